From an optimization exercise on the open Yosys and OpenROAD flow, aimed at small area; shortcuts taken in it are not production practice. RTL that was checked went through simulation tests only; none was proved equivalent to the original. Runs are listed by start time; runs that overlapped did not see each other's results, and the first one shown may already differ from the original design. Some runs may be left out. An edit can pass the tests and still lose a function that they never use. Function not checked in run 3: the RTL went through the layout flow alone. Power figures rest on the tool's default switching activity, not on a simulated workload.

File: design/flow/config.mk
export PLATFORM = sky130hd
export DESIGN_NAME = rope_step_scheduler
export DESIGN_NICKNAME = rope_step_scheduler
export VERILOG_FILES = /design/flow/design.v
export SDC_FILE = /design/flow/constraint.sdc
export NUM_CORES = 4
export LEC_CHECK = 0
export CAP_MARGIN = 20
export CORE_MARGIN = 2
export CORE_UTILIZATION = 30
export SETUP_SLACK_MARGIN = 0.3
export SLEW_MARGIN = 20
File: design/flow/constraint.sdc
create_clock -name core_clock -period 7.0 [get_ports {clk}]
set_input_delay 1.4000 -clock core_clock [delete_from_list [all_inputs] [get_ports {clk}]]
set_output_delay 1.4000 -clock core_clock [all_outputs]
set_load 0.01 [all_outputs]
File: design/flow/design.v
module rope_step_scheduler #(
   parameter int CORES          = 4,
   parameter int NODES_PER_CORE = 5,
   parameter int RELAX_PASSES   = 3,
   parameter int TIMEOUT        = 1023
) (
   input  logic                                        clk,
   input  logic                                        reset,
   input  logic                                        frame_start,
   input  logic [9:0]                                  in_mouse_x,
   input  logic [9:0]                                  in_mouse_y,
   input  logic [CORES-1:0]                            core_done,
   input  logic [CORES*NODES_PER_CORE*10-1:0]          nodes_x,
   input  logic [CORES*NODES_PER_CORE*10-1:0]          nodes_y,
   output logic                                        core_step,
   output logic                                        core_phase,
   output logic [31:0]                                 mouse_x,
   output logic [31:0]                                 mouse_y,
   input  logic [$clog2(CORES*NODES_PER_CORE)-1:0]     rd_idx,
   output logic [9:0]                                  rd_x,
   output logic [9:0]                                  rd_y,
   output logic                                        busy,
   output logic                                        frame_ready,
   output logic [7:0]                                  overrun_cnt,
   output logic                                        timeout_err
);
   localparam int N      = CORES * NODES_PER_CORE;
   localparam int IDX_W  = $clog2(N);
   localparam int TMR_W  = $clog2(TIMEOUT + 1);
   localparam int PASS_W = $clog2(RELAX_PASSES + 1);
   typedef enum logic [2:0] {
      S_IDLE, S_LATCH, S_ISSUE, S_WAIT, S_COPY, S_SWAP
   } state_t;
   state_t             state_q, state_d;
   logic               phase_q, phase_d;
   logic [PASS_W-1:0]  pass_cnt_q, pass_cnt_d;
   logic [CORES-1:0]   done_seen_q, done_seen_d;
   logic [TMR_W-1:0]   timer_q, timer_d;
   logic [IDX_W-1:0]   cpy_idx_q, cpy_idx_d;
   logic               front_q, front_d;
   logic [1:0][N-1:0][9:0] bank_x_q;
   logic [1:0][N-1:0][9:0] bank_x_d;
   logic [1:0][N-1:0][9:0] bank_y_q;
   logic [1:0][N-1:0][9:0] bank_y_d;
   logic               core_step_q, core_step_d;
   logic               core_phase_q, core_phase_d;
   logic [31:0]        mouse_x_q, mouse_x_d;
   logic [31:0]        mouse_y_q, mouse_y_d;
   logic [9:0]         rd_x_q, rd_x_d;
   logic [9:0]         rd_y_q, rd_y_d;
   logic               busy_q, busy_d;
   logic               frame_ready_q, frame_ready_d;
   logic [7:0]         overrun_cnt_q, overrun_cnt_d;
   logic               timeout_err_q, timeout_err_d;
   always_comb begin
      state_d       = state_q;
      phase_d       = phase_q;
      pass_cnt_d    = pass_cnt_q;
      done_seen_d   = done_seen_q;
      timer_d       = timer_q;
      cpy_idx_d     = cpy_idx_q;
      front_d       = front_q;
      bank_x_d      = bank_x_q;
      bank_y_d      = bank_y_q;
      mouse_x_d     = mouse_x_q;
      mouse_y_d     = mouse_y_q;
      overrun_cnt_d = overrun_cnt_q;
      timeout_err_d = timeout_err_q;
      if (frame_start && (state_q != S_IDLE) && (overrun_cnt_q != 8'hFF))
         overrun_cnt_d = overrun_cnt_q + 8'd1;
      case (state_q)
         S_IDLE: begin
            if (frame_start)
               state_d = S_LATCH;
         end
         S_LATCH: begin
            mouse_x_d  = {10'b0, in_mouse_x, 12'b0};
            mouse_y_d  = {10'b0, in_mouse_y, 12'b0};
            pass_cnt_d = '0;
            phase_d    = 1'b0;
            state_d    = S_ISSUE;
         end
         S_ISSUE: begin
            done_seen_d = '0;
            timer_d     = TMR_W'(TIMEOUT);
            state_d     = S_WAIT;
         end
         S_WAIT: begin
            done_seen_d = done_seen_q | core_done;
            timer_d     = timer_q - TMR_W'(1);
            if (&done_seen_d) begin
               if (!phase_q) begin
                  phase_d    = 1'b1;
                  pass_cnt_d = '0;
                  state_d    = S_ISSUE;
               end else if (int'(pass_cnt_q) < RELAX_PASSES - 1) begin
                  pass_cnt_d = pass_cnt_q + PASS_W'(1);
                  state_d    = S_ISSUE;
               end else begin
                  cpy_idx_d = '0;
                  state_d   = S_COPY;
               end
            end else if (timer_q == TMR_W'(1)) begin
               timeout_err_d = 1'b1;
               state_d       = S_IDLE;
            end
         end
         S_COPY: begin
            bank_x_d[!front_q][cpy_idx_q] = nodes_x[cpy_idx_q*10 +: 10];
            bank_y_d[!front_q][cpy_idx_q] = nodes_y[cpy_idx_q*10 +: 10];
            if (cpy_idx_q == IDX_W'(N - 1)) begin
               cpy_idx_d = '0;
               state_d   = S_SWAP;
            end else begin
               cpy_idx_d = cpy_idx_q + IDX_W'(1);
            end
         end
         S_SWAP: begin
            front_d = !front_q;
            state_d = S_IDLE;
         end
         default: state_d = S_IDLE;
      endcase
      core_step_d   = (state_d == S_ISSUE);
      core_phase_d  = (state_d == S_ISSUE) ? phase_d : core_phase_q;
      busy_d        = (state_d != S_IDLE);
      frame_ready_d = (state_q == S_SWAP);
      rd_x_d = '0;
      rd_y_d = '0;
      if (int'(rd_idx) < N) begin
         rd_x_d = bank_x_q[front_q][rd_idx];
         rd_y_d = bank_y_q[front_q][rd_idx];
      end
   end
   always_ff @(posedge clk or posedge reset) begin
      if (reset) begin
         state_q       <= S_IDLE;
         phase_q       <= 1'b0;
         pass_cnt_q    <= '0;
         done_seen_q   <= '0;
         timer_q       <= '0;
         cpy_idx_q     <= '0;
         front_q       <= 1'b0;
         bank_x_q      <= '0;
         bank_y_q      <= '0;
         core_step_q   <= 1'b0;
         core_phase_q  <= 1'b0;
         mouse_x_q     <= '0;
         mouse_y_q     <= '0;
         rd_x_q        <= '0;
         rd_y_q        <= '0;
         busy_q        <= 1'b0;
         frame_ready_q <= 1'b0;
         overrun_cnt_q <= '0;
         timeout_err_q <= 1'b0;
      end else begin
         state_q       <= state_d;
         phase_q       <= phase_d;
         pass_cnt_q    <= pass_cnt_d;
         done_seen_q   <= done_seen_d;
         timer_q       <= timer_d;
         cpy_idx_q     <= cpy_idx_d;
         front_q       <= front_d;
         bank_x_q      <= bank_x_d;
         bank_y_q      <= bank_y_d;
         core_step_q   <= core_step_d;
         core_phase_q  <= core_phase_d;
         mouse_x_q     <= mouse_x_d;
         mouse_y_q     <= mouse_y_d;
         rd_x_q        <= rd_x_d;
         rd_y_q        <= rd_y_d;
         busy_q        <= busy_d;
         frame_ready_q <= frame_ready_d;
         overrun_cnt_q <= overrun_cnt_d;
         timeout_err_q <= timeout_err_d;
      end
   end
   assign core_step   = core_step_q;
   assign core_phase  = core_phase_q;
   assign mouse_x     = mouse_x_q;
   assign mouse_y     = mouse_y_q;
   assign rd_x        = rd_x_q;
   assign rd_y        = rd_y_q;
   assign busy        = busy_q;
   assign frame_ready = frame_ready_q;
   assign overrun_cnt = overrun_cnt_q;
   assign timeout_err = timeout_err_q;
endmodule
File: design/flow/run.sh
#!/bin/bash
# synth_recipe.tcl (not shown) runs the flow's synth.tcl, then flattens the netlist and writes it again
# the make line also repeats each setting of config.mk as NAME=value (left out here)
make -C /OpenROAD-flow-scripts/flow DESIGN_CONFIG=/design/flow/config.mk WORK_HOME=/design/flow/orfs CLKGATE_MAP_FILE= SYNTH_SCRIPT=/design/flow/synth_recipe.tcl finish
==> impl_metrics.yaml, run 1 <==
setup_path:
  worstSetupPathType: "reg2reg"
  startpoint_type: "register"
  path_max_fanout: 17
  crit_arrival_ps: 7250
  r2r-start: "cpy_idx_q[3]"
  rr_endpoint: "bank_y_q[358]"
  end_kind: "register"
  cp.required_ps: 7770
  r2r_setup_slack_ps: 520
  ff2ff_path_depth: 17
cts:
  ctsResizeCount: 0
  cts_tree: "built"
  clock-sinks: 879
  cts_buffer_depth: 3
  clk_pin_slew_ps: 60
  ctsHoldBuffers: 0
  cts_buffers: 111
  cts_setup_buffers: 0
  worstSkewPairLatency_ps: 840
  root_buffer: "clkbuf_16"
  htreeDepth: 3
timing:
  worst_slew_pin_slew_ps: 1272
  slew_viol_final: 0
  post-route-period-util_pct: 92.62
  hold_viol_final: 0
  setup_viol: 0
  max_freq_mhz: 154.2
  finalClockSkew_ps: 53.21
  setup_slack_ps: 516.4
  min_period_ps: 6484
  rsz0062_at_grt: "false"
  final.setup.tns_ps: 0
  maxSlewHeadroom_pct: 14.33
final_layout:
  final_util_pct: 36.18
  drive_gt1_share_pct: 19.80
  num-nets-final: 7432
  area_growth_pct: 20.00
  multiInputGateArea_mm2: 0.04256
  seq_area_mm2: 0.02200
  fillers: 22430
  final_cell_count_no_fill: 10140
global_route:
  antenna_found_initial: 95
  grt_pass1_vias: 64620
  gr-total-overflow: 0
  grt_use_total_pct: 37.91
  grt_pass1_wl_mm: 589.5
  grt_start_max_net_pins: 157
flow_run:
  drv_cap: 0
place:
  gp_congestion: 1.091
  pre_cts_ws_ps: 684.0
  dp_hpwl_mm: 332.6
  dp.cells: 9833
  portBuffers: 484
logic_synthesis:
  netlist_instances: 6612
  syn_area_per_cell_um2: 10.12
  synth_flop_cell: "dfrtp_1"
  synthDistinctLibCells: 94
  netlist_area_mm2: 0.06690
  synth-seq-cells: 879
  async_flop_share_pct: 100.0
  ys_seq_area_share_pct: 32.88
  synth_edf_count: 0
  yosys_warnings: 1
drt:
  vias: 69470
  ant_nets: 0
  wl_mm: 444.0
  drcViolationCount: 0
  wl_per_cell_um: 43.79
  dr.pass1.iters: 8
  dr.first_iter.drc_count: 11090
  vias_per_cell: 6.853
hold_path:
  hold-path-endpoint: "mouse_y[14]"
  min_path_type: "reg2reg"
  min_from: "mouse_y[14]"
  min_path_cells: 2
floorplanning:
  start_util_pct: 30.15
  fp.dieArea_mm2: 0.2268
  fp.dieH_um: 476.2
  coreArea_mm2: 0.2219
  io_pins: 529
  rows: 173
  die_w_um: 476.2
status:
  status: "timing/DRC/antenna clean"
## Yosys cell counts, types with 36 or more instances
library cell     n  share of area [%]
mux2i_1        509                7.6
o2bb2ai_1       57               0.75
a22o_1         278                3.6
nand3_1        162                1.2
a211oi_1       100                1.1
buf_2          222                1.7
mux2_2         109                1.8
a221oi_1        43               0.56
dfrtp_1        879                 33
a32oi_1         56               0.73
nor3_1          72               0.54
buf_4           77               0.86
o211ai_1        51               0.57
nor2_1         253                1.4
o21ai_0        602                4.5
clkbuf_1       243                1.4
a22oi_1         78               0.88
o221ai_1        36               0.47
nand2_1       1127                6.3
a21oi_1        281                2.1
nor2b_1         73               0.68
buf_1           73               0.41
a31oi_1         53               0.50
mux4_2         606                 20
o22ai_1         45               0.42
## layer usage
metal / share of wire [%] / global-route usage, % / up-vias
met3: 15 / 17.39 / 1505
met4: 9.2 / 30.15 / 56
met1: 35 / 45.02 / 34930
met5: 0.093 / 0 / -
met2: 41 / 52.46 / 6613
li1: - / - / 26360
## sequential cells by signal, indices dropped and copies added (netlist names), 2 cells and up
register and count:
bank_x_q 400, bank_y_q 400, cpy_idx_q 5, done_seen_q 4, mouse_x 10, mouse_y 10
overrun_cnt_q 8, pass_cnt_q 2, rd_x_q 10, rd_y_q 10, state_q 3, timer_q 10
## layout make-up
type	instances	share of cell area, %
Sequential cell	879	27.40
Clock inverter	55	0.8728
Tap cell	2975	4.637
Inverter	27	0.1559
Timing Repair Buffer	828	9.700
Clock buffer	153	3.920
Multi-Input combinational cell	5125	53.01
Antenna cell	96	0.2992
## kinds of logic (layout without fill, tap and decap cells)
| family | Yosys count | after routing | synth area share, % |
|---|---|---|---|
| adder cells (fa/ha/maj) | 28 | 28 | 0.5461 |
| buffers and inverters | 651 | 1063 | 4.601 |
| XOR/XNOR | 39 | 39 | 0.5873 |
| other | 1 | 140 | 0.005605 |
| multiplexers | 1224 | 1224 | 29.85 |
| AND/OR/NAND/NOR | 1900 | 1900 | 12.59 |
| AO/OA/AOI/OAI | 1890 | 1890 | 18.94 |
| flip-flops | 879 | 879 | 32.88 |
## placed cells by master, fill, tap and decap left out, types with 75 or more instances in the layout
master	instances
a211oi_1	99
a21oi_1	275
a22o_1	278
a22oi_1	75
buf_4	315
clkbuf_16	112
clkdlybuf4s50_1	482
dfrtp_1	877
diode_2	96
mux2_2	108
mux2i_1	509
mux4_2	606
nand2_1	1127
nand3_1	161
nor2_1	243
o21ai_0	599
## stage by stage
step	hold WS, ps	area [um2]
after floorplan	445.3	67070
after global placement	457.0	76170
after detailed placement	461.7	76170
after CTS	476.7	80020
after global routing	504.8	80100
final	478.2	80280
## how the worst max path moves through the flow
stage / from / depth (start not counted) / to
detailed placement: rd_idx[3] / 16 / rd_x_q[5]
global route: cpy_idx_q[3] / 17 / bank_y_q[358]
floorplan: reset / 1 / bank_x_q[0]
CTS: cpy_idx_q[3] / 16 / bank_x_q[330]
finish: cpy_idx_q[3] / 17 / bank_y_q[358]
global placement: rd_idx[3] / 16 / rd_x_q[5]
## worst max-delay path, stage by stage, from the launching register on
cell and delay, ps:
dfrtp_1 600, ha_1 330, ha_1 220, fa_1 470
xor2_1 180, ha_1 370, a31oi_2 390, xnor2_1 250
nor3_1 530, and2_1 210, ha_1 190, nand3_4 300
buf_4 390, nor3_2 450, buf_4 290, nand3_1 500
nor2_1 500, a221o_1 210
Power of run 1 is not shown: the default activity estimate is doubtful for this run.
==> run 2, diff against run 1 <==
==> design/flow/design.v (replaced) <==
module rope_step_scheduler #(
   parameter int CORES          = 4,
   parameter int NODES_PER_CORE = 5,
   parameter int RELAX_PASSES   = 3,
   parameter int TIMEOUT        = 1023
) (
   input  logic                                        clk,
   input  logic                                        reset,
   input  logic                                        frame_start,
   input  logic [9:0]                                  in_mouse_x,
   input  logic [9:0]                                  in_mouse_y,
   input  logic [CORES-1:0]                            core_done,
   input  logic [CORES*NODES_PER_CORE*10-1:0]          nodes_x,
   input  logic [CORES*NODES_PER_CORE*10-1:0]          nodes_y,
   output logic                                        core_step,
   output logic                                        core_phase,
   output logic [31:0]                                 mouse_x,
   output logic [31:0]                                 mouse_y,
   input  logic [$clog2(CORES*NODES_PER_CORE)-1:0]     rd_idx,
   output logic [9:0]                                  rd_x,
   output logic [9:0]                                  rd_y,
   output logic                                        busy,
   output logic                                        frame_ready,
   output logic [7:0]                                  overrun_cnt,
   output logic                                        timeout_err
);
   localparam int N      = CORES * NODES_PER_CORE;
   localparam int IDX_W  = $clog2(N);
   localparam int TMR_W  = $clog2(TIMEOUT + 1);
   localparam int STEP_W = $clog2(RELAX_PASSES + 1);
   typedef enum logic [2:0] {
      S_IDLE, S_LATCH, S_ISSUE, S_WAIT, S_COPY, S_SWAP
   } state_t;
   state_t             state_q, state_d;
   logic [STEP_W-1:0]  step_q, step_d;
   logic [CORES-1:0]   done_seen_q, done_seen_d;
   logic [TMR_W-1:0]   timer_q, timer_d;
   logic               valid_q;
   logic [N-1:0][19:0] line_q;      
   logic [N-1:0][19:0] front_q;     
   logic [19:0]        line_in;
   logic [IDX_W-1:0]   cpy_idx;
   logic [19:0]        mouse_q;
   logic [19:0]        rd_q, rd_d;
   logic               frame_ready_q;
   logic [7:0]         overrun_cnt_q;
   logic               timeout_err_q;
   logic               all_done, wait_end, tmo;
   assign all_done = &(done_seen_q | core_done);
   assign wait_end = (state_q == S_WAIT) && all_done;
   assign tmo      = (state_q == S_WAIT) && !all_done && (timer_q == TMR_W'(1));
   assign cpy_idx = IDX_W'(TMR_W'(TIMEOUT) - timer_q);
   always_comb begin
      state_d = state_q;
      step_d  = step_q;
      case (state_q)
         S_IDLE:  if (frame_start) state_d = S_LATCH;
         S_LATCH: begin
            step_d  = '0;
            state_d = S_ISSUE;
         end
         S_ISSUE: state_d = S_WAIT;
         S_WAIT: begin
            if (all_done) begin
               if (step_q == STEP_W'(RELAX_PASSES)) begin
                  state_d = S_COPY;
               end else begin
                  step_d  = step_q + STEP_W'(1);
                  state_d = S_ISSUE;
               end
            end else if (timer_q == TMR_W'(1)) begin
               state_d = S_IDLE;
            end
         end
         S_COPY:  if (cpy_idx == IDX_W'(N - 1)) state_d = S_SWAP;
         S_SWAP:  state_d = S_IDLE;
         default: state_d = S_IDLE;
      endcase
   end
   assign done_seen_d = (state_q == S_ISSUE) ? '0 : (done_seen_q | core_done);
   assign timer_d     = ((state_q == S_WAIT && !all_done) || state_q == S_COPY)
                        ? timer_q - TMR_W'(1) : TMR_W'(TIMEOUT);
   assign line_in = {nodes_y[cpy_idx*10 +: 10], nodes_x[cpy_idx*10 +: 10]};
   always_comb begin
      rd_d = '0;
      if (valid_q && int'(rd_idx) < N)
         rd_d = front_q[rd_idx];
   end
   always_ff @(posedge clk or posedge reset) begin
      if (reset) begin
         state_q       <= S_IDLE;
         step_q        <= '0;
         valid_q       <= 1'b0;
         mouse_q       <= '0;
         rd_q          <= '0;
         frame_ready_q <= 1'b0;
         overrun_cnt_q <= '0;
         timeout_err_q <= 1'b0;
      end else begin
         state_q       <= state_d;
         step_q        <= step_d;
         if (state_q == S_SWAP)
            valid_q <= 1'b1;
         if (state_q == S_LATCH)
            mouse_q <= {in_mouse_y, in_mouse_x};
         rd_q          <= rd_d;
         frame_ready_q <= (state_q == S_SWAP);
         if (frame_start && (state_q != S_IDLE) && (overrun_cnt_q != 8'hFF))
            overrun_cnt_q <= overrun_cnt_q + 8'd1;
         if (tmo)
            timeout_err_q <= 1'b1;
      end
   end
   always_ff @(posedge clk) begin
      done_seen_q <= done_seen_d;
      timer_q     <= timer_d;
      line_q      <= {line_q[N-2:0], line_in};
      if (state_q == S_SWAP)
         for (int i = 0; i < N; i++)
            front_q[i] <= line_q[N-1-i];
   end
   assign core_step   = (state_q == S_ISSUE);
   assign core_phase  = (step_q != '0);
   assign mouse_x     = {10'b0, mouse_q[9:0], 12'b0};
   assign mouse_y     = {10'b0, mouse_q[19:10], 12'b0};
   assign rd_x        = rd_q[9:0];
   assign rd_y        = rd_q[19:10];
   assign busy        = (state_q != S_IDLE);
   assign frame_ready = frame_ready_q;
   assign overrun_cnt = overrun_cnt_q;
   assign timeout_err = timeout_err_q;
endmodule
==> run 2 against run 1 <==
  * Still clean
  * Wire length fell by 84%
  * Global-route usage fell by 24 points
  * Non-clock buffer count fell by 320
  * Synthesized cell count fell by 74%
  * Sequential share of layout area rose by 29 points
  * Cell count fell by 65%
  * Worst hold slack got worse by 140 ps
  * Largest cell class is now sequential cells
==> impl_metrics.yaml, run 2 <==
status:
  status: "timing/DRC/antenna clean"
logic_synthesis:
  synth_area_leaders: "edfxtp_1 40%, dfxtp_1 28%, mux4_2 8.7%"
  synth_area_leader_cell: "edfxtp_1"
  async_flop_share_pct: 6.437
  netlist_area_mm2: 0.02968
  syn_area_per_cell_um2: 17.33
  ys_seq_area_share_pct: 73.13
  synth_compound_area_share_pct: 4.714
  yosys_warnings: 1
  synth_edf_count: 400
  synth_xor_area_share_pct: 0.4132
  ys_top_cells_by_count: "414 x dfxtp_1, 400 x edfxtp_1, 175 x mux2i_1"
  synth_comb_area_leader: "multiplexers"
  yosysTopAreaCellShare_pct: 40.48
  synth-seq-cells: 870
  synth_flop_cell: "dfxtp_1"
  yosys.area_share.adder_pct: 0.2108
  synthDistinctLibCells: 54
  synthSimpleGateAreaFrac_pct: 2.117
  synth.most_common_cell: "dfxtp_1"
  netlist_instances: 1712
  synthMuxAreaShare_pct: 16.11
setup_path:
  end_kind: "output port"
  rr_endpoint: "line_q[1]"
  worstSetupPathType: "reg2out"
  r2r_setup_slack_ps: 4120
  critPathLaunch: "state_q[1]"
  r2r-start: "timer_q[0]"
  cp-endpoint: "core_step"
  crit_arrival_ps: 2380
  path_max_fanout: 6
  ff2ff_path_depth: 4
  cp.required_ps: 5600
  startpoint_type: "register"
floorplanning:
  io_pins: 529
  fp.dieArea_mm2: 0.1015
  fp.dieH_um: 318.5
  start_util_pct: 30.20
  coreArea_mm2: 0.09828
  die_w_um: 318.5
  rows: 115
timing:
  max_freq_mhz: 264.9
  setup_viol: 0
  hold_viol_final: 0
  whs_ps: 334.1
  min_period_ps: 3775
  rsz0062_at_grt: "false"
  final.setup.tns_ps: 0
  post-route-period-util_pct: 53.93
  worst_slew_pin_slew_ps: 1038
  finalClockSkew_ps: 14.42
  slew_viol_final: 0
  maxSlewHeadroom_pct: 30.83
cts:
  cts_buffer_depth: 3
  ctsHoldBuffers: 0
  cts_setup_buffers: 0
  clk_pin_slew_ps: 60
  cts_tree: "built"
  htreeDepth: 3
  worstSkewPairLatency_ps: 620
  ctsResizeCount: 0
  cts_buffers: 84
  root_buffer: "clkbuf_16"
  clock-sinks: 870
flow_run:
  drv_cap: 0
global_route:
  grt_start_max_net_pins: 166
  gr-total-overflow: 0
  antenna_found_initial: 6
  grt_pass1_vias: 17550
  grt_pass1_wl_mm: 105.7
  grt_use_total_pct: 13.73
drt:
  dr.first_iter.drc_count: 1105
  wl_mm: 70.57
  vias: 16230
  wl_per_cell_um: 19.76
  vias_per_cell: 4.543
  drcViolationCount: 0
  dr.pass1.iters: 7
  ant_nets: 0
place:
  dpl-instance-area_mm2: 0.03567
  portBuffers: 484
  gp_congestion: 0.8755
  dp_hpwl_mm: 50.05
  dp.cells: 3411
hold_path:
  min_from: "line_q[373]"
  min_path_type: "reg2reg"
pwr:
  ir_drop_v: 0.0001815
  power.density_mw_per_mm2: 377.4
  total_leakage_power_nw: 14.47
final_layout:
  final_common_cell: "clkdlybuf4s50_1"
  drive_gt1_share_pct: 14.64
  num-nets-final: 2647
  fin_area_mm2: 0.03860
  final_cell_count_no_fill: 3572
  fillers: 8960
  area_growth_pct: 30.07
  most-common-layout-cells: "481 x clkdlybuf4s50_1, 411 x dfxtp_1, 400 x edfxtp_1"
  reg_top3: "front_q: 400 flops, line_q: 400 flops"
## run 2: stage by stage
| stage | util, % | setup WS (ps) | total power, mW |
|---|---|---|---|
| floorplan | - | 1032 | 8.983 |
| global placement | 36.30 | 2783 | 9.925 |
| detailed placement | 36.30 | 2772 | 10.06 |
| CTS | 39.27 | 3215 | 14.75 |
| global route | 39.27 | 3045 | 15.24 |
| finish | 39.28 | 3225 | 14.57 |
## run 2: worst min-delay path by stage
stage,end,cells past startpoint
CTS,line_q[302],0
finish,line_q[393],0
floorplan,line_q[100],0
detailed placement,line_q[138],0
global route,line_q[302],0
global placement,line_q[363],0
## run 2: cells by family (layout without fill, tap and decap cells)
family,after synthesis,in the layout
AO/OA/AOI/OAI,196,196
buffers and inverters,170,697
other,1,47
adder cells (fa/ha/maj),5,5
flip-flops,870,870
AND/OR/NAND/NOR,126,126
XOR/XNOR,14,14
multiplexers,330,330
## run 2: power breakdown
group          switching, mW  internal, mW
registers              0.733          7.12
clock network           1.83          2.82
logic                  0.947          1.12
total                   3.51          11.1
## run 2: area by class of cell
cell class | instances | area (um2) | share of cell area [%]
timing repair buffer | 508 | 5040 | 13.06
tap | 1287 | 1610 | 4.172
antenna | 3 | 7.507 | 0.01945
inverter | 31 | 116.4 | 0.3015
clock buffer | 123 | 2455 | 6.360
multi-input combinational | 715 | 7193 | 18.64
clock inverter | 35 | 467.9 | 1.212
sequential | 870 | 21710 | 56.24
## run 2: layer usage
layer | GRT usage [%] | up-vias | part of all wire [%]
li1 | - | 7473 | -
met1 | 16.47 | 8087 | 41
met2 | 24.00 | 546 | 50
met3 | 2.989 | 120 | 5.5
met4 | 5.340 | 0 | 2.9
met5 | 0 | - | 0
## run 2: worst max-delay path, stage by stage, from the launching register on
cell and delay [ps]:
dfrtp_1 420, inv_1 120, nor3_1 540, clkdlybuf4s50_1 680
==> run 3, diff against run 2 <==
--- a/design/flow/design.v
+++ b/design/flow/design.v
@@ -37,6 +37,9 @@
    logic [TMR_W-1:0]   timer_q, timer_d;
    logic               valid_q;
-   logic [N-1:0][19:0] line_q;      
-   logic [N-1:0][19:0] front_q;     
+   logic [1:0][N-1:0][19:0] ring_q;  
+   logic               front_q;     
+   logic [IDX_W-1:0]   ofs_q;       
+   logic [IDX_W:0]     rd_sum;
+   logic [IDX_W-1:0]   rd_pos;
    logic [19:0]        line_in;
    logic [IDX_W-1:0]   cpy_idx;
@@ -81,10 +84,28 @@
    assign timer_d     = ((state_q == S_WAIT && !all_done) || state_q == S_COPY)
                         ? timer_q - TMR_W'(1) : TMR_W'(TIMEOUT);
-   assign line_in = {nodes_y[cpy_idx*10 +: 10], nodes_x[cpy_idx*10 +: 10]};
+   assign rd_sum = rd_idx + ofs_q;
+   assign rd_pos = (rd_sum >= (IDX_W+1)'(N)) ? IDX_W'(rd_sum - (IDX_W+1)'(N)) : IDX_W'(rd_sum);
+   logic [N-1:0]      cpy_sel;
+   logic [1:0][N-1:0] rd_sel;
    always_comb begin
-      rd_d = '0;
-      if (valid_q && int'(rd_idx) < N)
-         rd_d = front_q[rd_idx];
+      for (int i = 0; i < N; i++) begin
+         cpy_sel[i]   = (cpy_idx == IDX_W'(i));
+         rd_sel[0][i] = valid_q && int'(rd_idx) < N && !front_q && (rd_pos == IDX_W'(i));
+         rd_sel[1][i] = valid_q && int'(rd_idx) < N &&  front_q && (rd_pos == IDX_W'(i));
+      end
    end
+   logic [N-1:0][19:0]   nodes_xy;
+   logic [2*N-1:0][19:0] ring_flat;
+   logic [2*N-1:0]       rd_sel_flat;
+   always_comb
+      for (int i = 0; i < N; i++) begin
+         nodes_xy[i]      = {nodes_y[i*10 +: 10], nodes_x[i*10 +: 10]};
+         ring_flat[i]     = ring_q[0][i];
+         ring_flat[N+i]   = ring_q[1][i];
+         rd_sel_flat[i]   = rd_sel[0][i];
+         rd_sel_flat[N+i] = rd_sel[1][i];
+      end
+   rope_sel_or #(.W(20), .K(N))   u_cpy_mux (.d(nodes_xy),  .sel(cpy_sel),     .y(line_in));
+   rope_sel_or #(.W(20), .K(2*N)) u_rd_mux  (.d(ring_flat), .sel(rd_sel_flat), .y(rd_d));
    always_ff @(posedge clk or posedge reset) begin
       if (reset) begin
@@ -115,8 +136,15 @@
       done_seen_q <= done_seen_d;
       timer_q     <= timer_d;
-      line_q      <= {line_q[N-2:0], line_in};
-      if (state_q == S_SWAP)
-         for (int i = 0; i < N; i++)
-            front_q[i] <= line_q[N-1-i];
+      for (int r = 0; r < 2; r++) begin
+         for (int j = 0; j < N - 1; j++)
+            ring_q[r][j] <= ring_q[r][j+1];
+         ring_q[r][N-1] <= (state_q == S_COPY && front_q != r[0]) ? line_in : ring_q[r][0];
+      end
+      if (state_q == S_SWAP) begin
+         front_q <= !front_q;
+         ofs_q   <= IDX_W'(N - 1);
+      end else begin
+         ofs_q   <= (ofs_q == '0) ? IDX_W'(N - 1) : ofs_q - IDX_W'(1);
+      end
    end
    assign core_step   = (state_q == S_ISSUE);
@@ -131,2 +159,16 @@
    assign timeout_err = timeout_err_q;
 endmodule
+module rope_sel_or #(
+   parameter int W = 20,
+   parameter int K = 20
+) (
+   input  logic [K-1:0][W-1:0] d,
+   input  logic [K-1:0]        sel,
+   output logic [W-1:0]        y
+);
+   always_comb begin
+      y = '0;
+      for (int i = 0; i < K; i++)
+         y = y | (d[i] & {W{sel[i]}});
+   end
+endmodule
--- a/design/flow/config.mk
+++ b/design/flow/config.mk
@@ -9,4 +9,6 @@
 export CORE_MARGIN = 2
 export CORE_UTILIZATION = 30
+export CTS_BUF_LIST = sky130_fd_sc_hd__clkbuf_4
 export SETUP_SLACK_MARGIN = 0.3
 export SLEW_MARGIN = 20
+export SYNTH_HIERARCHICAL = 1
==> run 3 against run 2 <==
  * Combinational power is 16% lower
  * Largest cell class unchanged
  * First-iteration DRC count is 94% higher
  * Critical path depth is 13 higher
  * Clock skew is 36 ps higher
==> impl_metrics.yaml, run 3 <==
floorplanning:
  rows: 110
  fp.dieArea_mm2: 0.09292
  die_w_um: 304.8
  coreArea_mm2: 0.08987
  fp.dieH_um: 304.8
  start_util_pct: 30.21
  io_pins: 529
final_layout:
  most-common-layout-cells: "819 x dfxtp_1, 484 x clkdlybuf4s50_1, 389 x a22oi_1"
  final_cell_count_no_fill: 4094
  num-nets-final: 3191
  final_common_cell: "dfxtp_1"
  drive_gt1_share_pct: 18.24
  largest_reg_flops: 800
  top_register: "ring_q"
  fin_area_mm2: 0.03571
  area_growth_pct: 31.52
  reg_top3: "ring_q: 800 flops, mouse_q: 20 flops, rd_q: 20 flops"
  fillers: 8727
  final_util_pct: 39.73
setup_path:
  ff2ff_path_depth: 15
  crit_cells: 16
  worstSetupPathType: "in2reg"
  critical_path.max_stage_delay_ps: 680
  startpoint_type: "primary input"
  path_max_fanout: 15
  cp-endpoint: "rd_q[14]"
  cpMaxStageDelayCell: "mux2i_2"
  cp_num_buf_inv: 4
  path_cells: "clkdlybuf4s50_1 -> ha_1 -> inv_1 -> fa_1 -> xnor2_1 -> inv_1 -> ha_1 -> a21boi_0 -> o211ai_2 -> mux2i_2 -> nor3_2 -> buf_4 -> a22oi_1 -> nand4_1 -> nor4_1 -> nand4_1"
  r2r-start: "ofs_q[0]"
  crit_arrival_ps: 5990
  critPathLaunch: "rd_idx[0]"
  end_kind: "register"
  rr_endpoint: "rd_q[14]"
  r2r_setup_slack_ps: 2340
  crit_family: "buffers and inverters"
  cp.required_ps: 7890
global_route:
  grt_pass1_wl_mm: 166.0
  gr-total-overflow: 0
  antenna_found_initial: 13
  grt_pass1_vias: 22710
  grt_start_max_net_pins: 57
  grt_use_total_pct: 25.40
logic_synthesis:
  netlist_instances: 2121
  synthDistinctLibCells: 53
  syn_area_per_cell_um2: 12.80
  netlist_area_mm2: 0.02715
  yosys_warnings: 9
  yosysTopAreaCellShare_pct: 60.39
  ys_seq_area_share_pct: 65.67
  synth-seq-cells: 876
  synth_flop_cell: "dfxtp_1"
  synth.most_common_cell: "dfxtp_1"
  synth_area_leaders: "dfxtp_1 60%, a22oi_1 11%, dfrtp_1 5.2%"
  synth_edf_count: 1
  ys_top_cells_by_count: "819 x dfxtp_1, 389 x a22oi_1, 122 x nand4_1"
  synth_area_leader_cell: "dfxtp_1"
  async_flop_share_pct: 6.393
timing:
  post-route-period-util_pct: 72.82
  hold_viol_final: 0
  setup_slack_ps: 1903
  worst_slew_pin_slew_ps: 1269
  final.setup.tns_ps: 0
  setup_viol: 0
  maxSlewHeadroom_pct: 15.21
  min_period_ps: 5097
  finalClockSkew_ps: 50.91
  slew_viol_final: 0
  rsz0062_at_grt: "false"
  max_freq_mhz: 196.2
drt:
  drcViolationCount: 0
  wl_per_cell_um: 29.74
  dr.pass1.iters: 8
  vias_per_cell: 5.384
  wl_mm: 121.8
  ant_nets: 0
  vias: 22040
  dr.first_iter.drc_count: 2149
place:
  gp_congestion: 0.9420
  dpl-instance-area_mm2: 0.03304
  pre_cts_ws_ps: 939.9
  dp.cells: 3710
  dp_hpwl_mm: 82.44
  portBuffers: 484
cts:
  worstSkewPairLatency_ps: 1040
  htreeDepth: 4
  ctsResizeCount: 0
  clock-sinks: 876
  cts_buffers: 203
  cts_buffer_depth: 3
  root_buffer: "clkbuf_4"
  cts_setup_buffers: 0
  ctsHoldBuffers: 0
  clk_pin_slew_ps: 80
  cts_tree: "built"
hold_path:
  min_path_type: "reg2reg"
  min_path_cells: 0
flow_run:
  drv_cap: 0
pwr:
  p_comb_share_pct: 15.8
  total_leakage_power_nw: 13.47
  ir_drop_v: 0.0002218
  netSwitchingFraction_pct: 28.24
  switchingPower_mw: 3.103
  p_seq_share_pct: 47.2
  p_clk_share_pct: 37.0
  p_int_mw: 7.884
  power.density_mw_per_mm2: 307.7
status:
  status: "timing/DRC/antenna clean"
==> run 3: worst reg2reg max path, stage by stage, from the launching register on <==
cell      delay, ps
dfxtp_1         390
ha_1            190
inv_1            50
fa_1            400
xnor2_1         470
inv_1           210
ha_1            270
a21boi_0        150
o211ai_2        350
mux2i_2         680
nor3_2          260
buf_4           330
a22oi_1         260
nand4_1         120
nor4_1          280
nand4_1         120
==> run 3: per-layer routing <==
layer / part of all wire [%] / global-route usage, %
met1: 34 / 26.12
met2: 47 / 42.40
met3: 7.5 / 6.314
met4: 11 / 23.83
met5: 0 / 0
==> run 3: cell families (layout without fill, tap and decap cells) <==
group,count (synthesis),count (layout),share of synthesized area (%)
buffers and inverters,191,933,5.125
other,1,56,0.01381
flip-flops,876,876,65.67
multiplexers,68,68,2.816
XOR/XNOR,20,20,0.6452
AND/OR/NAND/NOR,327,327,6.480
AO/OA/AOI/OAI,620,620,18.40
adder cells (fa/ha/maj),18,18,0.8572
==> run 3: final cells by class <==
class                      count  area [um2]  share of cell area (%)
tap                         1176        1471                   4.121
sequential                   876       17830                   49.93
inverter                      16       60.06                  0.1682
multi-input combinational   1097        8368                   23.44
clock buffer                 306        2297                   6.434
antenna                       12       30.03                 0.08410
clock inverter                64       309.0                  0.8655
timing repair buffer         547        5343                   14.96
==> run 3: power groups by stage <==
| stage | Clock (mW) | Sequential, mW | Combinational [mW] |
|---|---|---|---|
| after floorplan | 0 | 5.32 | 0.805 |
| after global placement | 0 | 5.30 | 1.71 |
| after detailed placement | 0 | 5.30 | 1.72 |
| after CTS | 4.10 | 5.19 | 1.73 |
| after global routing | 4.39 | 5.20 | 1.83 |
| final | 4.07 | 5.19 | 1.73 |
==> run 3: how the worst min path moves through the flow <==
stage | startpoint | to | slack [ps]
after floorplan | ring_q[145] | ring_q[125] | 330
after global placement | ring_q[145] | ring_q[125] | 330
after detailed placement | ring_q[526] | ring_q[506] | 340
after CTS | ring_q[163] | ring_q[143] | 280
after global routing | ring_q[157] | ring_q[137] | 300
final | ring_q[163] | ring_q[143] | 310
==> run 3: metrics by stage <==
step | hold slack, ps | power, mW
floorplan | 331.1 | 6.123
global route | 299.5 | 11.42
finish | 312.3 | 10.99
CTS | 280.4 | 11.02
detailed placement | 336.8 | 7.023
global placement | 331.3 | 7.011
==> run 4, diff against run 3 <==
==> design/flow/design.v (replaced) <==
module rope_step_scheduler #(
   parameter int CORES          = 4,
   parameter int NODES_PER_CORE = 5,
   parameter int RELAX_PASSES   = 3,
   parameter int TIMEOUT        = 1023
) (
   input  logic                                        clk,
   input  logic                                        reset,
   input  logic                                        frame_start,
   input  logic [9:0]                                  in_mouse_x,
   input  logic [9:0]                                  in_mouse_y,
   input  logic [CORES-1:0]                            core_done,
   input  logic [CORES*NODES_PER_CORE*10-1:0]          nodes_x,
   input  logic [CORES*NODES_PER_CORE*10-1:0]          nodes_y,
   output logic                                        core_step,
   output logic                                        core_phase,
   output logic [31:0]                                 mouse_x,
   output logic [31:0]                                 mouse_y,
   input  logic [$clog2(CORES*NODES_PER_CORE)-1:0]     rd_idx,
   output logic [9:0]                                  rd_x,
   output logic [9:0]                                  rd_y,
   output logic                                        busy,
   output logic                                        frame_ready,
   output logic [7:0]                                  overrun_cnt,
   output logic                                        timeout_err
);
   localparam int N      = CORES * NODES_PER_CORE;
   localparam int IDX_W  = $clog2(N);
   localparam int STEP_W = $clog2(RELAX_PASSES + 1);
   localparam logic [9:0] TMR_SEED = 10'd77;
   localparam logic [9:0] TMR_LAST = 10'd550;
   localparam logic [5*N-1:0] CPY_CODE = {
      5'd23, 5'd11, 5'd5,  5'd18, 5'd25, 5'd28, 5'd14, 5'd7,  5'd3,  5'd1,
      5'd16, 5'd8,  5'd4,  5'd2,  5'd17, 5'd24, 5'd12, 5'd22, 5'd27, 5'd13
   };
   typedef enum logic [2:0] {
      S_IDLE, S_LATCH, S_ISSUE, S_WAIT, S_COPY, S_SWAP
   } state_t;
   state_t                  state_q, state_d;
   logic [STEP_W-1:0]       step_q, step_d;    
   logic [CORES-1:0]        done_seen_q;
   logic [9:0]              timer_q;
   logic [1:0][N-1:0][19:0] ring_q;            
   logic                    front_q;           
   logic [IDX_W-1:0]        ofs_q;             
   logic                    valid_q;           
   logic [IDX_W-1:0]        rd_idx_q;
   logic [19:0]             mouse_q;
   logic                    frame_ready_q;
   logic [7:0]              overrun_cnt_q;
   logic                    timeout_err_q;
   logic all_done, tmr_last, cpy_last, tmr_run;
   assign all_done = &(done_seen_q | core_done);
   assign tmr_last = (timer_q == TMR_LAST);
   assign cpy_last = (timer_q[4:0] == CPY_CODE[5*(N-1) +: 5]);
   assign tmr_run  = (state_q == S_WAIT && !all_done) || state_q == S_COPY;
   always_comb begin
      state_d = state_q;
      step_d  = step_q;
      case (state_q)
         S_IDLE:  if (frame_start) state_d = S_LATCH;
         S_LATCH: begin
            step_d  = '0;
            state_d = S_ISSUE;
         end
         S_ISSUE: state_d = S_WAIT;
         S_WAIT: begin
            if (all_done) begin
               if (step_q == STEP_W'(RELAX_PASSES)) begin
                  state_d = S_COPY;
               end else begin
                  step_d  = step_q + STEP_W'(1);
                  state_d = S_ISSUE;
               end
            end else if (tmr_last) begin
               state_d = S_IDLE;
            end
         end
         S_COPY:  if (cpy_last) state_d = S_SWAP;
         S_SWAP:  state_d = S_IDLE;
         default: state_d = S_IDLE;
      endcase
   end
   logic [N-1:0]         cpy_sel;
   logic [IDX_W:0]       rd_sum;
   logic [IDX_W-1:0]     rd_pos;
   logic                 rd_en;
   logic [2*N-1:0]       rd_sel;
   logic [N-1:0][19:0]   nodes_xy;
   logic [2*N-1:0][19:0] ring_flat;
   logic [19:0]          line_in, rd_val;
   assign rd_sum = rd_idx_q + ofs_q;
   assign rd_pos = (rd_sum >= (IDX_W+1)'(N)) ? IDX_W'(rd_sum - (IDX_W+1)'(N)) : IDX_W'(rd_sum);
   assign rd_en  = valid_q && (int'(rd_idx_q) < N);
   always_comb
      for (int i = 0; i < N; i++) begin
         cpy_sel[i]     = (timer_q[4:0] == CPY_CODE[5*i +: 5]);
         rd_sel[i]      = rd_en && !front_q && (rd_pos == IDX_W'(i));
         rd_sel[N+i]    = rd_en &&  front_q && (rd_pos == IDX_W'(i));
         nodes_xy[i]    = {nodes_y[i*10 +: 10], nodes_x[i*10 +: 10]};
         ring_flat[i]   = ring_q[0][i];
         ring_flat[N+i] = ring_q[1][i];
      end
   rope_sel_or #(.W(20), .K(N))   u_cpy_mux (.d(nodes_xy),  .sel(cpy_sel), .y(line_in));
   rope_sel_or #(.W(20), .K(2*N)) u_rd_mux  (.d(ring_flat), .sel(rd_sel),  .y(rd_val));
   always_ff @(posedge clk or posedge reset) begin
      if (reset) begin
         state_q       <= S_IDLE;
         step_q        <= '0;
         valid_q       <= 1'b0;
         mouse_q       <= '0;
         frame_ready_q <= 1'b0;
         overrun_cnt_q <= '0;
         timeout_err_q <= 1'b0;
      end else begin
         state_q       <= state_d;
         step_q        <= step_d;
         if (frame_ready_q)
            valid_q <= 1'b1;
         if (state_q == S_LATCH)
            mouse_q <= {in_mouse_y, in_mouse_x};
         frame_ready_q <= (state_q == S_SWAP);
         if (frame_start && (state_q != S_IDLE) && (overrun_cnt_q != 8'hFF))
            overrun_cnt_q <= overrun_cnt_q + 8'd1;
         if (state_q == S_WAIT && !all_done && tmr_last)
            timeout_err_q <= 1'b1;
      end
   end
   always_ff @(posedge clk) begin
      done_seen_q <= (state_q == S_ISSUE) ? '0 : (done_seen_q | core_done);
      timer_q     <= tmr_run ? {timer_q[8:0], timer_q[9] ^ timer_q[6]} : TMR_SEED;
      rd_idx_q    <= rd_idx;
      for (int r = 0; r < 2; r++) begin
         for (int j = 0; j < N - 1; j++)
            ring_q[r][j] <= ring_q[r][j+1];
         ring_q[r][N-1] <= (state_q == S_COPY && front_q != r[0]) ? line_in : ring_q[r][0];
      end
      if (frame_ready_q) begin
         front_q <= !front_q;
         ofs_q   <= IDX_W'(N - 2);
      end else begin
         ofs_q   <= (ofs_q == '0) ? IDX_W'(N - 1) : ofs_q - IDX_W'(1);
      end
   end
   assign core_step   = (state_q == S_ISSUE);
   assign core_phase  = (step_q != '0);
   assign mouse_x     = {10'b0, mouse_q[9:0], 12'b0};
   assign mouse_y     = {10'b0, mouse_q[19:10], 12'b0};
   assign rd_x        = rd_val[9:0];
   assign rd_y        = rd_val[19:10];
   assign busy        = (state_q != S_IDLE);
   assign frame_ready = frame_ready_q;
   assign overrun_cnt = overrun_cnt_q;
   assign timeout_err = timeout_err_q;
endmodule
module rope_sel_or #(
   parameter int W = 20,
   parameter int K = 20
) (
   input  logic [K-1:0][W-1:0] d,
   input  logic [K-1:0]        sel,
   output logic [W-1:0]        y
);
   always_comb begin
      y = '0;
      for (int i = 0; i < K; i++)
         y = y | (d[i] & {W{sel[i]}});
   end
endmodule
==> design/flow/flow/run.sh (new file) <==
#!/bin/bash
# The standard ORFS layout (standard.sh, unchanged synthesis), with two
# changes: each port gets the smallest buffer, and the clock tree is built
# from small clkbuf_4 cells over smaller sink clusters, without dummy loads.
# make's output goes to make_finish.log; ORFS keeps each step's log under orfs/logs/.
set -euo pipefail
export BUFFER_PORTS_ARGS="-buffer_cell sky130_fd_sc_hd__buf_1"
export CTS_ARGS="-sink_clustering_enable -repair_clock_nets -dont_use_dummy_load -buf_list sky130_fd_sc_hd__clkbuf_4 -sink_clustering_size 10 -sink_clustering_max_diameter 40"
bash standard.sh > make_finish.log 2>&1
==> design/flow/standard.sh (new file) <==
#!/bin/bash
# synth_recipe.tcl (not shown) runs the flow's synth.tcl, then flattens the netlist and writes it again
# the make line also repeats each setting of config.mk as NAME=value (left out here)
make -C /OpenROAD-flow-scripts/flow DESIGN_CONFIG=/design/flow/config.mk WORK_HOME=/design/flow/orfs CLKGATE_MAP_FILE= SYNTH_SCRIPT=/design/flow/synth_recipe.tcl "${@:-finish}"
--- a/design/flow/config.mk
+++ b/design/flow/config.mk
@@ -8,7 +8,5 @@
 export CAP_MARGIN = 20
 export CORE_MARGIN = 2
-export CORE_UTILIZATION = 30
-export CTS_BUF_LIST = sky130_fd_sc_hd__clkbuf_4
-export SETUP_SLACK_MARGIN = 0.3
+export CORE_UTILIZATION = 55
 export SLEW_MARGIN = 20
 export SYNTH_HIERARCHICAL = 1
removed: design/flow/run.sh
==> run 4 against run 3 <==
  * First-iteration DRC count increased by 32%
  * Maximum frequency decreased by 26%
  * Design area decreased by 16%
  * Critical path type is now reg2out
  * Synthesized area decreased by 1.9%
  * Worst hold slack got worse by 0.61 ps
  * Sequential power about the same
  * Setup slack got worse by 1800 ps
==> impl_metrics.yaml, run 4 <==
status:
  status: "timing/DRC/antenna clean"
pwr:
  ir_drop_v: 0.0003681
  total_leakage_power_nw: 10.93
  power.density_mw_per_mm2: 316.6
final_layout:
  area_growth_pct: 12.24
  final_common_cell: "dfxtp_1"
  fin_area_mm2: 0.02989
  fillers: 3937
  reg_top3: "ring_q: 800 flops, mouse_q: 20 flops, timer_q: 10 flops"
  multiInputGateArea_mm2: 0.008325
  num-nets-final: 3078
  seq_area_mm2: 0.01743
  most-common-layout-cells: "824 x dfxtp_1, 483 x buf_1, 390 x a22oi_1"
  largest_reg_flops: 800
  top_register: "ring_q"
  drive_gt1_share_pct: 13.18
floorplanning:
  fp.dieArea_mm2: 0.05020
  die_w_um: 224.0
  rows: 80
  io_pins: 529
  fp.dieH_um: 224.0
  start_util_pct: 55.78
  coreArea_mm2: 0.04775
logic_synthesis:
  ys_top_cells_by_count: "824 x dfxtp_1, 390 x a22oi_1, 124 x nand4_1"
  netlist_area_mm2: 0.02663
  synth_edf_count: 1
  synthDistinctLibCells: 50
  synth_flop_cell: "dfxtp_1"
  netlist_instances: 2089
  synth_area_leader_cell: "dfxtp_1"
  async_flop_share_pct: 4.181
  syn_area_per_cell_um2: 12.75
  synth.most_common_cell: "dfxtp_1"
  synth-seq-cells: 861
  synth_area_leaders: "dfxtp_1 62%, a22oi_1 11%, dfrtp_1 3.4%"
  yosys_warnings: 9
  ys_seq_area_share_pct: 65.44
  yosysTopAreaCellShare_pct: 61.94
drt:
  vias_per_cell: 6.715
  dr.first_iter.drc_count: 2845
  ant_nets: 0
  wl_per_cell_um: 33.37
  drcViolationCount: 0
  dr.pass1.iters: 6
  wl_mm: 108.8
  vias: 21890
timing:
  maxSlewHeadroom_pct: 17.23
  max_freq_mhz: 145.8
  worst_slew_pin_slew_ps: 1239
  min_period_ps: 6859
  setup_slack_ps: 140.8
  final.setup.tns_ps: 0
  finalClockSkew_ps: 70.91
  setup_viol: 0
  hold_viol_final: 0
  slew_viol_final: 0
  post-route-period-util_pct: 97.99
  rsz0062_at_grt: "false"
setup_path:
  rr_endpoint: "ring_q[392]"
  crit_family: "simple AND/OR/NAND/NOR gates"
  end_kind: "output port"
  cp.required_ps: 5600
  ff2ff_path_depth: 8
  crit_arrival_ps: 5460
  path_cells: "ha_1 -> inv_1 -> fa_1 -> xnor2_4 -> inv_1 -> ha_1 -> a21boi_0 -> o211ai_2 -> buf_4 -> mux2i_1 -> buf_4 -> nor2_4 -> a22oi_1 -> nand4_1 -> nor4_1 -> nand4_1 -> buf_2"
  startpoint_type: "register"
  cpMaxStageDelayCell: "nor2_4"
  cp_num_buf_inv: 5
  path_max_fanout: 20
  r2r-start: "timer_q[2]"
  worstSetupPathType: "reg2out"
  r2r_setup_slack_ps: 3150
  critical_path.max_stage_delay_ps: 930
place:
  pre_cts_ws_ps: 680.0
  dp_hpwl_mm: 72.95
  dpl-instance-area_mm2: 0.02898
  gp_congestion: 0.9945
  portBuffers: 484
cts:
  cts_tree: "built"
  htreeDepth: 3
  cts_buffers: 103
  worstSkewPairLatency_ps: 890
  root_buffer: "clkbuf_4"
  clk_pin_slew_ps: 120
  cts_buffer_depth: 3
  clock-sinks: 861
  ctsHoldBuffers: 0
hold_path:
  hold-path-endpoint: "ring_q[544]"
  min_path_type: "reg2reg"
  min_from: "ring_q[564]"
  min_path_cells: 0
global_route:
  grt_pass1_wl_mm: 151.5
  antenna_found_initial: 22
  gr-total-overflow: 0
  grt_start_max_net_pins: 37
  grt_use_total_pct: 42.83
  grt_pass1_vias: 21570
flow_run:
  drv_cap: 0
==> run 4: through the flow <==
stage               std cells  util (%)  hold slack [ps]  power (mW)
finish                   3260     62.60            311.7       9.464
detailed placement       3138     60.69            336.5       7.184
CTS                      3244     62.39            297.0       9.323
global placement         3138     60.69            332.7       7.133
global route             3250     62.55            315.0       9.788
floorplan                2132         -            331.1       6.378
==> run 4: final cells by class <==
cell class	instances	share of cell area [%]
Sequential cell	861	58.30
Multi-Input combinational cell	1082	27.85
Timing Repair Buffer	571	8.388
Clock buffer	103	2.587
Tap cell	615	2.574
Inverter	15	0.1884
Antenna cell	13	0.1088
==> run 4: layer usage <==
metal,track usage (%),wire length (um),share of wire [%],up-vias
met5,1.173,117,0.11,-
met4,27.53,8374,7.7,18
met3,17.39,13430,12,455
met2,62.90,45990,42,1738
met1,52.05,40890,38,10660
li1,-,-,-,9019
==> run 4: worst reg2reg max path: stages, from the launching register on <==
cell,delay (ps)
dfxtp_1,550
or3b_2,250
nor2_2,40
buf_4,250
a22o_1,250
a221oi_1,820
and3_1,670
nand4_1,460
mux2_2,410
==> run 4: report_power, final <==
group	switching [mW]	leakage, nW	total [mW]	internal [mW]
clock network	1.49	0.474	2.16	0.674
registers	0.140	7.09	5.22	5.08
logic	1.36	3.37	2.08	0.720
==> run 4: what timing repair did <==
| item | in CTS | in global routing |
|---|---|---|
| hold endpoints to repair | 0 | 0 |
| gates resized for setup | 2 | 10 |
| pin swaps | 0 | 3 |
| setup buffers | 3 | 3 |
| endpoints found under the setup margin | 17 | 20 |
==> run 4: logic make-up (layout without fill, tap and decap cells) <==
family,Yosys count,after routing,share of synthesized area (%)
DFF,861,861,65.44
AOI/OAI and AO/OA,621,621,18.76
and+or+nand+nor,325,325,6.737
buffers and inverters,189,689,5.187
muxes,69,69,2.908
adders and majority gates,12,12,0.5920
xor gates and xnor gates,11,11,0.3618
other,1,57,0.01408
==> run 4: worst max path at each step <==
stage / startpoint / to / slack [ps] / cells after the start
after floorplan: ofs_q[0] / rd_x[7] / 1960 / 15
after global placement: ofs_q[0] / rd_x[3] / 860 / 16
after detailed placement: ofs_q[0] / rd_x[9] / 680 / 16
after CTS: ofs_q[0] / rd_y[8] / 10 / 17
after global routing: ofs_q[0] / rd_x[3] / 7 / 18
final: ofs_q[0] / rd_x[3] / 140 / 17
==> run 5, diff against run 4 <==
--- a/design/flow/design.v
+++ b/design/flow/design.v
@@ -45,5 +45,5 @@
    logic [IDX_W-1:0]        ofs_q;             
    logic                    valid_q;           
-   logic [IDX_W-1:0]        rd_idx_q;
+   logic [IDX_W-1:0]        rd_pos_q;          
    logic [19:0]             mouse_q;
    logic                    frame_ready_q;
@@ -83,19 +83,21 @@
    end
    logic [N-1:0]         cpy_sel;
+   logic [IDX_W-1:0]     ofs_d;
    logic [IDX_W:0]       rd_sum;
-   logic [IDX_W-1:0]     rd_pos;
-   logic                 rd_en;
+   logic [IDX_W-1:0]     rd_pos_d;
    logic [2*N-1:0]       rd_sel;
    logic [N-1:0][19:0]   nodes_xy;
    logic [2*N-1:0][19:0] ring_flat;
    logic [19:0]          line_in, rd_val;
-   assign rd_sum = rd_idx_q + ofs_q;
-   assign rd_pos = (rd_sum >= (IDX_W+1)'(N)) ? IDX_W'(rd_sum - (IDX_W+1)'(N)) : IDX_W'(rd_sum);
-   assign rd_en  = valid_q && (int'(rd_idx_q) < N);
+   assign ofs_d    = frame_ready_q ? IDX_W'(N - 2) :
+                     (ofs_q == '0) ? IDX_W'(N - 1) : ofs_q - IDX_W'(1);
+   assign rd_sum   = rd_idx + ofs_d;
+   assign rd_pos_d = (int'(rd_idx) >= N) ? '1 :
+                     (rd_sum >= (IDX_W+1)'(N)) ? IDX_W'(rd_sum - (IDX_W+1)'(N)) : IDX_W'(rd_sum);
    always_comb
       for (int i = 0; i < N; i++) begin
          cpy_sel[i]     = (timer_q[4:0] == CPY_CODE[5*i +: 5]);
-         rd_sel[i]      = rd_en && !front_q && (rd_pos == IDX_W'(i));
-         rd_sel[N+i]    = rd_en &&  front_q && (rd_pos == IDX_W'(i));
+         rd_sel[i]      = valid_q && !front_q && (rd_pos_q == IDX_W'(i));
+         rd_sel[N+i]    = valid_q &&  front_q && (rd_pos_q == IDX_W'(i));
          nodes_xy[i]    = {nodes_y[i*10 +: 10], nodes_x[i*10 +: 10]};
          ring_flat[i]   = ring_q[0][i];
@@ -104,4 +106,16 @@
    rope_sel_or #(.W(20), .K(N))   u_cpy_mux (.d(nodes_xy),  .sel(cpy_sel), .y(line_in));
    rope_sel_or #(.W(20), .K(2*N)) u_rd_mux  (.d(ring_flat), .sel(rd_sel),  .y(rd_val));
+   logic [1:0]       wr_ring, wr_ring_n;
+   logic [1:0][19:0] ring_in;
+   logic [19:0]      mouse_d;
+   logic             latch, latch_n;
+   assign wr_ring[0]   = (state_q == S_COPY) &&  front_q;
+   assign wr_ring[1]   = (state_q == S_COPY) && !front_q;
+   assign wr_ring_n    = ~wr_ring;
+   assign latch        = (state_q == S_LATCH);
+   assign latch_n      = ~latch;
+   rope_ao22 #(.W(20)) u_ring0_in (.a(line_in), .sa(wr_ring[0]), .b(ring_q[0][0]), .sb(wr_ring_n[0]), .y(ring_in[0]));
+   rope_ao22 #(.W(20)) u_ring1_in (.a(line_in), .sa(wr_ring[1]), .b(ring_q[1][0]), .sb(wr_ring_n[1]), .y(ring_in[1]));
+   rope_ao22 #(.W(20)) u_mouse_in (.a({in_mouse_y, in_mouse_x}), .sa(latch), .b(mouse_q), .sb(latch_n), .y(mouse_d));
    always_ff @(posedge clk or posedge reset) begin
       if (reset) begin
@@ -118,6 +132,5 @@
          if (frame_ready_q)
             valid_q <= 1'b1;
-         if (state_q == S_LATCH)
-            mouse_q <= {in_mouse_y, in_mouse_x};
+         mouse_q       <= mouse_d;
          frame_ready_q <= (state_q == S_SWAP);
          if (frame_start && (state_q != S_IDLE) && (overrun_cnt_q != 8'hFF))
@@ -130,16 +143,13 @@
       done_seen_q <= (state_q == S_ISSUE) ? '0 : (done_seen_q | core_done);
       timer_q     <= tmr_run ? {timer_q[8:0], timer_q[9] ^ timer_q[6]} : TMR_SEED;
-      rd_idx_q    <= rd_idx;
+      rd_pos_q    <= rd_pos_d;
+      ofs_q       <= ofs_d;
       for (int r = 0; r < 2; r++) begin
          for (int j = 0; j < N - 1; j++)
             ring_q[r][j] <= ring_q[r][j+1];
-         ring_q[r][N-1] <= (state_q == S_COPY && front_q != r[0]) ? line_in : ring_q[r][0];
-      end
-      if (frame_ready_q) begin
+         ring_q[r][N-1] <= ring_in[r];
+      end
+      if (frame_ready_q)
          front_q <= !front_q;
-         ofs_q   <= IDX_W'(N - 2);
-      end else begin
-         ofs_q   <= (ofs_q == '0) ? IDX_W'(N - 1) : ofs_q - IDX_W'(1);
-      end
    end
    assign core_step   = (state_q == S_ISSUE);
@@ -162,8 +172,54 @@
    output logic [W-1:0]        y
 );
+   localparam int G = (K + 2) / 3;
+   logic [3*G-1:0][W-1:0] dp;
+   logic [3*G-1:0]        sp;
+   logic [G-1:0][W-1:0]   yn;
+   always_comb begin
+      dp = '0;
+      sp = '0;
+      for (int i = 0; i < K; i++) begin
+         dp[i] = d[i];
+         sp[i] = sel[i];
+      end
+   end
+   for (genvar g = 0; g < G; g++) begin : grp
+      rope_aoi3 #(.W(W)) u_aoi (
+         .d0(dp[3*g]), .d1(dp[3*g+1]), .d2(dp[3*g+2]),
+         .s0(sp[3*g]), .s1(sp[3*g+1]), .s2(sp[3*g+2]),
+         .yn(yn[g])
+      );
+   end
+   rope_nand_all #(.W(W), .G(G)) u_nand (.yn(yn), .y(y));
+endmodule
+module rope_aoi3 #(
+   parameter int W = 20
+) (
+   input  logic [W-1:0] d0, d1, d2,
+   input  logic         s0, s1, s2,
+   output logic [W-1:0] yn
+);
+   assign yn = ~((d0 & {W{s0}}) | (d1 & {W{s1}}) | (d2 & {W{s2}}));
+endmodule
+module rope_nand_all #(
+   parameter int W = 20,
+   parameter int G = 7
+) (
+   input  logic [G-1:0][W-1:0] yn,
+   output logic [W-1:0]        y
+);
    always_comb begin
       y = '0;
-      for (int i = 0; i < K; i++)
-         y = y | (d[i] & {W{sel[i]}});
-   end
-endmodule
+      for (int g = 0; g < G; g++)
+         y = y | ~yn[g];
+   end
+endmodule
+module rope_ao22 #(
+   parameter int W = 20
+) (
+   input  logic [W-1:0] a, b,
+   input  logic         sa, sb,
+   output logic [W-1:0] y
+);
+   assign y = (a & {W{sa}}) | (b & {W{sb}});
+endmodule
--- a/design/flow/config.mk
+++ b/design/flow/config.mk
@@ -6,7 +6,7 @@
 export NUM_CORES = 4
 export LEC_CHECK = 0
-export CAP_MARGIN = 20
+export CAP_MARGIN = 0
 export CORE_MARGIN = 2
 export CORE_UTILIZATION = 55
-export SLEW_MARGIN = 20
+export SLEW_MARGIN = 0
 export SYNTH_HIERARCHICAL = 1
==> run 5 against run 4 <==
  * Design area fell by 3.8%
  * Synthesized cell count fell by 8.3%
  * Wire length fell by 12%
  * Critical path type unchanged
  * Cell count fell by 5.3%
  * Clock power barely moved
  * Critical path depth fell by 11
  * Clock skew rose by 26 ps
  * Flip-flop and latch count did not move
  * Die area fell by 1.9%
  * Sequential share of layout area rose by 2.3 points
  * Global-route usage fell by 5.0 points
==> impl_metrics.yaml, run 5 <==
logic_synthesis:
  ys_seq_area_share_pct: 66.76
  async_flop_share_pct: 4.181
  syn_area_per_cell_um2: 13.62
  netlist_instances: 1916
  synthDistinctLibCells: 54
  yosysTopAreaCellShare_pct: 63.20
  synth_area_leader_cell: "dfxtp_1"
  synth.most_common_cell: "dfxtp_1"
  yosys_warnings: 11
  synth_flop_cell: "dfxtp_1"
  synth_edf_count: 1
  ys_top_cells_by_count: "824 x dfxtp_1, 420 x a222oi_1, 97 x buf_6"
  synth-seq-cells: 861
  synth_area_leaders: "dfxtp_1 63%, a222oi_1 16%, buf_6 4.2%"
  netlist_area_mm2: 0.02610
floorplanning:
  fp.dieH_um: 221.9
  coreArea_mm2: 0.04665
  fp.dieArea_mm2: 0.04922
  die_w_um: 221.9
  start_util_pct: 55.95
  io_pins: 529
  rows: 79
timing:
  post-route-period-util_pct: 78.93
  setup_viol: 0
  hold_viol_final: 0
  maxSlewHeadroom_pct: 13.53
  final.setup.tns_ps: 0
  max_freq_mhz: 181.0
  worst_slew_pin_slew_ps: 1296
  rsz0062_at_grt: "false"
  slew_viol_final: 0
  min_period_ps: 5525
  finalClockSkew_ps: 97.11
global_route:
  grt_pass1_wl_mm: 134.5
  grt_start_max_net_pins: 37
  grt_use_total_pct: 37.80
  grt_use_met2_pct: 54.51
  grt_most_used_layer: "met2"
  grtUsageMet1_pct: 53.01
  grt_use_met3_pct: 11.52
  gr-total-overflow: 0
  antenna_found_initial: 13
  grt_pass1_vias: 19540
place:
  gp_congestion: 1.054
  dp_hpwl_mm: 70.68
  portBuffers: 484
  dp.cells: 2971
cts:
  clk_pin_slew_ps: 100
  cts_setup_buffers: 0
  cts_buffer_depth: 3
  root_buffer: "clkbuf_4"
  ctsHoldBuffers: 0
  cts_buffers: 105
  cts_tree: "built"
  worstSkewPairLatency_ps: 910
  clock-sinks: 861
  htreeDepth: 3
  ctsResizeCount: 0
final_layout:
  top_register: "ring_q"
  num-nets-final: 2915
  final_common_cell: "dfxtp_1"
  area_growth_pct: 10.17
  seq_area_mm2: 0.01743
  most-common-layout-cells: "824 x dfxtp_1, 484 x buf_1, 420 x a222oi_1"
  largest_reg_flops: 800
  drive_gt1_share_pct: 8.586
  reg_top3: "ring_q: 800 flops, mouse_q: 20 flops, timer_q: 10 flops"
  fillers: 3837
  multiInputGateArea_mm2: 0.007526
  final_util_pct: 61.64
  final_cell_count_no_fill: 3087
setup_path:
  cp.required_ps: 5600
  crit_arrival_ps: 4130
  cpMaxStageDelayCell: "nor2_2"
  startpoint_type: "register"
  path_cells: "nand2_1 -> nor2_2 -> a222oi_1 -> nand4_1 -> or4_1 -> buf_1"
  worstSetupPathType: "reg2out"
  r2r_setup_slack_ps: 3660
  cp_num_buf_inv: 1
  end_kind: "output port"
  rr_endpoint: "ring_q[393]"
  r2r-start: "timer_q[1]"
  critical_path.max_stage_delay_ps: 1060
  critPathLaunch: "rd_pos_q[0]"
  ff2ff_path_depth: 7
  path_max_fanout: 20
  crit_family: "simple AND/OR/NAND/NOR gates"
hold_path:
  min_path_type: "reg2reg"
  hold-path-endpoint: "ring_q[407]"
  min_from: "ring_q[427]"
  min_path_cells: 0
drt:
  vias_per_cell: 6.636
  ant_nets: 0
  wl_per_cell_um: 31.05
  dr.first_iter.drc_count: 3793
  vias: 20480
  dr.pass1.iters: 12
  wl_mm: 95.84
  drcViolationCount: 0
status:
  status: "timing/DRC/antenna clean"
pwr:
  p_int_mw: 6.394
  total_leakage_power_nw: 10.66
  ir_drop_v: 0.0001997
  power.total_mw: 9.242
  switchingPower_mw: 2.847
  p_seq_share_pct: 57.8
  p_comb_share_pct: 19.0
  power.density_mw_per_mm2: 321.4
  netSwitchingFraction_pct: 30.81
  p_clk_share_pct: 23.2
flow_run:
  drv_cap: 0
==> run 5: cell count changes after synthesis, sizes merged, moves of 15 or more <==
cell | before | now
a221oi | 100 | 0
a222oi | 0 | 420
a22o | 100 | 60
a22oi | 401 | 0
and3 | 21 | 1
and4 | 0 | 20
buf | 154 | 184
mux2 | 64 | 2
nand2 | 21 | 47
nand4 | 124 | 84
nor2 | 58 | 73
nor3 | 36 | 12
nor4 | 22 | 1
or4 | 0 | 22
==> run 5: worst register-to-register path, cell delays in order (launching register included) <==
cell and delay (ps):
dfxtp_1 550, nand2b_1 330, nor2_2 190, buf_4 250, a222oi_1 720, and4_1 540, nand4_1 340, a22o_1 320
==> run 5: layout make-up <==
cell class / instances / area share (%)
Clock buffer: 105 / 2.741
Tap cell: 607 / 2.641
Timing Repair Buffer: 531 / 7.544
Antenna cell: 11 / 0.09572
Inverter: 16 / 0.2088
Multi-Input combinational cell: 956 / 26.17
Sequential cell: 861 / 60.60
==> run 5: kinds of logic (layout without fill, tap and decap cells) <==
| logic type | count (synthesis) | in the layout | share of synthesized area (%) |
|---|---|---|---|
| adders and majority gates | 12 | 12 | 0.6040 |
| muxes | 3 | 3 | 0.1246 |
| and+or+nand+nor | 314 | 314 | 6.735 |
| DFF | 861 | 861 | 66.76 |
| other | 3 | 121 | 0.04314 |
| AOI/OAI and AO/OA | 506 | 506 | 18.77 |
| buffers and inverters | 206 | 652 | 6.591 |
| xor gates and xnor gates | 11 | 11 | 0.3691 |
==> run 5: metal layers <==
metal	vias up	routed length (um)
li1	8776	-
met1	10060	39160
met2	1466	39930
met3	179	12830
met4	2	3916
met5	-	13
==> run 5: through the flow <==
step / hold WS, ps / setup WS [ps] / cell area [um2]
2_1_floorplan: 330.4 / 3483 / 26500
4_1_cts: 249.4 / 1551 / 28730
3_3_place_gp: 331.8 / 2627 / 27940
3_5_place_dp: 334.8 / 2506 / 27940
6_report: 250.7 / 1475 / 28760
5_1_grt: 246.7 / 1373 / 28750
==> run 5: power by group through the flow <==
stage | clock network [mW] | logic, mW | registers, mW
2_1_floorplan | 0 | 1.02 | 5.39
3_3_place_gp | 0 | 1.68 | 5.43
3_5_place_dp | 0 | 1.71 | 5.44
4_1_cts | 2.18 | 1.71 | 5.33
5_1_grt | 2.37 | 1.85 | 5.37
6_report | 2.15 | 1.76 | 5.34
==> run 5: worst max-delay path by stage <==
stage / to / slack, ps / cells past startpoint
after floorplan: rd_y[8] / 3480 / 8
after global routing: rd_x[6] / 1370 / 6
after detailed placement: rd_x[6] / 2510 / 6
final: rd_x[6] / 1470 / 6
after global placement: rd_x[1] / 2630 / 6
after CTS: rd_x[6] / 1550 / 6
==> run 6, diff against run 5 <==
--- a/design/flow/design.v
+++ b/design/flow/design.v
@@ -83,16 +83,26 @@
    end
    logic [N-1:0]         cpy_sel;
-   logic [IDX_W-1:0]     ofs_d;
-   logic [IDX_W:0]       rd_sum;
-   logic [IDX_W-1:0]     rd_pos_d;
    logic [2*N-1:0]       rd_sel;
    logic [N-1:0][19:0]   nodes_xy;
    logic [2*N-1:0][19:0] ring_flat;
    logic [19:0]          line_in, rd_val;
-   assign ofs_d    = frame_ready_q ? IDX_W'(N - 2) :
-                     (ofs_q == '0) ? IDX_W'(N - 1) : ofs_q - IDX_W'(1);
-   assign rd_sum   = rd_idx + ofs_d;
-   assign rd_pos_d = (int'(rd_idx) >= N) ? '1 :
-                     (rd_sum >= (IDX_W+1)'(N)) ? IDX_W'(rd_sum - (IDX_W+1)'(N)) : IDX_W'(rd_sum);
+   logic [IDX_W-1:0]     ofs_d;
+   logic [2:0]           rd_lo;
+   logic [3:0]           rd_hi;
+   logic [2:0]           rd_hi_m;
+   logic [IDX_W-1:0]     rd_pos_d;
+   always_comb begin
+      if (frame_ready_q) begin
+         ofs_d = IDX_W'(N - 2);
+      end else begin
+         ofs_d[1:0] = ofs_q[1:0] - 2'd1;
+         ofs_d[4:2] = (ofs_q[1:0] != 2'd0) ? ofs_q[4:2] :
+                      (ofs_q[4:2] == 3'd0) ? 3'(N/4 - 1) : ofs_q[4:2] - 3'd1;
+      end
+   end
+   assign rd_lo    = rd_idx[1:0] + ofs_d[1:0];
+   assign rd_hi    = rd_idx[4:2] + ofs_d[4:2] + rd_lo[2];
+   assign rd_hi_m  = (rd_hi >= 4'(N/4)) ? 3'(rd_hi - 4'(N/4)) : rd_hi[2:0];
+   assign rd_pos_d = (int'(rd_idx) >= N) ? '1 : {rd_hi_m, rd_lo[1:0]};
    always_comb
       for (int i = 0; i < N; i++) begin
@@ -172,24 +182,42 @@
    output logic [W-1:0]        y
 );
-   localparam int G = (K + 2) / 3;
-   logic [3*G-1:0][W-1:0] dp;
-   logic [3*G-1:0]        sp;
-   logic [G-1:0][W-1:0]   yn;
-   always_comb begin
-      dp = '0;
-      sp = '0;
-      for (int i = 0; i < K; i++) begin
-         dp[i] = d[i];
-         sp[i] = sel[i];
-      end
-   end
-   for (genvar g = 0; g < G; g++) begin : grp
+   localparam int G3 = K / 3;
+   localparam int R  = K % 3;
+   localparam int G  = G3 + (R > 0 ? 1 : 0);
+   logic [G-1:0][W-1:0] yn;
+   for (genvar g = 0; g < G3; g++) begin : grp
       rope_aoi3 #(.W(W)) u_aoi (
-         .d0(dp[3*g]), .d1(dp[3*g+1]), .d2(dp[3*g+2]),
-         .s0(sp[3*g]), .s1(sp[3*g+1]), .s2(sp[3*g+2]),
+         .d0(d[3*g]), .d1(d[3*g+1]), .d2(d[3*g+2]),
+         .s0(sel[3*g]), .s1(sel[3*g+1]), .s2(sel[3*g+2]),
          .yn(yn[g])
       );
    end
+   if (R == 2) begin : rem2
+      rope_aoi2 #(.W(W)) u_aoi (
+         .d0(d[3*G3]), .d1(d[3*G3+1]), .s0(sel[3*G3]), .s1(sel[3*G3+1]),
+         .yn(yn[G3])
+      );
+   end else if (R == 1) begin : rem1
+      rope_aoi1 #(.W(W)) u_aoi (.d0(d[3*G3]), .s0(sel[3*G3]), .yn(yn[G3]));
+   end
    rope_nand_all #(.W(W), .G(G)) u_nand (.yn(yn), .y(y));
+endmodule
+module rope_aoi2 #(
+   parameter int W = 20
+) (
+   input  logic [W-1:0] d0, d1,
+   input  logic         s0, s1,
+   output logic [W-1:0] yn
+);
+   assign yn = ~((d0 & {W{s0}}) | (d1 & {W{s1}}));
+endmodule
+module rope_aoi1 #(
+   parameter int W = 20
+) (
+   input  logic [W-1:0] d0,
+   input  logic         s0,
+   output logic [W-1:0] yn
+);
+   assign yn = ~(d0 & {W{s0}});
 endmodule
 module rope_aoi3 #(
==> run 6 against run 5 <==
  * Non-clock buffer count shrank 2
  * Design area shrank 1.6%
  * Clock skew down 21 ps
  * Worst hold slack improved by 47 ps
==> impl_metrics.yaml, run 6 <==
cts:
  cts_tree: "built"
  cts_buffers: 97
  cts_buffer_depth: 3
  clk_pin_slew_ps: 110
  ctsHoldBuffers: 0
  htreeDepth: 3
  worstSkewPairLatency_ps: 820
  root_buffer: "clkbuf_4"
  clock-sinks: 861
  ctsResizeCount: 0
  cts_setup_buffers: 0
drt:
  drcViolationCount: 0
  wl_mm: 98.12
  ant_nets: 0
  dr.pass1.iters: 10
  wl_per_cell_um: 32.70
  vias_per_cell: 6.736
  dr.first_iter.drc_count: 4181
  vias: 20220
logic_synthesis:
  synth-seq-cells: 861
  netlist_area_mm2: 0.02594
  netlist_instances: 1899
  synth_edf_count: 1
  syn_area_per_cell_um2: 13.66
  ys_seq_area_share_pct: 67.17
  synth.most_common_cell: "dfxtp_1"
  synth_flop_cell: "dfxtp_1"
  synth_area_leaders: "dfxtp_1 64%, a222oi_1 15%, buf_6 4.1%"
  ys_top_cells_by_count: "824 x dfxtp_1, 380 x a222oi_1, 94 x buf_6"
  async_flop_share_pct: 4.181
  yosysTopAreaCellShare_pct: 63.58
  yosys_warnings: 9
  synth_area_leader_cell: "dfxtp_1"
  synthDistinctLibCells: 49
floorplanning:
  rows: 79
  coreArea_mm2: 0.04656
  fp.dieH_um: 221.2
  die_w_um: 221.2
  io_pins: 529
  start_util_pct: 55.73
  fp.dieArea_mm2: 0.04893
pwr:
  total_leakage_power_nw: 10.42
  p_int_mw: 6.255
  power.total_mw: 8.935
  p_seq_share_pct: 58.6
  netSwitchingFraction_pct: 30.00
  switchingPower_mw: 2.681
  power.density_mw_per_mm2: 315.7
  p_clk_share_pct: 23.2
  p_comb_share_pct: 18.3
  ir_drop_v: 0.0002445
final_layout:
  top_register: "ring_q"
  area_growth_pct: 9.076
  most-common-layout-cells: "824 x dfxtp_1, 484 x buf_1, 380 x a222oi_1"
  drive_gt1_share_pct: 9.194
  final_common_cell: "dfxtp_1"
  final_cell_count_no_fill: 3001
  num-nets-final: 2829
  largest_reg_flops: 800
  final_util_pct: 60.79
  reg_top3: "ring_q: 800 flops, mouse_q: 20 flops, timer_q: 10 flops"
  fillers: 3723
setup_path:
  cp.required_ps: 5600
  startpoint_type: "register"
  end_kind: "output port"
  crit_arrival_ps: 3870
  path_max_fanout: 20
  ff2ff_path_depth: 13
  worstSetupPathType: "reg2out"
global_route:
  grt_start_max_net_pins: 37
  grt_pass1_wl_mm: 136.8
  gr-total-overflow: 0
  antenna_found_initial: 17
  grt_pass1_vias: 19050
  grt_use_total_pct: 38.62
timing:
  hold_viol_final: 0
  worst_slew_pin_slew_ps: 1166
  max_freq_mhz: 189.9
  slew_viol_final: 0
  setup_viol: 0
  min_period_ps: 5267
  rsz0062_at_grt: "false"
  finalClockSkew_ps: 75.94
  maxSlewHeadroom_pct: 22.19
  whs_ps: 297.8
  post-route-period-util_pct: 75.24
  final.setup.tns_ps: 0
hold_path:
  min_path_cells: 0
  min_path_type: "reg2reg"
place:
  dp.cells: 2892
  gp_congestion: 0.9862
  portBuffers: 484
  dp_hpwl_mm: 73.48
status:
  status: "timing/DRC/antenna clean"
flow_run:
  drv_cap: 0
-- run 6: cell types whose count changed after synthesis, moves of 5 or more --
| cell | delta |
|---|---|
| a222oi_1 | -40 |
| a22oi_2 | +20 |
| nand2_1 | +14 |
| inv_1 | +8 |
| a21oi_1 | -6 |
| buf_2 | -5 |
| nor3_1 | -5 |
-- run 6: layout make-up --
class	count	area [um2]	area share, %
flip-flops and latches	861	17430	61.58
diodes	12	30.03	0.1061
clock buffers	97	728.2	2.573
repair buffers	529	2155	7.613
well taps	607	759.5	2.684
multi-input cells	872	7114	25.14
inverters	23	86.33	0.3051
-- run 6: worst max-delay path, cell delays in order, from the launching register on --
cell and delay [ps]:
dfxtp_1 500, nand2b_1 160, or2_2 430, nor2_2 940, a222oi_1 280, nand4_1 370, or4_1 200, buf_1 170
-- run 6: power groups by stage --
| stage | clock network (mW) | logic (mW) | registers (mW) |
|---|---|---|---|
| finish | 2.07 | 1.63 | 5.23 |
| global route | 2.30 | 1.70 | 5.26 |
| CTS | 2.09 | 1.58 | 5.23 |
| detailed placement | 0 | 1.58 | 5.34 |
| global placement | 0 | 1.55 | 5.33 |
| floorplan | 0 | 0.919 | 5.32 |
-- run 6: cells by family (layout without fill, tap and decap cells) --
family / after synthesis / after routing / synth area share [%]
adders and majority gates: 13 / 13 / 0.7137
DFF: 861 / 861 / 67.17
other: 1 / 56 / 0.01445
muxes: 6 / 6 / 0.2508
xor gates and xnor gates: 9 / 9 / 0.3038
AOI/OAI and AO/OA: 478 / 478 / 18.15
and+or+nand+nor: 322 / 322 / 6.834
buffers and inverters: 209 / 649 / 6.563
-- run 6: worst paths after layout --
kind                                from           to  slack (ps)
max reg2reg                frame_ready_q  rd_pos_q[2]        3230
max in group asynchronous          reset   mouse_q[2]        5950
min reg2reg                  ring_q[267]  ring_q[247]         300
min in group asynchronous          reset  mouse_q[18]         670
max                          rd_pos_q[0]      rd_y[2]        1730
min                          ring_q[267]  ring_q[247]         300
-- run 6: metrics by stage --
step	worst slack, ps	area [um2]
after global routing	1542	28290
after CTS	1816	28270
after global placement	2598	27540
after floorplan	2806	26110
final	1733	28300
after detailed placement	2526	27540
-- run 6: layer usage --
metal	wire (um)	GRT usage [%]
met4	3084	11.71
met2	41300	55.23
met1	42210	57.34
met3	11500	9.946
met5	25	0
==> run 7, diff against run 6 <==
--- a/design/flow/design.v
+++ b/design/flow/design.v
@@ -108,10 +108,19 @@
       for (int i = 0; i < N; i++) begin
          cpy_sel[i]     = (timer_q[4:0] == CPY_CODE[5*i +: 5]);
-         rd_sel[i]      = valid_q && !front_q && (rd_pos_q == IDX_W'(i));
-         rd_sel[N+i]    = valid_q &&  front_q && (rd_pos_q == IDX_W'(i));
          nodes_xy[i]    = {nodes_y[i*10 +: 10], nodes_x[i*10 +: 10]};
          ring_flat[i]   = ring_q[0][i];
          ring_flat[N+i] = ring_q[1][i];
       end
+   logic [1:0][N/4-1:0] rd_hr_n;
+   logic [3:0]          rd_lo_n;
+   always_comb begin
+      for (int h = 0; h < N/4; h++) begin
+         rd_hr_n[0][h] = !(valid_q && !front_q && rd_pos_q[4:2] == 3'(h));
+         rd_hr_n[1][h] = !(valid_q &&  front_q && rd_pos_q[4:2] == 3'(h));
+      end
+      for (int l = 0; l < 4; l++)
+         rd_lo_n[l] = !(rd_pos_q[1:0] == 2'(l));
+   end
+   rope_sel_grid #(.H(2*N/4), .L(4)) u_rd_grid (.hr_n(rd_hr_n), .lo_n(rd_lo_n), .sel(rd_sel));
    rope_sel_or #(.W(20), .K(N))   u_cpy_mux (.d(nodes_xy),  .sel(cpy_sel), .y(line_in));
    rope_sel_or #(.W(20), .K(2*N)) u_rd_mux  (.d(ring_flat), .sel(rd_sel),  .y(rd_val));
@@ -133,4 +142,5 @@
          step_q        <= '0;
          valid_q       <= 1'b0;
+         front_q       <= 1'b0;
          mouse_q       <= '0;
          frame_ready_q <= 1'b0;
@@ -140,6 +150,8 @@
          state_q       <= state_d;
          step_q        <= step_d;
-         if (frame_ready_q)
+         if (frame_ready_q) begin
             valid_q <= 1'b1;
+            front_q <= !front_q;
+         end
          mouse_q       <= mouse_d;
          frame_ready_q <= (state_q == S_SWAP);
@@ -160,6 +172,4 @@
          ring_q[r][N-1] <= ring_in[r];
       end
-      if (frame_ready_q)
-         front_q <= !front_q;
    end
    assign core_step   = (state_q == S_ISSUE);
@@ -252,2 +262,15 @@
    assign y = (a & {W{sa}}) | (b & {W{sb}});
 endmodule
+module rope_sel_grid #(
+   parameter int H = 10,
+   parameter int L = 4
+) (
+   input  logic [H-1:0]   hr_n,
+   input  logic [L-1:0]   lo_n,
+   output logic [H*L-1:0] sel
+);
+   always_comb
+      for (int h = 0; h < H; h++)
+         for (int l = 0; l < L; l++)
+            sel[L*h + l] = !(hr_n[h] || lo_n[l]);
+endmodule
==> design/flow/flow/run.sh (replaced) <==
#!/bin/bash
# The standard ORFS layout (standard.sh, unchanged synthesis), with two
# changes: each port gets the smallest buffer, and the clock tree is built
# from clkbuf_8 cells over sink clusters of at most 20 sinks, without dummy loads.
# make's output goes to make_finish.log; ORFS keeps each step's log under orfs/logs/.
set -euo pipefail
export BUFFER_PORTS_ARGS="-buffer_cell sky130_fd_sc_hd__buf_1"
export CTS_ARGS="-sink_clustering_enable -repair_clock_nets -dont_use_dummy_load -buf_list sky130_fd_sc_hd__clkbuf_8 -sink_clustering_size 20 -sink_clustering_max_diameter 45"
bash standard.sh > make_finish.log 2>&1
==> run 7 against run 6 <==
  * Via count fell by 4.1%
  * Highest routed layer is now met4
  * Cell count fell by 1.0%
  * Count of clock-buffer cells in the layout decreased by 31
  * Sequential share of layout area shrank 0.38 points
  * Non-clock buffer count up 12
  * Clock power increased by 11%
  * Utilization rose by 0.36 points
  * Sequential power increased by 2%
  * Largest power group unchanged
  * Critical path type unchanged
  * Register-to-register slack improved by 20 ps
  * Die area about the same
  * Combinational power is essentially flat
==> impl_metrics.yaml, run 7 <==
global_route:
  grt_use_total_pct: 34.22
  grt_use_met3_pct: 8.843
  grtUsageMet1_pct: 47.34
  antenna_found_initial: 12
  grt_use_met2_pct: 49.20
  gr-total-overflow: 0
  grt_pass1_wl_mm: 123.9
  grt_pass1_vias: 18550
  grt_most_used_layer: "met2"
  grt_start_max_net_pins: 38
final_layout:
  largest_reg_flops: 800
  most-common-layout-cells: "824 x dfxtp_1, 484 x buf_1, 380 x a222oi_1"
  num-nets-final: 2804
  final_util_pct: 61.14
  final_common_cell: "dfxtp_1"
  fillers: 3880
  multiInputGateArea_mm2: 0.007036
  reg_top3: "ring_q: 800 flops, mouse_q: 20 flops, timer_q: 10 flops"
  area_growth_pct: 9.681
  top_register: "ring_q"
  seq_area_mm2: 0.01742
  drive_gt1_share_pct: 7.510
drt:
  dr.pass1.iters: 13
  ant_nets: 0
  vias: 19390
  vias_per_cell: 6.525
  dr.first_iter.drc_count: 3470
  wl_per_cell_um: 29.50
  drcViolationCount: 0
  wl_mm: 87.66
place:
  dp_hpwl_mm: 65.84
  portBuffers: 484
  gp_congestion: 0.9971
  pre_cts_ws_ps: 2499
timing:
  worst_slew_pin_slew_ps: 1292
  slew_viol_final: 0
  finalClockSkew_ps: 66.74
  post-route-period-util_pct: 71.87
  maxSlewHeadroom_pct: 13.84
  setup_viol: 0
  min_period_ps: 5031
  max_freq_mhz: 198.8
  rsz0062_at_grt: "false"
  hold_viol_final: 0
  final.setup.tns_ps: 0
  setup_slack_ps: 1969
floorplanning:
  coreArea_mm2: 0.04656
  start_util_pct: 55.75
  fp.dieArea_mm2: 0.04894
  die_w_um: 221.2
  fp.dieH_um: 221.2
  io_pins: 529
  rows: 79
logic_synthesis:
  synth_flop_cell: "dfxtp_1"
  netlist_instances: 1895
  ys_seq_area_share_pct: 67.13
  ys_top_cells_by_count: "824 x dfxtp_1, 380 x a222oi_1, 98 x buf_6"
  synth-seq-cells: 861
  async_flop_share_pct: 4.297
  synthDistinctLibCells: 50
  yosysTopAreaCellShare_pct: 63.56
  netlist_area_mm2: 0.02595
  synth_area_leaders: "dfxtp_1 64%, a222oi_1 15%, buf_6 4.3%"
  syn_area_per_cell_um2: 13.70
  synth_area_leader_cell: "dfxtp_1"
  synth_edf_count: 0
  synth.most_common_cell: "dfxtp_1"
  yosys_warnings: 10
status:
  status: "timing/DRC/antenna clean"
setup_path:
  cp.required_ps: 5600
  startpoint_type: "register"
  ff2ff_path_depth: 13
  rr_endpoint: "rd_pos_q[2]"
  end_kind: "output port"
  worstSetupPathType: "reg2out"
  r2r-start: "frame_ready_q"
  crit_arrival_ps: 3630
  path_max_fanout: 20
  r2r_setup_slack_ps: 3250
pwr:
  power.density_mw_per_mm2: 323.5
  ir_drop_v: 0.0002477
  total_leakage_power_nw: 10.52
hold_path:
  hold-path-endpoint: "ring_q[11]"
  min_path_cells: 0
  min_path_type: "reg2reg"
  min_from: "ring_q[31]"
cts:
  clk_pin_slew_ps: 120
  worstSkewPairLatency_ps: 660
  clock-sinks: 861
  cts_tree: "built"
  cts_setup_buffers: 0
  htreeDepth: 3
  cts_buffers: 66
  ctsHoldBuffers: 0
  ctsResizeCount: 0
  cts_buffer_depth: 3
  root_buffer: "clkbuf_8"
flow_run:
  drv_cap: 0
## run 7: layout make-up
| cell class | count | area share, % |
|---|---|---|
| antenna | 7 | 0.06154 |
| clock buffer | 66 | 3.191 |
| inverter | 21 | 0.2769 |
| multi-input combinational | 868 | 24.72 |
| sequential | 861 | 61.20 |
| tap | 607 | 2.668 |
| timing repair buffer | 541 | 7.885 |
## run 7: cell families (layout without fill, tap and decap cells)
group | Yosys count | after routing | synth area share (%)
other cells | 1 | 51 | 0.01445
compound gates | 475 | 475 | 18.13
fa+ha+maj | 13 | 13 | 0.7135
flops | 861 | 861 | 67.13
buf+inv | 209 | 628 | 6.677
mux | 5 | 5 | 0.2073
simple gates | 321 | 321 | 6.797
xor+xnor | 10 | 10 | 0.3375
## run 7: worst max-delay path by stage
| stage | from | cells past startpoint | to |
|---|---|---|---|
| after floorplan | rd_idx[0] | 12 | rd_pos_q[2] |
| after global placement | rd_idx[0] | 13 | rd_pos_q[3] |
| after detailed placement | rd_idx[0] | 13 | rd_pos_q[2] |
| after CTS | front_q | 7 | rd_y[7] |
| after global routing | front_q | 7 | rd_y[7] |
| final | front_q | 7 | rd_x[8] |
## run 7: critical path, stage by stage, from the launching register on
cell and delay (ps):
dfrtp_1 490, nor2b_1 300, nand3b_1 230, nor2_2 960
a222oi_1 280, nand4_1 300, or4_1 250, buf_1 170
## run 7: routing by layer
metal,share of wire [%],vias up
met4,5.4,0
met3,10,179
li1,-,8435
met2,43,1179
met1,42,9594
met5,0,-
## run 7: power by group
group          internal [mW]  total [mW]  leakage (nW)  switching [mW]
clock network          0.850        2.30         0.475            1.45
logic                  0.529        1.61          2.93            1.08
registers               5.12        5.31          7.12           0.185
## run 7: through the flow
| step | instance area [um2] | power [mW] | cells | hold WS, ps |
|---|---|---|---|---|
| after floorplan | 26120 | 6.325 | 1938 | 330.4 |
| after global placement | 27540 | 6.919 | 2898 | 331.1 |
| after detailed placement | 27540 | 6.964 | 2898 | 335.1 |
| after CTS | 28450 | 9.191 | 2964 | 294.5 |
| after global routing | 28470 | 9.509 | 2971 | 293.1 |
| final | 28470 | 9.210 | 2971 | 296.2 |
==> run 8, diff against run 7 <==
==> design/flow/flow/run.sh (replaced) <==
#!/bin/bash
# The standard ORFS layout (standard.sh, unchanged synthesis), with two
# changes: each port gets the smallest buffer, and the clock tree is built
# from small clkbuf_4 cells over smaller sink clusters, without dummy loads.
# make's output goes to make_finish.log; ORFS keeps each step's log under orfs/logs/.
set -euo pipefail
export BUFFER_PORTS_ARGS="-buffer_cell sky130_fd_sc_hd__buf_1"
export CTS_ARGS="-sink_clustering_enable -repair_clock_nets -dont_use_dummy_load -buf_list sky130_fd_sc_hd__clkbuf_4 -sink_clustering_size 10 -sink_clustering_max_diameter 40"
bash standard.sh > make_finish.log 2>&1
--- a/design/flow/config.mk
+++ b/design/flow/config.mk
@@ -9,4 +9,5 @@
 export CORE_MARGIN = 2
 export CORE_UTILIZATION = 55
+export PLACE_DENSITY = 0.85
 export SLEW_MARGIN = 0
 export SYNTH_HIERARCHICAL = 1
==> run 8 against run 7 <==
  * Clock skew grew 47 ps
  * Setup slack lost 380 ps
  * Cell count grew 0.30%
  * Sequential share of layout area grew 0.74 points
  * Synthesized cell count is the same
  * Largest cell class unchanged
==> impl_metrics.yaml, run 8 <==
logic_synthesis:
  synthSimpleGateAreaFrac_pct: 6.797
  synth.most_common_cell: "dfxtp_1"
  ys_top_cells_by_count: "824 x dfxtp_1, 380 x a222oi_1, 98 x buf_6"
  synth_flop_cell: "dfxtp_1"
  synth_area_leaders: "dfxtp_1 64%, a222oi_1 15%, buf_6 4.3%"
  netlist_instances: 1895
  synth_comb_area_leader: "compound AO/OA/AOI/OAI gates"
  yosys.area_share.adder_pct: 0.7135
  synthMuxAreaShare_pct: 0.2073
  async_flop_share_pct: 4.297
  netlist_area_mm2: 0.02595
  synth_edf_count: 0
  synthDistinctLibCells: 50
  synth_area_leader_cell: "dfxtp_1"
  syn_area_per_cell_um2: 13.70
  yosysTopAreaCellShare_pct: 63.56
  synth_xor_area_share_pct: 0.3375
  yosys_warnings: 10
  ys_seq_area_share_pct: 67.13
  synth-seq-cells: 861
  synth_compound_area_share_pct: 18.13
setup_path:
  cp_num_buf_inv: 1
  cpMaxStageDelayCell: "a222oi_1"
  path_cells: "nand2b_1 -> nor2_2 -> a222oi_1 -> nand4_1 -> or4_1 -> buf_1"
  worstSetupPathType: "reg2out"
  crit_family: "simple AND/OR/NAND/NOR gates"
  path_max_fanout: 20
  startpoint_type: "register"
  critical_path.max_stage_delay_ps: 850
  cp.required_ps: 5600
  end_kind: "output port"
  crit_arrival_ps: 4010
cts:
  root_buffer: "clkbuf_4"
  clock-sinks: 861
  ctsResizeCount: 0
  htreeDepth: 3
  ctsHoldBuffers: 0
  cts_tree: "built"
  cts_buffers: 101
  clk_pin_slew_ps: 100
  worstSkewPairLatency_ps: 890
  cts_buffer_depth: 3
  cts_setup_buffers: 0
global_route:
  gr-total-overflow: 0
  grt_pass1_wl_mm: 129.3
  grt_pass1_vias: 19310
  grt_use_total_pct: 35.54
  antenna_found_initial: 28
  grt_start_max_net_pins: 38
timing:
  slew_viol_final: 0
  setup_viol: 0
  finalClockSkew_ps: 114.2
  maxSlewHeadroom_pct: 16.79
  post-route-period-util_pct: 77.23
  min_period_ps: 5406
  rsz0062_at_grt: "false"
  worst_slew_pin_slew_ps: 1247
  max_freq_mhz: 185.0
  setup_slack_ps: 1594
  final.setup.tns_ps: 0
  hold_viol_final: 0
drt:
  wl_per_cell_um: 30.42
  dr.first_iter.drc_count: 4017
  drcViolationCount: 0
  vias_per_cell: 6.746
  dr.pass1.iters: 9
  wl_mm: 90.66
  vias: 20100
  ant_nets: 0
final_layout:
  fillers: 3635
  top_register: "ring_q"
  most-common-layout-cells: "824 x dfxtp_1, 484 x buf_1, 380 x a222oi_1"
  num-nets-final: 2796
  fin_area_mm2: 0.02813
  multiInputGateArea_mm2: 0.007126
  final_common_cell: "dfxtp_1"
  seq_area_mm2: 0.01742
  reg_top3: "ring_q: 800 flops, mouse_q: 20 flops, timer_q: 10 flops"
  largest_reg_flops: 800
  area_growth_pct: 8.369
  drive_gt1_share_pct: 8.770
floorplanning:
  die_w_um: 221.2
  coreArea_mm2: 0.04656
  start_util_pct: 55.75
  fp.dieArea_mm2: 0.04894
  fp.dieH_um: 221.2
  io_pins: 529
  rows: 79
place:
  dpl-instance-area_mm2: 0.02731
  dp_hpwl_mm: 66.22
  pre_cts_ws_ps: 2524
  portBuffers: 484
  gp_congestion: 1.050
flow_run:
  drv_cap: 0
pwr:
  total_leakage_power_nw: 10.27
  power.density_mw_per_mm2: 319.9
  ir_drop_v: 0.0002425
status:
  status: "timing/DRC/antenna clean"
hold_path:
  min_path_type: "reg2reg"
-- run 8: report_power, final --
| part | internal, mW | switching [mW] |
|---|---|---|
| combinational | 0.520 | 1.05 |
| clock | 0.662 | 1.46 |
| sequential | 5.12 | 0.192 |
| total | 6.30 | 2.70 |
-- run 8: worst paths after layout --
kind	from	endpoint	slack [ps]	cells past startpoint
worst min register to register	ring_q[341]	ring_q[321]	270	0
worst max-delay path	rd_pos_q[0]	rd_y[8]	1590	6
max in group asynchronous	reset	mouse_q[13]	5490	2
worst max register to register	frame_ready_q	rd_pos_q[2]	3200	13
min in group asynchronous	reset	valid_q	790	2
worst min-delay path	ring_q[341]	ring_q[321]	270	0
-- run 8: cell type report --
class	count	share of cell area [%]
Antenna cell	24	0.2135
Multi-Input combinational cell	868	25.33
Tap cell	607	2.700
Timing Repair Buffer	498	6.833
Clock buffer	101	2.696
Sequential cell	861	61.94
Inverter	21	0.2803
-- run 8: stage by stage --
| stage | hold slack [ps] | power, mW | instances | utilization [%] |
|---|---|---|---|---|
| 4_1_cts | 291.5 | 8.960 | 2956 | 60.28 |
| 3_3_place_gp | 331.5 | 6.876 | 2855 | 58.66 |
| 6_report | 271.1 | 8.999 | 2980 | 60.41 |
| 2_1_floorplan | 330.4 | 6.325 | 1938 | - |
| 5_1_grt | 286.6 | 9.314 | 2977 | 60.40 |
| 3_5_place_dp | 335.9 | 6.936 | 2855 | 58.66 |
-- run 8: kinds of logic after synthesis --
family          count (synthesis)
compound gates                475
simple gates                  321
fa+ha+maj                      13
mux                             5
xor+xnor                       10
other cells                     1
flops                         861
buf+inv                       209
-- run 8: routing by layer --
metal  wire (um)  up-vias  GRT usage [%]
li1            -     8476              -
met4        3396        2          14.16
met3       10420      164          8.498
met1       37010     9996          50.12
met2       39820     1466          52.81
met5           9        -              0
==> run 9, diff against run 8 <==
--- a/design/flow/design.v
+++ b/design/flow/design.v
@@ -35,5 +35,6 @@
    };
    typedef enum logic [2:0] {
-      S_IDLE, S_LATCH, S_ISSUE, S_WAIT, S_COPY, S_SWAP
+      S_IDLE = 3'd0, S_POST = 3'd1, S_LATCH = 3'd2, S_ISSUE = 3'd3,
+      S_WAIT = 3'd4, S_COPY = 3'd5, S_SWAP = 3'd6
    } state_t;
    state_t                  state_q, state_d;
@@ -47,8 +48,10 @@
    logic [IDX_W-1:0]        rd_pos_q;          
    logic [19:0]             mouse_q;
-   logic                    frame_ready_q;
+   logic                    frame_ready_q, idle;
    logic [7:0]              overrun_cnt_q;
    logic                    timeout_err_q;
    logic all_done, tmr_last, cpy_last, tmr_run;
+   assign idle          = (state_q == S_IDLE) || (state_q == S_POST);
+   assign frame_ready_q = (state_q == S_POST);
    assign all_done = &(done_seen_q | core_done);
    assign tmr_last = (timer_q == TMR_LAST);
@@ -59,5 +62,5 @@
       step_d  = step_q;
       case (state_q)
-         S_IDLE:  if (frame_start) state_d = S_LATCH;
+         S_IDLE, S_POST: state_d = frame_start ? S_LATCH : S_IDLE;
          S_LATCH: begin
             step_d  = '0;
@@ -78,5 +81,5 @@
          end
          S_COPY:  if (cpy_last) state_d = S_SWAP;
-         S_SWAP:  state_d = S_IDLE;
+         S_SWAP:  state_d = S_POST;
          default: state_d = S_IDLE;
       endcase
@@ -144,5 +147,4 @@
          front_q       <= 1'b0;
          mouse_q       <= '0;
-         frame_ready_q <= 1'b0;
          overrun_cnt_q <= '0;
          timeout_err_q <= 1'b0;
@@ -155,6 +157,5 @@
          end
          mouse_q       <= mouse_d;
-         frame_ready_q <= (state_q == S_SWAP);
-         if (frame_start && (state_q != S_IDLE) && (overrun_cnt_q != 8'hFF))
+         if (frame_start && !idle && (overrun_cnt_q != 8'hFF))
             overrun_cnt_q <= overrun_cnt_q + 8'd1;
          if (state_q == S_WAIT && !all_done && tmr_last)
@@ -179,5 +180,5 @@
    assign rd_x        = rd_val[9:0];
    assign rd_y        = rd_val[19:10];
-   assign busy        = (state_q != S_IDLE);
+   assign busy        = !idle;
    assign frame_ready = frame_ready_q;
    assign overrun_cnt = overrun_cnt_q;
==> run 9 against run 8 <==
  * Still clean on timing, DRC and antenna
  * Synthesized cell count shrank 0.16%
  * Clock skew shrank 23 ps
  * Design area is essentially flat
  * Maximum frequency grew 3.6%
  * First-iteration DRC count shrank 18%
  * Flip-flop and latch count shrank 1
  * Non-clock buffer count grew 19
  * Critical path type unchanged
  * Largest power group unchanged
==> impl_metrics.yaml, run 9 <==
pwr:
  power.density_mw_per_mm2: 333.3
  netSwitchingFraction_pct: 29.24
  p_clk_share_pct: 22.1
  p_seq_share_pct: 63.4
  switchingPower_mw: 2.743
  total_leakage_power_nw: 10.32
  ir_drop_v: 0.0002771
  p_int_mw: 6.638
  p_comb_share_pct: 14.6
  power.total_mw: 9.380
drt:
  wl_per_cell_um: 30.05
  ant_nets: 0
  drcViolationCount: 0
  vias_per_cell: 6.633
  dr.pass1.iters: 14
  dr.first_iter.drc_count: 3304
  wl_mm: 89.60
  vias: 19780
logic_synthesis:
  synth.most_common_cell: "dfxtp_1"
  yosysTopAreaCellShare_pct: 63.67
  synth_area_leaders: "dfxtp_1 64%, a222oi_1 15%, buf_6 4.3%"
  synth_flop_cell: "dfxtp_1"
  ys_top_cells_by_count: "824 x dfxtp_1, 380 x a222oi_1, 98 x buf_6"
  synth_edf_count: 0
  synth_compound_area_share_pct: 18.27
  synth_xor_area_share_pct: 0.3380
  netlist_instances: 1892
  synthDistinctLibCells: 48
  yosys_warnings: 10
  syn_area_per_cell_um2: 13.69
  synthSimpleGateAreaFrac_pct: 6.727
  synth_comb_area_leader: "compound AO/OA/AOI/OAI gates"
  async_flop_share_pct: 4.186
  synthMuxAreaShare_pct: 0.1738
  synth_area_leader_cell: "dfxtp_1"
  ys_seq_area_share_pct: 67.14
  synth-seq-cells: 860
  netlist_area_mm2: 0.02591
  yosys.area_share.adder_pct: 0.7147
setup_path:
  cp.required_ps: 5600
  critPathLaunch: "rd_pos_q[0]"
  path_max_fanout: 20
  r2r-start: "state_q[0]"
  crit_arrival_ps: 3820
  end_kind: "output port"
  worstSetupPathType: "reg2out"
  startpoint_type: "register"
cts:
  clock-sinks: 860
  clk_pin_slew_ps: 100
  ctsResizeCount: 0
  cts_buffer_depth: 3
  worstSkewPairLatency_ps: 850
  cts_buffers: 98
  ctsHoldBuffers: 0
  htreeDepth: 3
  cts_tree: "built"
  root_buffer: "clkbuf_4"
  cts_setup_buffers: 0
timing:
  worst_slew_pin_slew_ps: 1241
  setup_viol: 0
  rsz0062_at_grt: "false"
  finalClockSkew_ps: 91.57
  hold_viol_final: 0
  min_period_ps: 5216
  final.setup.tns_ps: 0
  max_freq_mhz: 191.7
  maxSlewHeadroom_pct: 17.16
  slew_viol_final: 0
  post-route-period-util_pct: 74.52
floorplanning:
  coreArea_mm2: 0.04656
  fp.dieH_um: 221.0
  rows: 79
  die_w_um: 221.0
  start_util_pct: 55.65
  fp.dieArea_mm2: 0.04886
  io_pins: 529
global_route:
  grt_pass1_wl_mm: 128.0
  grt_use_total_pct: 35.12
  grt_pass1_vias: 19420
  antenna_found_initial: 16
  gr-total-overflow: 0
  grt_start_max_net_pins: 37
final_layout:
  final_common_cell: "dfxtp_1"
  num-nets-final: 2812
  area_growth_pct: 8.634
  most-common-layout-cells: "824 x dfxtp_1, 484 x buf_1, 380 x a222oi_1"
  reg_top3: "ring_q: 800 flops, mouse_q: 20 flops, timer_q: 10 flops"
  drive_gt1_share_pct: 9.091
  top_register: "ring_q"
  largest_reg_flops: 800
flow_run:
  drv_cap: 0
place:
  portBuffers: 484
  gp_congestion: 1.036
  dp_hpwl_mm: 67.05
status:
  status: "timing/DRC/antenna clean"
hold_path:
  min_path_type: "reg2reg"
  min_from: "ring_q[91]"
## run 9: metal layers
layer  routed length (um)  part of all wire, %  global-route usage, %  up-vias
met1                36700                   41                  48.93     9727
met3                 9551                   11                  7.941      179
met4                 2924                  3.3                  12.17        2
met2                40420                   45                  54.10     1407
li1                     -                    -                      -     8466
met5                   10                0.011                      0        -
## run 9: worst paths after layout
path                               endpoint  slack (ps)  cells after the start
setup / recovery                    rd_y[8]        1780                      6
hold / removal                   ring_q[71]         300                      0
setup reg to reg                rd_pos_q[3]        2730                     14
hold reg to reg                  ring_q[71]         300                      0
max in group asynchronous           valid_q        5970                      3
min in group asynchronous  overrun_cnt_q[2]         660                      3
## run 9: power groups by stage
stage,logic (mW),registers [mW],clock network [mW]
global placement,1.28,5.98,0
global route,1.45,6.00,2.28
floorplan,0.879,5.91,0
finish,1.37,5.94,2.07
CTS,1.33,5.92,2.09
detailed placement,1.33,6.02,0
## run 9: logic make-up (layout without fill, tap and decap cells)
| kind of cell | after synthesis | after routing |
|---|---|---|
| buffers and inverters | 204 | 634 |
| other | 1 | 54 |
| AOI/OAI and AO/OA | 481 | 481 |
| DFF | 860 | 860 |
| and+or+nand+nor | 319 | 319 |
| adders and majority gates | 13 | 13 |
| xor gates and xnor gates | 10 | 10 |
| muxes | 4 | 4 |
## run 9: through the flow
| stage | util [%] | hold slack, ps | cells | worst slack [ps] | instance area [um2] |
|---|---|---|---|---|---|
| floorplan | - | 330.4 | 1935 | 2832 | 26070 |
| global placement | 58.82 | 331.5 | 2874 | 2636 | 27390 |
| detailed placement | 58.82 | 335.1 | 2874 | 2508 | 27390 |
| CTS | 60.40 | 295.3 | 2972 | 1824 | 28120 |
| global route | 60.44 | 308.5 | 2978 | 1712 | 28140 |
| finish | 60.46 | 295.7 | 2982 | 1784 | 28150 |
## run 9: worst max-delay path: stages, from the launching register on
cell and delay [ps]:
dfxtp_1 360, nand2b_1 560, nor2_2 400, a222oi_1 780, nand4_1 150, or4_1 570
buf_1 170
## run 9: cell type report
class | count | area, um2
Antenna cell | 10 | 25.02
Clock buffer | 98 | 735.7
Fill cell | 3650 | 18410
Inverter | 19 | 71.32
Multi-Input combinational cell | 871 | 7094
Sequential cell | 860 | 17400
Tap cell | 607 | 759.5
Timing Repair Buffer | 517 | 2064

-- re-timing with driven ports --
How much do the figures lean on ideal ports? The routed layouts below were timed once more, with nothing changed but the port constraints. Step 1 sets driving cells, clkbuf_16 on the clock port and buf_2 on the other inputs (assumed; they add their load-dependent delay and slew). Step 2, shift: input delay + t, output delay - t, t = (earliest + latest rising clock arrival at the registers) / 2. This alone moves slack from input paths to output paths. a / b / c = ideal ports / drivers / drivers and shift; a / b = the first two.
run | t, ns | setup WS [ns] | latest minus earliest clock arrival (ns) | slew at the worst register clock pin (ns) | worst slew at a driven data input, ns
run 1 | 0.912 | 0.516 / 0.516 / 0.414 | 0.060 / 0.060 | 0.07 / 0.07 | 0.27
run 2 | 0.674 | 3.225 / 3.164 / 2.790 | 0.025 / 0.024 | 0.06 / 0.06 | 0.13
run 3 | 1.095 | 1.903 / 1.951 / 0.856 | 0.063 / 0.063 | 0.08 / 0.08 | 0.22
run 4 | 0.913 | 0.141 / 0.087 / 1.000 | 0.082 / 0.083 | 0.12 / 0.12 | 0.35
run 5 | 0.910 | 1.475 / 1.420 / 2.330 | 0.110 / 0.109 | 0.11 / 0.11 | 0.22
run 6 | 0.845 | 1.733 / 1.675 / 2.506 | 0.084 / 0.085 | 0.11 / 0.11 | 0.19
run 7 | 0.691 | 1.969 / 1.907 / 2.383 | 0.075 / 0.075 | 0.12 / 0.12 | 0.18
run 8 | 0.878 | 1.594 / 1.537 / 2.415 | 0.153 / 0.152 | 0.11 / 0.11 | 0.20
run 9 | 0.851 | 1.784 / 1.721 / 2.435 | 0.132 / 0.132 | 0.12 / 0.12 | 0.20
After both steps setup and hold are still met in every run listed. The setup slack of run 3, which loses most, moves by +0.048 ns with the drivers and by -1.047 ns with both steps.
